From an optimization exercise on the open Yosys and OpenROAD flow, aimed at small area; shortcuts taken in it are not production practice.
At most, simulation tests tie the RTL to the original design; equivalence was not proved.
Runs are listed by start time; runs that overlapped did not see each other's results, and the first one shown may already differ from the original design.
Some runs may be left out. An edit can pass the tests and still lose a function that they never use.
No functional check of the RTL was part of run 2.
Power and IR drop assume default switching activity.

### flow/run.sh
#!/bin/bash
# synth_recipe.tcl (not shown) runs the flow's synth.tcl, then flattens the netlist and writes it again
# the make line also repeats each setting of config.mk as NAME=value (left out here)
make -C /OpenROAD-flow-scripts/flow DESIGN_CONFIG=/design/flow/config.mk WORK_HOME=/design/flow/orfs CLKGATE_MAP_FILE= SYNTH_SCRIPT=/design/flow/synth_recipe.tcl finish
### flow/config.mk
export PLATFORM = sky130hd
export DESIGN_NAME = dual_stack_with_transfer
export DESIGN_NICKNAME = dual_stack_with_transfer
export VERILOG_FILES = /design/flow/design.v
export SDC_FILE = /design/flow/constraint.sdc
export NUM_CORES = 4
export LEC_CHECK = 0
export CAP_MARGIN = 20
export CORE_MARGIN = 2
export CORE_UTILIZATION = 40
export SLEW_MARGIN = 20
### flow/constraint.sdc
create_clock -name core_clock -period 5.0 [get_ports {clk_i}]
set_input_delay 1.0000 -clock core_clock [delete_from_list [all_inputs] [get_ports {clk_i}]]
set_output_delay 1.0000 -clock core_clock [all_outputs]
set_load 0.01 [all_outputs]
### flow/design.v
`default_nettype none
package dstk_pkg;
  localparam int unsigned STACK_DEPTH = 16;
  localparam int unsigned CNT_W       = $clog2(STACK_DEPTH + 1);
  localparam int unsigned VALUE_W  = 32;
  localparam int unsigned DEPTH_W  = 5;
  localparam int unsigned CMD_W    = 2;
  localparam int unsigned STATUS_W = 2;
  localparam int unsigned IN_RAW_W  = CMD_W + VALUE_W;
  localparam int unsigned IN_W      = ((IN_RAW_W + 7) / 8) * 8;
  localparam int unsigned OUT_RAW_W = STATUS_W + 2 * (VALUE_W + DEPTH_W);
  localparam int unsigned OUT_W     = ((OUT_RAW_W + 7) / 8) * 8;
  typedef enum logic [CMD_W-1:0] {
    CMD_PUSH        = 2'd0,
    CMD_POP         = 2'd1,
    CMD_MAIN_TO_AUX = 2'd2,
    CMD_AUX_TO_MAIN = 2'd3
  } cmd_e;
  typedef enum logic [STATUS_W-1:0] {
    ST_DONE  = 2'd0,
    ST_EMPTY = 2'd1,
    ST_FULL  = 2'd2
  } status_e;
  typedef struct packed {
    logic push;
    logic pop;
  } dstk_op_t;
  typedef struct packed {
    logic [VALUE_W-1:0] top;
    logic [CNT_W-1:0]   count;
    logic               empty;
    logic               full;
  } dstk_view_t;
endpackage
`default_nettype wire
`default_nettype none
module dstk_stack (
  input  wire logic               clk_i,
  input  wire logic               rst_ni,
  input  dstk_pkg::dstk_op_t      op_i,
  input  wire logic [dstk_pkg::VALUE_W-1:0] data_i,
  output dstk_pkg::dstk_view_t   cur_o,
  output logic [dstk_pkg::VALUE_W-1:0]      nxt_top_o,
  output logic [dstk_pkg::CNT_W-1:0]        nxt_count_o
);
  localparam int unsigned SecIdx = (dstk_pkg::STACK_DEPTH > 1) ? 1 : 0;
  logic [dstk_pkg::VALUE_W-1:0] ent_q [dstk_pkg::STACK_DEPTH];
  logic [dstk_pkg::VALUE_W-1:0] ent_d [dstk_pkg::STACK_DEPTH];
  logic [dstk_pkg::CNT_W-1:0]   cnt_q;
  logic [dstk_pkg::CNT_W-1:0]   cnt_d;
  always_comb begin
    for (int i = 0; i < dstk_pkg::STACK_DEPTH; i++) begin
      ent_d[i] = ent_q[i];
      if (op_i.push) begin
        ent_d[i] = (i == 0) ? data_i : ent_q[(i == 0) ? 0 : i - 1];
      end else if (op_i.pop && (i < dstk_pkg::STACK_DEPTH - 1)) begin
        ent_d[i] = ent_q[(i < dstk_pkg::STACK_DEPTH - 1) ? i + 1 : i];
      end
    end
  end
  always_comb begin
    cnt_d     = cnt_q;
    nxt_top_o = (cnt_q != '0) ? ent_q[0] : '0;
    if (op_i.push) begin
      cnt_d     = cnt_q + dstk_pkg::CNT_W'(1);
      nxt_top_o = data_i;
    end else if (op_i.pop) begin
      cnt_d     = cnt_q - dstk_pkg::CNT_W'(1);
      nxt_top_o = (cnt_q > dstk_pkg::CNT_W'(1)) ? ent_q[SecIdx] : '0;
    end
  end
  always_ff @(posedge clk_i or negedge rst_ni) begin
    if (!rst_ni) begin
      cnt_q <= '0;
    end else begin
      cnt_q <= cnt_d;
    end
  end
  always_ff @(posedge clk_i) begin
    if (op_i.push || op_i.pop) begin
      for (int i = 0; i < dstk_pkg::STACK_DEPTH; i++) begin
        ent_q[i] <= ent_d[i];
      end
    end
  end
  assign nxt_count_o = cnt_d;
  assign cur_o.top   = ent_q[0];
  assign cur_o.count = cnt_q;
  assign cur_o.empty = (cnt_q == '0);
  assign cur_o.full  = (cnt_q == dstk_pkg::CNT_W'(dstk_pkg::STACK_DEPTH));
endmodule
`default_nettype wire
`default_nettype none
module dual_stack_with_transfer (
  input  wire logic             clk_i,
  input  wire logic             rst_ni,
  input  wire logic             s_axis_tvalid_i,
  output logic                  s_axis_tready_o,
  input  wire logic [dstk_pkg::IN_W-1:0]  s_axis_tdata_i,
  output logic                  m_axis_tvalid_o,
  input  wire logic             m_axis_tready_i,
  output logic [dstk_pkg::OUT_W-1:0]      m_axis_tdata_o
);
  dstk_pkg::cmd_e in_cmd;
  logic [dstk_pkg::VALUE_W-1:0] in_value;
  logic               in_acc;
  assign in_cmd   = dstk_pkg::cmd_e'(s_axis_tdata_i[dstk_pkg::CMD_W-1:0]);
  assign in_value = s_axis_tdata_i[dstk_pkg::CMD_W +: dstk_pkg::VALUE_W];
  assign in_acc   = s_axis_tvalid_i && s_axis_tready_o;
  dstk_pkg::dstk_op_t main_op;
  dstk_pkg::dstk_op_t aux_op;
  logic [dstk_pkg::VALUE_W-1:0] main_data;
  logic [dstk_pkg::VALUE_W-1:0] aux_data;
  dstk_pkg::dstk_view_t main_cur;
  dstk_pkg::dstk_view_t aux_cur;
  logic [dstk_pkg::VALUE_W-1:0] main_nxt_top;
  logic [dstk_pkg::VALUE_W-1:0] aux_nxt_top;
  logic [dstk_pkg::CNT_W-1:0]   main_nxt_cnt;
  logic [dstk_pkg::CNT_W-1:0]   aux_nxt_cnt;
  dstk_pkg::status_e status;
  dstk_stack u_main (
    .clk_i       (clk_i),
    .rst_ni      (rst_ni),
    .op_i        (main_op),
    .data_i      (main_data),
    .cur_o       (main_cur),
    .nxt_top_o   (main_nxt_top),
    .nxt_count_o (main_nxt_cnt)
  );
  dstk_stack u_aux (
    .clk_i       (clk_i),
    .rst_ni      (rst_ni),
    .op_i        (aux_op),
    .data_i      (aux_data),
    .cur_o       (aux_cur),
    .nxt_top_o   (aux_nxt_top),
    .nxt_count_o (aux_nxt_cnt)
  );
  always_comb begin
    main_op   = '0;
    aux_op    = '0;
    status    = dstk_pkg::ST_DONE;
    main_data = (in_cmd == dstk_pkg::CMD_PUSH) ? in_value : aux_cur.top;
    aux_data  = main_cur.top;
    case (in_cmd)
      dstk_pkg::CMD_PUSH: begin
        if (main_cur.full) begin
          status = dstk_pkg::ST_FULL;
        end else begin
          main_op.push = in_acc;
        end
      end
      dstk_pkg::CMD_POP: begin
        if (main_cur.empty) begin
          status = dstk_pkg::ST_EMPTY;
        end else begin
          main_op.pop = in_acc;
        end
      end
      dstk_pkg::CMD_MAIN_TO_AUX: begin
        if (main_cur.empty) begin
          status = dstk_pkg::ST_EMPTY;
        end else if (aux_cur.full) begin
          status = dstk_pkg::ST_FULL;
        end else begin
          main_op.pop = in_acc;
          aux_op.push = in_acc;
        end
      end
      dstk_pkg::CMD_AUX_TO_MAIN: begin
        if (aux_cur.empty) begin
          status = dstk_pkg::ST_EMPTY;
        end else if (main_cur.full) begin
          status = dstk_pkg::ST_FULL;
        end else begin
          aux_op.pop   = in_acc;
          main_op.push = in_acc;
        end
      end
      default: begin
        status = dstk_pkg::ST_DONE;
      end
    endcase
  end
  logic                 out_vld_q;
  logic [dstk_pkg::OUT_RAW_W-1:0] out_q;
  logic [dstk_pkg::OUT_RAW_W-1:0] out_d;
  assign s_axis_tready_o = !out_vld_q || m_axis_tready_i;
  assign out_d = {dstk_pkg::DEPTH_W'(aux_nxt_cnt), aux_nxt_top,
                  dstk_pkg::DEPTH_W'(main_nxt_cnt), main_nxt_top, status};
  always_ff @(posedge clk_i or negedge rst_ni) begin
    if (!rst_ni) begin
      out_vld_q <= 1'b0;
    end else if (in_acc) begin
      out_vld_q <= 1'b1;
    end else if (m_axis_tready_i) begin
      out_vld_q <= 1'b0;
    end
  end
  always_ff @(posedge clk_i) begin
    if (in_acc) begin
      out_q <= out_d;
    end
  end
  assign m_axis_tvalid_o = out_vld_q;
  assign m_axis_tdata_o  = {(dstk_pkg::OUT_W - dstk_pkg::OUT_RAW_W)'(0), out_q};
endmodule
`default_nettype wire
==> impl_metrics.tcl, run 1 <==
set metrics [dict create \
    run_status "timing/DRC/antenna clean" \
    routed_via_density 4.92 \
    multiInputGateArea_mm2 0.0125 \
    post_cts_resized 0 \
    num_io_pins 126 \
    dr.first_iter.drc_count 2929 \
    regToRegStartpoint "u_aux.cnt_q[0]" \
    dpl.hpwl_um 56000 \
    clock_sinks 1111 \
    clk_latency_ns 0.69 \
    via_count 29800 \
    clock_skew_ns 0.0276 \
    post_synth.cell_area_avg_um2 10.7 \
    ctsHtreeMaxLevel 3 \
    synthesis.yosys.warnings 4 \
    netlist_instances 4385 \
    edff_count_synth 1100 \
    report.final.setup_viol 0 \
    synthTopCellsByArea "edfxtp_1 (71%), nand2_1 (22%), a221o_1 (1.4%)" \
    fp.dieArea_mm2 0.120 \
    postSynth.asyncResetShare_pct 0.990 \
    type_of_the_worst_setup_path "reg -> reg" \
    number_of_antenna_violations_at_the_first_check_in_global_routing 6 \
    timing_hold_violations_final 0 \
    ir_worst_vdd_mv 0.302 \
    static-leakage-power_nw 21.8 \
    sequential_cell_area_mm2 0.0333 \
    grt_overflow_total 0 \
    final_min_period_over_clock_period_pct 77.0 \
    vias_in_the_first_global_route 28200 \
    final_cell_area_mm2 0.0531 \
    worstPathRequired_ns 5.43 \
    finalMaxSlewViolations 0 \
    cts_hold_repair.buffers 0 \
    cellPowerDensity_mw_per_mm2 442 \
    clock.fmax_mhz 260 \
    post-route-util_pct 45.8 \
    crit_fanout 193 \
    worst_endpoint_data_arrival_time_ns 4.28 \
    setup_total_negative_slack_ns 0 \
    worstReg2RegEnd "out_q[24]" \
    layout.nets 4494 \
    holdPathStages 0 \
    antenna_left 0 \
    synth.largest_area_cell "edfxtp_1" \
    drv.max_cap_violation_count 0 \
    timing.final.crit_period_ns 3.85 \
    route.final.wire_length_um 95900 \
    row_count 125 \
    post_route_cells_drive_above_1_share_pct 4.98 \
    cts_made_buffers 114 \
    synth.yosys.seq_area_share_pct 71.2 \
    worst_hold_slack_ns 0.439 \
    setup.worst_path.start_class "flip-flop" \
    timing.hold.worst.start "u_main.ent_q[14][22]" \
    ctsLongestPathBuffers 3 \
    hold_class "reg -> reg" \
    worst-slew-pin-transition_ns 1.04 \
    synth_seq_cells 1111 \
    root_buffer_master "clkbuf_16" \
    post_synth_num_cell_types 48 \
    postCtsSetupBuffers 0 \
    detailedRoute.firstPassIterationCount 6 \
    n_fill_cell 10700 \
    yosysTopAreaCellShare_pct 70.6 \
    dpl_cell_area_mm2 0.0497 \
    worst_slew_margin_rel_pct 30.6 \
    initial_standard_cell_utilization_of_the_core_pct 40.3 \
    timing.hold.worst_endpoint "u_main.ent_q[15][22]" \
    portBuffers 115 \
    setup.worst_path.end_class "flip-flop" \
    clkSlewWorstSetupHoldPaths_ns 0.06 \
    gpl.final_weighted_congestion 0.747 \
    die_width_um 346 \
    cts_tree "built" \
    r2r_slack_ns 1.15 \
    post-route-drc-count 0 \
    grt_pass1_wl_um 152000 \
    core_region_mm2 0.116 \
    syn_to_final_growth_pct 13.5 \
    die_height_um 346 \
    rsz0062_at_grt "no" \
    all_layer_gr_usage_pct 15.6 \
    grt_max_degree 194 \
    ys.flop_type "edfxtp_1" \
    worst_r2r_path_depth 9 \
    synthesis.area_mm2 0.0468 \
    diodes 0 \
    wl_per_cell_um 15.8 \
]
-- cell families (layout without fill, tap and decap cells) --
kind of cell	Yosys count	count (layout)	share of synthesized area, %
flops	1111	1111	71.2
xor+xnor	8	8	0.150
buf+inv	245	391	2.32
compound gates	181	181	3.09
fa+ha+maj	8	8	0.214
simple gates	2831	2831	23.1
other cells	1	4	0.00801
-- through the flow --
| stage | instances | power [W] | setup slack (ns) |
|---|---|---|---|
| after global placement | 5850 | 0.0157 | 0.690 |
| final | 6058 | 0.0235 | 1.15 |
| after floorplan | 4388 | 0.0146 | 0.0218 |
| after detailed placement | 5850 | 0.0158 | 0.650 |
| after global routing | 6058 | 0.0246 | 0.896 |
| after CTS | 6058 | 0.0238 | 1.25 |
-- cell type report --
cell class | instances | area share (%)
clock buffers | 143 | 5.66
clock inverters | 65 | 0.778
inverters | 7 | 0.0778
multi-input cells | 3032 | 23.6
flip-flops and latches | 1111 | 62.7
well taps | 1524 | 3.59
repair buffers | 176 | 3.62
-- flip-flops by register name, summed over array words and instances, names as in the netlist --
name          count
u_main.ent_q    512
u_aux.ent_q     512
u_aux.cnt_q       5
u_main.cnt_q      5
out_q            76
out_vld_q         1
-- per-layer routing --
| metal | global-route usage, % | wire length (um) | part of all wire [%] |
|---|---|---|---|
| met2 | 23.9 | 43200 | 45 |
| met3 | 2.42 | 4620 | 4.8 |
| met1 | 23.1 | 46400 | 48 |
| met5 | 0 | 0 | 0 |
| met4 | 4.07 | 1720 | 1.8 |
-- worst max-delay path: stages, from the launching register on --
cell     delay (ns)
dfrtp_1        0.43
inv_1          0.14
ha_1           0.22
nor4b_4        0.37
o21ai_1        0.24
nand3_4        0.23
buf_12         0.49
buf_4          0.68
a21oi_1        0.14
a221o_1        0.30
-- cell usage after synthesis (2+ instances only) --
cell type / count
buf_2: 118
inv_2: 2
dfrtp_1: 11
inv_1: 5
or2_2: 3
ha_1: 8
o211ai_1: 4
nand2b_1: 3
and3_1: 2
nand2_1: 2767
buf_4: 4
a21o_1: 63
nand3_1: 5
clkbuf_1: 114
xor2_1: 4
o22ai_1: 2
nor2_1: 6
a22o_1: 2
xnor2_1: 4
a21oi_1: 33
and2_1: 32
a221o_1: 64
edfxtp_1: 1100
nor3_1: 5
-- cells in the final DEF (no fill, tap or decap), types with 3 or more instances in the layout --
cell type,n
a221o_1,64
inv_1,5
o211ai_1,4
nor2_1,4
conb_1,4
clkbuf_1,27
xor2_1,4
clkinv_2,20
and2_1,31
dfrtp_1,11
buf_4,36
ha_1,8
buf_12,25
bufinv_16,3
or2_2,3
clkdlybuf4s50_1,115
xnor2_1,4
nand2b_1,3
a21oi_1,33
nand3_1,4
clkbuf_16,116
clkinv_1,33
a21o_1,63
nand2_1,2765
clkinv_8,3
edfxtp_1,1100
nor3_1,4
-- power by group --
part,internal (W),switching (W)
sequential,0.0119,0.000633
clock,0.00438,0.00351
combinational,0.00107,0.00198
total,0.0174,0.00612
-- worst max path at each step --
stage / end / start
detailed placement: out_q[7] / s_axis_tdata_i[0]
global placement: out_q[7] / s_axis_tdata_i[0]
CTS: out_q[7] / u_aux.cnt_q[0]
floorplan: out_q[71] / m_axis_tready_i
finish: out_q[24] / u_aux.cnt_q[0]
global route: out_q[22] / u_aux.cnt_q[0]
==> run 2, diff against run 1 <==
==> flow/design.v (replaced) <==
`default_nettype none
package dstk_pkg;
  localparam int unsigned STACK_DEPTH = 16;
  localparam int unsigned CNT_W       = $clog2(STACK_DEPTH + 1);
  localparam int unsigned VALUE_W  = 32;
  localparam int unsigned DEPTH_W  = 5;
  localparam int unsigned CMD_W    = 2;
  localparam int unsigned STATUS_W = 2;
  localparam int unsigned IN_RAW_W  = CMD_W + VALUE_W;
  localparam int unsigned IN_W      = ((IN_RAW_W + 7) / 8) * 8;
  localparam int unsigned OUT_RAW_W = STATUS_W + 2 * (VALUE_W + DEPTH_W);
  localparam int unsigned OUT_W     = ((OUT_RAW_W + 7) / 8) * 8;
  localparam logic [CMD_W-1:0] CMD_PUSH        = 2'd0;
  localparam logic [CMD_W-1:0] CMD_POP         = 2'd1;
  localparam logic [CMD_W-1:0] CMD_MAIN_TO_AUX = 2'd2;
  localparam logic [CMD_W-1:0] CMD_AUX_TO_MAIN = 2'd3;
  localparam logic [STATUS_W-1:0] ST_DONE  = 2'd0;
  localparam logic [STATUS_W-1:0] ST_EMPTY = 2'd1;
  localparam logic [STATUS_W-1:0] ST_FULL  = 2'd2;
endpackage
`default_nettype wire
`default_nettype none
module dstk_row (
  input  wire logic                         clk_i,
  input  wire logic                         keep_i,
  input  wire logic                         load_i,
  input  wire logic [dstk_pkg::VALUE_W-1:0] d_i,
  output logic      [dstk_pkg::VALUE_W-1:0] q_o
);
  always_ff @(posedge clk_i) begin
    q_o <= ({dstk_pkg::VALUE_W{keep_i}} & q_o) | ({dstk_pkg::VALUE_W{load_i}} & d_i);
  end
endmodule
`default_nettype wire
`default_nettype none
module dstk_stack (
  input  wire logic                         clk_i,
  input  wire logic [dstk_pkg::CNT_W-1:0]   cnt_i,    
  input  wire logic [dstk_pkg::VALUE_W-1:0] wdata_i,  
  output logic      [dstk_pkg::VALUE_W-1:0] top_o     
);
  localparam int unsigned ROWS = dstk_pkg::STACK_DEPTH;
  logic [dstk_pkg::VALUE_W-1:0] ent_q [ROWS];
  logic [ROWS-1:0] used;
  logic [ROWS-1:0] wsel;
  logic [ROWS-1:0] rsel;
  always_comb begin
    for (int r = 0; r < ROWS; r++) begin
      used[r] = (cnt_i > dstk_pkg::CNT_W'(r));
      wsel[r] = (cnt_i == dstk_pkg::CNT_W'(r));
      rsel[r] = (cnt_i == dstk_pkg::CNT_W'(r + 1));
    end
  end
  for (genvar r = 0; r < ROWS; r++) begin : g_row
    dstk_row u_row (
      .clk_i  (clk_i),
      .keep_i (used[r]),
      .load_i (wsel[r]),
      .d_i    (wdata_i),
      .q_o    (ent_q[r])
    );
  end
  always_comb begin
    top_o = '0;
    for (int r = 0; r < ROWS; r++) begin
      top_o = top_o | ({dstk_pkg::VALUE_W{rsel[r]}} & ent_q[r]);
    end
  end
endmodule
`default_nettype wire
`default_nettype none
module dual_stack_with_transfer (
  input  wire logic             clk_i,
  input  wire logic             rst_ni,
  input  wire logic             s_axis_tvalid_i,
  output logic                  s_axis_tready_o,
  input  wire logic [dstk_pkg::IN_W-1:0]  s_axis_tdata_i,
  output logic                  m_axis_tvalid_o,
  input  wire logic             m_axis_tready_i,
  output logic [dstk_pkg::OUT_W-1:0]      m_axis_tdata_o
);
  localparam int unsigned VW = dstk_pkg::VALUE_W;
  localparam int unsigned CW = dstk_pkg::CNT_W;
  logic [dstk_pkg::CMD_W-1:0] in_cmd;
  logic [VW-1:0]              in_value;
  logic                       in_acc;
  assign in_cmd   = s_axis_tdata_i[dstk_pkg::CMD_W-1:0];
  assign in_value = s_axis_tdata_i[dstk_pkg::CMD_W +: VW];
  logic                          out_vld_q;
  logic [dstk_pkg::STATUS_W-1:0] st_q;
  logic [CW-1:0]                 mcnt_q, acnt_q;
  assign s_axis_tready_o = !out_vld_q || m_axis_tready_i;
  assign in_acc          = s_axis_tvalid_i && s_axis_tready_o;
  logic m_empty, m_full, a_empty, a_full;
  assign m_empty = (mcnt_q == '0);
  assign a_empty = (acnt_q == '0);
  assign m_full  = mcnt_q[CW-1];
  assign a_full  = acnt_q[CW-1];
  logic                          m_push, m_pop, a_push, a_pop;
  logic [dstk_pkg::STATUS_W-1:0] status;
  always_comb begin
    m_push = 1'b0;
    m_pop  = 1'b0;
    a_push = 1'b0;
    a_pop  = 1'b0;
    status = dstk_pkg::ST_DONE;
    case (in_cmd)
      dstk_pkg::CMD_PUSH: begin
        if (m_full) status = dstk_pkg::ST_FULL;
        else        m_push = 1'b1;
      end
      dstk_pkg::CMD_POP: begin
        if (m_empty) status = dstk_pkg::ST_EMPTY;
        else         m_pop  = 1'b1;
      end
      dstk_pkg::CMD_MAIN_TO_AUX: begin
        if (m_empty)     status = dstk_pkg::ST_EMPTY;
        else if (a_full) status = dstk_pkg::ST_FULL;
        else begin
          m_pop  = 1'b1;
          a_push = 1'b1;
        end
      end
      default: begin
        if (a_empty)     status = dstk_pkg::ST_EMPTY;
        else if (m_full) status = dstk_pkg::ST_FULL;
        else begin
          a_pop  = 1'b1;
          m_push = 1'b1;
        end
      end
    endcase
  end
  logic [VW-1:0] m_top, a_top;
  dstk_stack u_main (
    .clk_i   (clk_i),
    .cnt_i   (mcnt_q),
    .wdata_i ((in_cmd == dstk_pkg::CMD_PUSH) ? in_value : a_top),
    .top_o   (m_top)
  );
  dstk_stack u_aux (
    .clk_i   (clk_i),
    .cnt_i   (acnt_q),
    .wdata_i (m_top),
    .top_o   (a_top)
  );
  always_ff @(posedge clk_i or negedge rst_ni) begin
    if (!rst_ni) begin
      out_vld_q <= 1'b0;
      mcnt_q    <= '0;
      acnt_q    <= '0;
    end else begin
      if (in_acc) begin
        out_vld_q <= 1'b1;
        mcnt_q    <= mcnt_q + CW'(m_push) - CW'(m_pop);
        acnt_q    <= acnt_q + CW'(a_push) - CW'(a_pop);
      end else if (m_axis_tready_i) begin
        out_vld_q <= 1'b0;
      end
    end
  end
  always_ff @(posedge clk_i) begin
    if (in_acc) begin
      st_q <= status;
    end
  end
  assign m_axis_tvalid_o = out_vld_q;
  assign m_axis_tdata_o  = {(dstk_pkg::OUT_W - dstk_pkg::OUT_RAW_W)'(0),
                            acnt_q, a_top, mcnt_q, m_top, st_q};
endmodule
`default_nettype wire
--- a/flow/config.mk
+++ b/flow/config.mk
@@ -10,2 +10,3 @@
 export CORE_UTILIZATION = 40
 export SLEW_MARGIN = 20
+export SYNTH_HIERARCHICAL = 1
==> run 2 against run 1 <==
Still clean. Wire length increased by 45%. Clock-buffer cell count up 11. Cell area is 10% lower. Hold slack better by 0.043 ns. Clock skew up 0.019 ns. Register-to-register slack got worse by 0.03 ns. Clock power grew 13%. Cell count is 15% lower. Largest power group is now combinational cells. Highest routed layer unchanged.
==> impl_metrics.tcl, run 2 <==
set metrics [dict create \
    run_status "timing/DRC/antenna clean" \
    sequential_cell_area_mm2 0.0209 \
    grt_overflow_total 0 \
    clock.fmax_mhz 208 \
    initial_standard_cell_utilization_of_the_core_pct 40.2 \
    root_buffer_master "clkbuf_16" \
    ir_worst_vdd_mv 0.408 \
    ctsHtreeMaxLevel 3 \
    post_route_cells_drive_above_1_share_pct 16.0 \
    fp.dieArea_mm2 0.108 \
    largestRegisters "u_aux.g_row.u_row.q_o (512), u_main.g_row.u_row.q_o (512)" \
    row_count 119 \
    synthesis.yosys.warnings 10 \
    crit_fanout 32 \
    die_width_um 328 \
    clk_latency_ns 0.70 \
    number_of_antenna_violations_at_the_first_check_in_global_routing 7 \
    core_region_mm2 0.105 \
    setup.worst_path.end_class "primary output" \
    cellPowerDensity_mw_per_mm2 637 \
    detailedRoute.firstPassIterationCount 6 \
    synthesis.area_mm2 0.0421 \
    worstPathCellList "buf_4 > or4b_4 > o22ai_1 > a21oi_1 > nand3_1 > clkdlybuf4s50_1" \
    final_min_period_over_clock_period_pct 96.0 \
    worst_hold_slack_ns 0.482 \
    num_io_pins 126 \
    critical-path-top-delay-family "simple AND/OR/NAND/NOR gates" \
    dpl.hpwl_um 85100 \
    timing.final.crit_period_ns 4.80 \
    dr.first_iter.drc_count 3348 \
    yosysTopAreaCellShare_pct 48.7 \
    synth.largest_area_cell "dfxtp_1" \
    rsz0062_at_grt "no" \
    vias_in_the_first_global_route 31400 \
    post_synth_num_cell_types 50 \
    synth.yosys.seq_area_share_pct 49.5 \
    grt_max_degree 80 \
    layout.nets 3715 \
    drv.max_cap_violation_count 0 \
    portBuffers 115 \
    routed_via_density 6.23 \
    clock_skew_ns 0.0469 \
    synthTopCellsByArea "dfxtp_1 (49%), a22o_1 (21%), mux2i_1 (6.1%)" \
    edff_count_synth 2 \
    clkSlewWorstSetupHoldPaths_ns 0.06 \
    setup.worst_path.start_class "flip-flop" \
    hold_class "reg -> reg" \
    postSynth.asyncResetShare_pct 1.06 \
    worst_slew_margin_rel_pct 20.1 \
    type_of_the_worst_setup_path "reg -> out" \
    antenna_left 0 \
    worstPathRequired_ns 4.00 \
    finalMaxSlewViolations 0 \
    post-route-drc-count 0 \
    ctsLongestPathBuffers 3 \
    yosys-top-cells-count "a22o_1 (1024), dfxtp_1 (1024), mux2i_1 (256)" \
    gpl.final_weighted_congestion 0.818 \
    netlist_instances 3630 \
    clock_sinks 1037 \
    worst-slew-pin-transition_ns 1.20 \
    static-leakage-power_nw 18.2 \
    worst_endpoint_data_arrival_time_ns 3.80 \
    die_height_um 328 \
    syn_to_final_growth_pct 13.1 \
    multiInputGateArea_mm2 0.0184 \
    timing_hold_violations_final 0 \
    cts_made_buffers 108 \
    worst_path_max_delay_cell "or4b_4" \
    critical_path.n_buffers_inverters 2 \
    via_count 32000 \
    wl_per_cell_um 27.2 \
    route.final.wire_length_um 140000 \
    synth_seq_cells 1037 \
    setup_total_negative_slack_ns 0 \
    crit_path_max_incr_delay_ns 0.80 \
    all_layer_gr_usage_pct 25.1 \
    cts_tree "built" \
    ys.flop_type "dfxtp_1" \
    report.final.setup_viol 0 \
    grt_pass1_wl_um 206000 \
    post_synth.cell_area_avg_um2 11.6 \
    n_fill_cell 9751 \
    mostFrequentLayoutCells "a22o_1 (1024), dfxtp_1 (1024), mux2i_1 (256)" \
]
## run 2: cell count changes in the layout (fill, tap and decap cells not counted), moves of 69 or more
cell      delta
nand2_1   -2673
a211oi_1   +128
nor2_1      +69
edfxtp_1  -1098
mux2i_1    +256
a21oi_1     +99
dfxtp_1   +1024
a22o_1    +1022
buf_4      +118
## run 2: worst paths after layout
check	cells past startpoint	from	slack, ns	to
setup reg to reg	16	acnt_q[3]	1.12	mcnt_q[4]
hold / removal	1	u_main.g_row[0].u_row.q_o[18]	0.48	u_main.g_row[0].u_row.q_o[18]
max in group asynchronous	1	rst_ni	3.80	mcnt_q[0]
setup / recovery	6	mcnt_q[1]	0.20	m_axis_tdata_o[8]
hold reg to reg	1	u_main.g_row[0].u_row.q_o[18]	0.48	u_main.g_row[0].u_row.q_o[18]
min in group asynchronous	1	rst_ni	0.70	out_vld_q
## run 2: cell families after synthesis
| family | count (synthesis) | share of synthesized area [%] |
|---|---|---|
| AO/OA/AOI/OAI | 1562 | 30.8 |
| XOR/XNOR | 6 | 0.160 |
| adder cells (fa/ha/maj) | 19 | 0.600 |
| buffers and inverters | 394 | 7.65 |
| flip-flops | 1037 | 49.5 |
| multiplexers | 292 | 7.05 |
| other | 1 | 0.00891 |
| AND/OR/NAND/NOR | 319 | 4.23 |
## run 2: metal layers
metal | global-route usage, % | part of all wire (%) | up-vias
met2 | 40.0 | 45 | 1282
met1 | 34.1 | 44 | 16200
met5 | 0 | 0 | -
met4 | 8.80 | 3.4 | 0
met3 | 4.23 | 6.9 | 257
li1 | - | - | 14300
## run 2: per-module statistics from Yosys, one instance, submodules excluded
| module | area (um2) | times used | flops+latches | cells inside |
|---|---|---|---|---|
| dstk_row | 991 | 32 | 32 | 70 |
| dstk_stack | 4460 | 2 | 0 | 620 |
| dual_stack_with_transfer | 1470 | 1 | 13 | 150 |
## run 2: layout make-up
class                   instances  share of cell area (%)
flip-flops and latches       1037                    43.8
multi-input cells            2203                    38.6
clock buffers                 154                    6.76
repair buffers                280                    5.31
well taps                    1391                    3.66
clock inverters                48                    1.65
inverters                      22                   0.173
diodes                          2                  0.0105
## run 2: per-stage QoR
step                      std cells  worst slack [ns]  total power [W]  cell area [um2]  util, %
after global placement         4930             0.842           0.0213            43600     41.6
after global routing           5136            0.0956           0.0314            47600     45.4
after CTS                      5132             0.119           0.0302            47600     45.4
final                          5137             0.199           0.0303            47600     45.4
after floorplan                3633              1.61           0.0176            42100        -
after detailed placement       4930             0.841           0.0213            43600     41.6
## run 2: timing repair
item	4_1_cts	5_1_grt
hold endpoints to repair	0	0
hold buffers	0	0
gates resized for setup	0	0
setup endpoints to repair	0	1
setup buffers	0	2
## run 2: report_power, final
part	internal (W)	total [W]	switching [W]
registers	0.00940	0.0103	0.000863
logic	0.00343	0.0111	0.00772
clock network	0.00542	0.00893	0.00351
==> run 3, diff against run 2 <==
--- a/flow/design.v
+++ b/flow/design.v
@@ -34,4 +34,53 @@
 `default_nettype wire
 `default_nettype none
+module dstk_aoi222 (
+  input  wire logic a0_i, b0_i, a1_i, b1_i, a2_i, b2_i,
+  output logic      y_o
+);
+  assign y_o = !((a0_i && b0_i) || (a1_i && b1_i) || (a2_i && b2_i));
+endmodule
+module dstk_nand2 (
+  input  wire logic a_i, b_i,
+  output logic      y_o
+);
+  assign y_o = !(a_i && b_i);
+endmodule
+module dstk_and3 (
+  input  wire logic a_i, b_i, c_i,
+  output logic      y_o
+);
+  assign y_o = a_i && b_i && c_i;
+endmodule
+module dstk_nand4 (
+  input  wire logic a_i, b_i, c_i, d_i,
+  output logic      y_o
+);
+  assign y_o = !(a_i && b_i && c_i && d_i);
+endmodule
+`default_nettype wire
+`default_nettype none
+module dstk_rdmux (
+  input  wire logic [15:0]                                         sel_i,
+  input  wire logic [15:0][dstk_pkg::VALUE_W-1:0]                  d_i,
+  output logic      [dstk_pkg::VALUE_W-1:0]                        q_o
+);
+  for (genvar b = 0; b < dstk_pkg::VALUE_W; b++) begin : g_bit
+    logic [5:0] t_n;
+    logic       t_and;
+    for (genvar g = 0; g < 5; g++) begin : g_aoi
+      dstk_aoi222 u_aoi (
+        .a0_i (d_i[3*g][b]),   .b0_i (sel_i[3*g]),
+        .a1_i (d_i[3*g+1][b]), .b1_i (sel_i[3*g+1]),
+        .a2_i (d_i[3*g+2][b]), .b2_i (sel_i[3*g+2]),
+        .y_o  (t_n[g])
+      );
+    end
+    dstk_nand2 u_last (.a_i (d_i[15][b]), .b_i (sel_i[15]), .y_o (t_n[5]));
+    dstk_and3  u_and  (.a_i (t_n[0]), .b_i (t_n[1]), .c_i (t_n[2]), .y_o (t_and));
+    dstk_nand4 u_out  (.a_i (t_and), .b_i (t_n[3]), .c_i (t_n[4]), .d_i (t_n[5]), .y_o (q_o[b]));
+  end
+endmodule
+`default_nettype wire
+`default_nettype none
 module dstk_stack (
   input  wire logic                         clk_i,
@@ -41,5 +90,5 @@
 );
   localparam int unsigned ROWS = dstk_pkg::STACK_DEPTH;
-  logic [dstk_pkg::VALUE_W-1:0] ent_q [ROWS];
+  logic [ROWS-1:0][dstk_pkg::VALUE_W-1:0] ent_q;
   logic [ROWS-1:0] used;
   logic [ROWS-1:0] wsel;
@@ -61,10 +110,9 @@
     );
   end
-  always_comb begin
-    top_o = '0;
-    for (int r = 0; r < ROWS; r++) begin
-      top_o = top_o | ({dstk_pkg::VALUE_W{rsel[r]}} & ent_q[r]);
-    end
-  end
+  dstk_rdmux u_rd (
+    .sel_i (rsel),
+    .d_i   (ent_q),
+    .q_o   (top_o)
+  );
 endmodule
 `default_nettype wire
==> flow/flow/run.sh (new file) <==
#!/bin/bash
# The standard layout (standard.sh), with the port buffers that
# buffer_ports inserts made from the smallest plain buffer, buf_1, instead
# of its default pick (a delay buffer). Every port still gets its buffer,
# and repair may still resize it.
set -euo pipefail
export BUFFER_PORTS_ARGS="-buffer_cell sky130_fd_sc_hd__buf_1"
bash standard.sh > standard.log 2>&1
==> flow/standard.sh (new file) <==
#!/bin/bash
# synth_recipe.tcl (not shown) runs the flow's synth.tcl, then flattens the netlist and writes it again
# the make line also repeats each setting of config.mk as NAME=value (left out here)
make -C /OpenROAD-flow-scripts/flow DESIGN_CONFIG=/design/flow/config.mk WORK_HOME=/design/flow/orfs CLKGATE_MAP_FILE= SYNTH_SCRIPT=/design/flow/synth_recipe.tcl "${@:-finish}"
--- a/flow/config.mk
+++ b/flow/config.mk
@@ -8,5 +8,7 @@
 export CAP_MARGIN = 20
 export CORE_MARGIN = 2
-export CORE_UTILIZATION = 40
+export CORE_UTILIZATION = 65
+export CTS_CLUSTER_DIAMETER = 100
+export CTS_CLUSTER_SIZE = 20
 export SLEW_MARGIN = 20
 export SYNTH_HIERARCHICAL = 1
removed: flow/run.sh
==> run 3 against run 2 <==
Still clean on timing, DRC and antenna. Clock-buffer cell count down 93. Total power down 33%. Global-route usage up 11 points. Sequential share of layout area up 8.2 points. Via count down 8.1%. Register-to-register slack better by 0.18 ns. Hold slack worse by 0.089 ns. Clock skew down 0.028 ns. First-iteration DRC count up 33%. Sequential power down 7%. Die area down 44%. Largest power group is now registers.
==> impl_metrics.tcl, run 3 <==
set metrics [dict create \
    synth_seq_cells 1037 \
    via_count 29400 \
    mostFrequentLayoutCells "dfxtp_1 (1024), a22o_1 (960), a222oi_1 (320)" \
    die_height_um 246 \
    netlist_instances 3004 \
    root_buffer_master "clkbuf_16" \
    postSynth.asyncResetShare_pct 1.06 \
    crit_fanout 48 \
    grt_max_degree 65 \
    critical_path.n_buffers_inverters 4 \
    synthTopCellsByArea "dfxtp_1 (54%), a22o_1 (22%), a222oi_1 (8.4%)" \
    cellPowerDensity_mw_per_mm2 507 \
    final_cell_area_mm2 0.0401 \
    num_io_pins 126 \
    worstPathCellList "or3_2 > buf_4 > nor2_4 > buf_12 > buf_12 > a222oi_1 > and3_1 > nand4_1 > buf_1" \
    syn_to_final_growth_pct 5.74 \
    synthMostInstantiatedCell "dfxtp_1" \
    path_common_cell "buf_12" \
    worst-slew-pin-transition_ns 1.20 \
    clock.fmax_mhz 209 \
    route.final.wire_length_um 113000 \
    crit_path_max_incr_delay_ns 0.61 \
    ctsLongestPathBuffers 3 \
    post_route_cells_drive_above_1_share_pct 11.2 \
    timing.final.crit_period_ns 4.78 \
    detailedRoute.firstPassIterationCount 12 \
    yosys-top-cells-count "dfxtp_1 (1024), a22o_1 (960), a222oi_1 (320)" \
    worst_path_max_delay_cell "dfrtp_1" \
    clock_sinks 1037 \
    ctsHtreeMaxLevel 2 \
    worstPathRequired_ns 4.00 \
    clkSlewWorstSetupHoldPaths_ns 0.09 \
    static-leakage-power_nw 14.7 \
    global_route.peak_usage_layer "met2" \
    layout_commonest_cell "dfxtp_1" \
    dpl.hpwl_um 65400 \
    initial_standard_cell_utilization_of_the_core_pct 65.7 \
    diodes 0 \
    setup.worst_path.end_class "primary output" \
    edff_count_synth 2 \
    core_region_mm2 0.0577 \
    routed_via_density 7.62 \
    worst_endpoint_data_arrival_time_ns 3.78 \
    synth.largest_area_cell "dfxtp_1" \
    post-route-drc-count 0 \
    synth.yosys.seq_area_share_pct 55.0 \
    yosysTopAreaCellShare_pct 54.1 \
    vias_in_the_first_global_route 28400 \
    rsz0062_at_grt "no" \
    clk_latency_ns 0.65 \
    met3_resource_use_gr_pct 6.38 \
    largestRegisters "u_aux.g_row.u_row.q_o (512), u_main.g_row.u_row.q_o (512)" \
    number_of_antenna_violations_at_the_first_check_in_global_routing 3 \
    hold_class "in -> async" \
    clock_skew_ns 0.0189 \
    setup.worst_path.start_class "flip-flop" \
    n_fill_cell 4239 \
    post_synth.cell_area_avg_um2 12.6 \
    setup_total_negative_slack_ns 0 \
    portBuffers 115 \
    worst_slew_margin_rel_pct 19.7 \
    finalMaxSlewViolations 0 \
    drv.max_cap_violation_count 0 \
    ys.flop_type "dfxtp_1" \
    die_width_um 246 \
    grt_overflow_total 0 \
    post-route-util_pct 69.5 \
    critical-path-top-delay-family "simple AND/OR/NAND/NOR gates" \
    ir_worst_vdd_mv 0.381 \
    layout.nets 3156 \
    run_status "timing/DRC/antenna clean" \
    grt_use_met2_pct 57.8 \
    synthesis.area_mm2 0.0379 \
    gpl.final_weighted_congestion 0.911 \
    wl_per_cell_um 29.4 \
    fp.dieArea_mm2 0.0603 \
    final_min_period_over_clock_period_pct 95.7 \
    cts_made_buffers 57 \
    grt_pass1_wl_um 172000 \
    timing_hold_violations_final 0 \
    type_of_the_worst_setup_path "reg -> out" \
    report.final.setup_viol 0 \
    post_synth_num_cell_types 41 \
    synthesis.yosys.warnings 9 \
    row_count 88 \
    dpl_cell_area_mm2 0.0385 \
    cts_tree "built" \
    all_layer_gr_usage_pct 36.4 \
    dr.first_iter.drc_count 4468 \
    antenna_left 0 \
    use_met1_pct 49.4 \
]
## run 3: cell count changes after synthesis, moves of 65 or more
| cell | before | now |
|---|---|---|
| a211oi_1 | 128 | 0 |
| a21oi_1 | 136 | 9 |
| a222oi_1 | 64 | 320 |
| and3_1 | 1 | 66 |
| buf_2 | 86 | 7 |
| mux2i_1 | 256 | 0 |
| nor2_1 | 93 | 22 |
## run 3: final timing paths
kind,start,endpoint,slack (ns),depth (start not counted)
worst min-delay path,rst_ni,mcnt_q[0],0.39,1
min in group core_clock,u_main.g_row[15].u_row.q_o[12],u_main.g_row[15].u_row.q_o[12],0.49,1
max in group asynchronous,rst_ni,acnt_q[4],4.09,1
worst max-delay path,mcnt_q[3],m_axis_tdata_o[11],0.22,9
worst max register to register,acnt_q[2],u_main.g_row[0].u_row.q_o[29],1.30,9
worst min register to register,u_main.g_row[15].u_row.q_o[12],u_main.g_row[15].u_row.q_o[12],0.49,1
## run 3: power by group
group	switching [W]	total, W	internal, W
combinational	0.00452	0.00614	0.00163
sequential	0.000525	0.00956	0.00903
clock	0.00259	0.00463	0.00204
total	0.00763	0.0203	0.0127
## run 3: routing by layer
layer,share of wire [%],vias up
met3,10,272
met1,41,14900
met4,3.6,0
met5,0,-
met2,46,1616
li1,-,12700
## run 3: stage by stage
| stage | worst slack, ns | power, W | std cells | hold slack, ns |
|---|---|---|---|---|
| 2_1_floorplan | 0.0622 | 0.0139 | 3007 | 0.454 |
| 3_3_place_gp | 0.841 | 0.0154 | 3789 | 0.465 |
| 3_5_place_dp | 0.745 | 0.0156 | 3790 | 0.470 |
| 4_1_cts | 0.0541 | 0.0201 | 3854 | 0.367 |
| 5_1_grt | 0.0437 | 0.0210 | 3863 | 0.403 |
| 6_report | 0.215 | 0.0203 | 3863 | 0.393 |
## run 3: modules after synthesis (local to each module, per instance), excerpt
module,flops+latches,cells,copies in the design
dstk_nand4,0,1,64
dstk_and3,0,1,64
dstk_stack,0,53,2
dstk_row,32,70,32
dstk_aoi222,0,1,320
dual_stack_with_transfer,13,146,1
## run 3: area by class of cell
type | count | area, um2 | share of cell area [%]
flip-flops and latches | 1037 | 20800 | 52.0
inverters | 19 | 71.3 | 0.178
repair buffers | 245 | 1730 | 4.32
clock buffers | 61 | 1440 | 3.60
clock inverters | 3 | 22.5 | 0.0562
multi-input cells | 1733 | 15000 | 37.5
well taps | 765 | 957 | 2.39
## run 3: repair_timing
action,in CTS,in global routing
setup endpoints to repair,0,14
setup buffers,0,7
hold buffers,0,0
gates resized for setup,0,1
## run 3: cell families after synthesis
family,Yosys count,share of synthesized area (%)
AO/OA/AOI/OAI,1375,32.8
XOR/XNOR,6,0.139
adder cells (fa/ha/maj),19,0.667
buffers and inverters,237,6.23
flip-flops,1037,55.0
multiplexers,36,1.07
other,1,0.00989
AND/OR/NAND/NOR,293,4.10
==> run 4, diff against run 3 <==
==> flow/run.sh (new file) <==
#!/bin/bash
# synth_recipe.tcl (not shown) runs the flow's synth.tcl, then flattens the netlist and writes it again
# the make line also repeats each setting of config.mk as NAME=value (left out here)
make -C /OpenROAD-flow-scripts/flow DESIGN_CONFIG=/design/flow/config.mk WORK_HOME=/design/flow/orfs CLKGATE_MAP_FILE= SYNTH_SCRIPT=/design/flow/synth_recipe.tcl finish
--- a/flow/config.mk
+++ b/flow/config.mk
@@ -11,4 +11,5 @@
 export CTS_CLUSTER_DIAMETER = 100
 export CTS_CLUSTER_SIZE = 20
+export SETUP_SLACK_MARGIN = 0.15
 export SLEW_MARGIN = 20
 export SYNTH_HIERARCHICAL = 1
removed: flow/flow/run.sh
removed: flow/standard.sh
==> run 4 against run 3 <==
Still clean on timing, DRC and antenna. Clock skew barely moved. Clock-buffer cell count grew 2. Synthesized cell count is the same. Core utilization increased by 1.8 points. Largest power group unchanged.
==> impl_metrics.tcl, run 4 <==
set metrics [dict create \
    run_status "timing/DRC/antenna clean" \
    timing_hold_violations_final 0 \
    portion_of_total_power_attributed_to_the_clock_network_pct 22.6 \
    synth.yosys.seq_area_share_pct 55.0 \
    setup.worst_path.end_class "primary output" \
    grt_pass1_wl_um 176000 \
    core_region_mm2 0.0577 \
    switching_power_w 0.00786 \
    final_min_period_over_clock_period_pct 97.3 \
    place_ws_ns 0.750 \
    gpl.final_weighted_congestion 0.907 \
    syn_to_final_growth_pct 8.55 \
    all_layer_gr_usage_pct 37.3 \
    combPwrFrac_pct 31.8 \
    via_count 29900 \
    edff_count_synth 2 \
    clk_latency_ns 0.66 \
    type_of_the_worst_setup_path "reg -> out" \
    route.final.wire_length_um 116000 \
    layout.nets 3186 \
    die_height_um 246 \
    cts_tree "built" \
    ir_worst_vdd_mv 0.414 \
    num_io_pins 126 \
    largestRegisters "u_aux.g_row.u_row.q_o (512), u_main.g_row.u_row.q_o (512)" \
    crit_fanout 28 \
    synth.largest_area_cell "dfxtp_1" \
    synthesis.area_mm2 0.0379 \
    synthTopCellsByArea "dfxtp_1 (54%), a22o_1 (22%), a222oi_1 (8.4%)" \
    root_buffer_master "clkbuf_16" \
    detailedRoute.firstPassIterationCount 13 \
    ctsHtreeMaxLevel 2 \
    setup_total_negative_slack_ns 0 \
    worstPathRequired_ns 4.00 \
    setup.worst_path.start_class "flip-flop" \
    clkSlewWorstSetupHoldPaths_ns 0.09 \
    dr.first_iter.drc_count 4634 \
    static-leakage-power_nw 15.1 \
    worst-slew-pin-transition_ns 1.24 \
    post_synth_num_cell_types 41 \
    power.total_w 0.0208 \
    regToRegStartpoint "acnt_q[3]" \
    dpl.hpwl_um 67700 \
    postLayoutSetupSlackWorst_ns 0.137 \
    hold_class "reg -> reg" \
    final_cell_count_no_fill 3895 \
    timing.final.crit_period_ns 4.86 \
    report.final.setup_viol 0 \
    post_synth.cell_area_avg_um2 12.6 \
    power_report.internal_total_w 0.0130 \
    post-route-drc-count 0 \
    worst_slew_margin_rel_pct 17.6 \
    number_of_antenna_violations_at_the_first_check_in_global_routing 2 \
    ys.flop_type "dfxtp_1" \
    timing.hold.worst.start "u_main.g_row[8].u_row.q_o[29]" \
    cellPowerDensity_mw_per_mm2 506 \
    layout_commonest_cell "dfxtp_1" \
    vias_in_the_first_global_route 29100 \
    yosysTopAreaCellShare_pct 54.1 \
    antenna_left 0 \
    yosys-top-cells-count "dfxtp_1 (1024), a22o_1 (960), a222oi_1 (320)" \
    mostFrequentLayoutCells "dfxtp_1 (1024), a22o_1 (960), a222oi_1 (320)" \
    clock.fmax_mhz 206 \
    synthesis.yosys.warnings 9 \
    postSynth.asyncResetShare_pct 1.06 \
    portBuffers 115 \
    row_count 88 \
    drv.max_cap_violation_count 0 \
    synthMostInstantiatedCell "dfxtp_1" \
    synth_seq_cells 1037 \
    netlist_instances 3004 \
    fp.dieArea_mm2 0.0603 \
    worst_endpoint_data_arrival_time_ns 3.86 \
    cts_made_buffers 57 \
    rsz0062_at_grt "yes" \
    critPathLaunch "mcnt_q[1]" \
    grt_overflow_total 0 \
    routed_via_density 7.69 \
    seq_power_share_pct 45.5 \
    initial_standard_cell_utilization_of_the_core_pct 65.7 \
    wl_per_cell_um 29.9 \
    clock_sinks 1037 \
    p_sw_share_pct 37.8 \
    clock_skew_ns 0.0189 \
    die_width_um 246 \
    post-route-util_pct 71.3 \
    grt_max_degree 65 \
    post_route_cells_drive_above_1_share_pct 12.1 \
    finalMaxSlewViolations 0 \
    dp_cell_count 3814 \
    ctsLongestPathBuffers 3 \
]
## run 4: cell counts after synthesis
Identical to the previous run, type by type.
## run 4: cells by family (layout without fill, tap and decap cells)
logic type	Yosys count	count (layout)	share of synthesized area, %
XOR/XNOR	6	6	0.139
buffers and inverters	237	359	6.23
AO/OA/AOI/OAI	1375	1375	32.8
AND/OR/NAND/NOR	293	293	4.10
multiplexers	36	36	1.07
adder cells (fa/ha/maj)	19	19	0.667
other	1	5	0.00989
flip-flops	1037	1037	55.0
## run 4: metrics by stage
step / hold WS [ns] / area [um2]
2_1_floorplan: 0.454 / 37900
3_3_place_gp: 0.465 / 39500
3_5_place_dp: 0.468 / 39500
4_1_cts: 0.491 / 41000
5_1_grt: 0.498 / 41200
6_report: 0.489 / 41200
## run 4: power groups by stage
stage | combinational [W] | clock (W) | sequential [W]
2_1_floorplan | 0.00428 | 0 | 0.00958
3_3_place_gp | 0.00612 | 0 | 0.00958
3_5_place_dp | 0.00628 | 0 | 0.00964
4_1_cts | 0.00632 | 0.00474 | 0.00945
5_1_grt | 0.00678 | 0.00503 | 0.00955
6_report | 0.00662 | 0.00471 | 0.00948
## run 4: final cells by class
cell class	instances	area [um2]
inverters	19	71.3
repair buffers	275	2710
clock buffers	63	1490
well taps	765	957
fillers	4077	16500
diodes	1	2.50
flip-flops and latches	1037	20800
multi-input cells	1733	15100
clock inverters	2	13.8
## run 4: critical path, cell delays in order (launching register included)
cell,delay (ns)
dfrtp_1,0.52
buf_4,0.25
nand2b_1,0.31
nor2_4,0.07
buf_4,0.26
a222oi_1,0.38
and3_1,0.27
nand4_1,0.48
clkdlybuf4s50_1,0.65
## run 4: worst paths after layout
kind                                                 endpoint  slack, ns  depth (start not counted)
worst min-delay path            u_main.g_row[8].u_row.q_o[29]       0.49                          1
max in group asynchronous                           acnt_q[4]       3.85                          1
worst min register to register  u_main.g_row[8].u_row.q_o[29]       0.49                          1
min in group asynchronous                           mcnt_q[0]       0.72                          1
worst max register to register                      acnt_q[4]       1.55                         14
worst max-delay path                        m_axis_tdata_o[9]       0.14                          8
## run 4: routing by layer
metal  wire, um  GRT usage (%)  part of all wire [%]  vias up
li1           -              -                     -    12800
met1      46200           49.0                    40    15100
met2      53900           60.1                    46     1825
met3      11900           6.92                    10      300
met4       4350           16.4                   3.7        4
met5         29              0                 0.025        -
## run 4: repair_timing
item / 4_1_cts / 5_1_grt
pin swaps: 0 / 9
hold buffers: 0 / 0
endpoints found under the setup margin: 26 / 25
setup buffers: 0 / 13
resized for setup: 5 / 2
## run 4: modules after synthesis (local to each module, per instance), a selection
module / flops+latches / cells / copies in the design
dstk_row: 32 / 70 / 32
dstk_stack: 0 / 53 / 2
dstk_aoi222: 0 / 1 / 320
dstk_and3: 0 / 1 / 64
dstk_nand4: 0 / 1 / 64
dstk_nand2: 0 / 1 / 64
==> run 5, diff against run 4 <==
--- a/flow/design.v
+++ b/flow/design.v
@@ -180,9 +180,11 @@
     endcase
   end
-  logic [VW-1:0] m_top, a_top;
+  logic [VW-1:0] m_top, a_top, m_wdata;
+  assign m_wdata = ({VW{in_cmd == dstk_pkg::CMD_PUSH}}        & in_value) |
+                   ({VW{in_cmd == dstk_pkg::CMD_AUX_TO_MAIN}} & a_top);
   dstk_stack u_main (
     .clk_i   (clk_i),
     .cnt_i   (mcnt_q),
-    .wdata_i ((in_cmd == dstk_pkg::CMD_PUSH) ? in_value : a_top),
+    .wdata_i (m_wdata),
     .top_o   (m_top)
   );
@@ -201,6 +203,8 @@
       if (in_acc) begin
         out_vld_q <= 1'b1;
-        mcnt_q    <= mcnt_q + CW'(m_push) - CW'(m_pop);
-        acnt_q    <= acnt_q + CW'(a_push) - CW'(a_pop);
+        if (m_push)     mcnt_q <= mcnt_q + CW'(1);
+        else if (m_pop) mcnt_q <= mcnt_q - CW'(1);
+        if (a_push)     acnt_q <= acnt_q + CW'(1);
+        else if (a_pop) acnt_q <= acnt_q - CW'(1);
       end else if (m_axis_tready_i) begin
         out_vld_q <= 1'b0;
==> flow/flow/run.sh (new file) <==
#!/bin/bash
# The standard layout (standard.sh), with the port buffers that
# buffer_ports inserts made from the smallest plain buffer, buf_1, instead
# of its default pick (a delay buffer). Every port still gets its buffer,
# and repair may still resize it.
set -euo pipefail
export BUFFER_PORTS_ARGS="-buffer_cell sky130_fd_sc_hd__buf_1"
bash standard.sh > standard.log 2>&1
==> flow/standard.sh (new file) <==
#!/bin/bash
# synth_recipe.tcl (not shown) runs the flow's synth.tcl, then flattens the netlist and writes it again
# the make line also repeats each setting of config.mk as NAME=value (left out here)
make -C /OpenROAD-flow-scripts/flow DESIGN_CONFIG=/design/flow/config.mk WORK_HOME=/design/flow/orfs CLKGATE_MAP_FILE= SYNTH_SCRIPT=/design/flow/synth_recipe.tcl "${@:-finish}"
--- a/flow/config.mk
+++ b/flow/config.mk
@@ -10,6 +10,5 @@
 export CORE_UTILIZATION = 65
 export CTS_CLUSTER_DIAMETER = 100
-export CTS_CLUSTER_SIZE = 20
-export SETUP_SLACK_MARGIN = 0.15
+export CTS_CLUSTER_SIZE = 25
 export SLEW_MARGIN = 20
 export SYNTH_HIERARCHICAL = 1
removed: flow/run.sh
==> run 5 against run 4 <==
Clock skew increased by 0.0085 ns. Register-to-register slack got worse by 0.44 ns. Cell area fell by 3.6%. Core utilization decreased by 2.4 points. Via count decreased by 1.0%. Cell count is 1.3% lower. Total power is 16% lower. Clock-buffer cell count is 12 lower. Fmax is 1.2% lower. Global-route usage shrank 0.23 points. Synthesized cell count decreased by 0.20%. Critical endpoint is now m_axis_tdata_o[28]. Largest cell class unchanged.
==> impl_metrics.tcl, run 5 <==
set metrics [dict create \
    worst_hold_slack_ns 0.373 \
    cts_made_buffers 47 \
    ir_worst_vdd_mv 0.346 \
    power_report.internal_total_w 0.0119 \
    route.met3.wl_um 10900 \
    static-leakage-power_nw 14.4 \
    all_layer_gr_usage_pct 37.1 \
    post_synth_fa_ha_maj_area_fraction_pct 0.384 \
    clock_sinks 1037 \
    seq_power_share_pct 54.9 \
    critical-path-top-delay-family "simple AND/OR/NAND/NOR gates" \
    route.final.wire_length_um 115000 \
    highest-signal-layer "met4" \
    p_sw_share_pct 31.8 \
    number_of_antenna_violations_at_the_first_check_in_global_routing 2 \
    post_route_cells_drive_above_1_share_pct 10.0 \
    grt_overflow_total 0 \
    setup_total_negative_slack_ns 0 \
    clock.fmax_mhz 203 \
    worst_slew_margin_rel_pct 22.9 \
    layout.nets 3130 \
    dpl.hpwl_um 68100 \
    num_io_pins 126 \
    portBuffers 115 \
    critical_path.n_buffers_inverters 2 \
    worstPathCellList "nand2b_1 > nor3_2 > buf_4 > a222oi_1 > nand4_1 > buf_1" \
    yosys-top-cells-count "dfxtp_1 (1024), a22o_1 (992), a222oi_1 (320)" \
    switching_power_w 0.00552 \
    synthesis.area_mm2 0.0378 \
    final_min_period_over_clock_period_pct 98.4 \
    worst_path_max_delay_cell "nor3_2" \
    die_height_um 245 \
    setup.worst_path.start_class "flip-flop" \
    xor_and_xnor_area_share_after_synthesis_pct 0.162 \
    core_region_mm2 0.0576 \
    clkSlewWorstSetupHoldPaths_ns 0.11 \
    final_cell_area_mm2 0.0397 \
    dr_wl_met2_um 53000 \
    routed_via_density 7.71 \
    yosysTopAreaCellShare_pct 54.3 \
    post_synth_num_cell_types 55 \
    antenna_left 0 \
    postSynth.asyncResetShare_pct 1.06 \
    post-route-drc-count 0 \
    drv.max_cap_violation_count 0 \
    report.final.setup_viol 0 \
    dpl_cell_area_mm2 0.0384 \
    met1Wirelength_um 46000 \
    root_buffer_master "clkbuf_16" \
    synth_seq_cells 1037 \
    setup.worst_path.end_class "primary output" \
    timing_hold_violations_final 0 \
    synth.yosys.seq_area_share_pct 55.1 \
    synthMostInstantiatedCell "dfxtp_1" \
    syn_to_final_growth_pct 5.06 \
    layout_commonest_cell "dfxtp_1" \
    worst-slew-pin-transition_ns 1.15 \
    post_synth_and_or_nand_nor_area_fraction_pct 4.09 \
    grt_max_degree 65 \
    clk_latency_ns 0.63 \
    detailedRoute.firstPassIterationCount 8 \
    post_synth_mux_area_share_pct 0.0861 \
    portion_of_total_power_attributed_to_the_clock_network_pct 24.7 \
    rsz0062_at_grt "no" \
    cellPowerDensity_mw_per_mm2 438 \
    post_synth.cell_area_avg_um2 12.6 \
    combPwrFrac_pct 20.3 \
    crit_fanout 34 \
    synthesis.yosys.warnings 9 \
    dr.first_iter.drc_count 4275 \
    timing.final.crit_period_ns 4.92 \
    largestRegisters "u_aux.g_row.u_row.q_o (512), u_main.g_row.u_row.q_o (512)" \
    mostFrequentLayoutCells "dfxtp_1 (1024), a22o_1 (992), a222oi_1 (320)" \
    edff_count_synth 2 \
    type_of_the_worst_setup_path "reg -> out" \
    initial_standard_cell_utilization_of_the_core_pct 65.6 \
    grt_pass1_wl_um 174000 \
    hold_class "in -> async" \
    die_width_um 245 \
    crit_path_max_incr_delay_ns 0.85 \
    synth_comb_area_leader "compound AO/OA/AOI/OAI gates" \
    ys.flop_type "dfxtp_1" \
    fp.dieArea_mm2 0.0601 \
    via_count 29600 \
    worstPathRequired_ns 4.00 \
    clock_skew_ns 0.0274 \
    ctsLongestPathBuffers 3 \
    ctsHtreeMaxLevel 2 \
    run_status "timing/DRC/antenna clean" \
    synth.largest_area_cell "dfxtp_1" \
    finalMaxSlewViolations 0 \
    n_fill_cell 4264 \
    netlist_instances 2998 \
    cts_tree "built" \
    vias_in_the_first_global_route 28700 \
    worst_endpoint_data_arrival_time_ns 3.92 \
    synthTopCellsByArea "dfxtp_1 (54%), a22o_1 (23%), a222oi_1 (8.5%)" \
    wl_per_cell_um 29.9 \
    gpl.final_weighted_congestion 0.867 \
    row_count 88 \
    fraction_of_the_mapped_netlist_area_in_compound_gates_pct 33.9 \
]
-- run 5: cell types whose count changed after synthesis, sizes merged, moves of 3 or more --
cell and delta:
a21oi +4, a22o +32, buf -3, clkbuf +6, ha -7, inv -9, mux2 -34, nand3 -5
nor2 +3, o21ai -5, or2 +3
-- run 5: cell type report --
| cell class | count | area [um2] | share of cell area, % |
|---|---|---|---|
| Inverter | 10 | 37.5 | 0.0946 |
| Clock inverter | 1 | 16.3 | 0.0410 |
| Sequential cell | 1037 | 20800 | 52.5 |
| Timing Repair Buffer | 246 | 1670 | 4.20 |
| Multi-Input combinational cell | 1733 | 14900 | 37.6 |
| Tap cell | 765 | 957 | 2.41 |
| Clock buffer | 51 | 1230 | 3.11 |
| Antenna cell | 1 | 2.50 | 0.00630 |
-- run 5: kinds of logic after synthesis --
| kind of cell | after synthesis |
|---|---|
| compound gates | 1416 |
| flops | 1037 |
| simple gates | 292 |
| buf+inv | 231 |
| fa+ha+maj | 11 |
| xor+xnor | 7 |
| mux | 3 |
| other cells | 1 |
-- run 5: worst paths after layout --
check / startpoint / end / slack [ns] / depth (start not counted)
setup / recovery: mcnt_q[4] / m_axis_tdata_o[28] / 0.08 / 6
hold / removal: rst_ni / acnt_q[2] / 0.37 / 1
setup reg to reg: acnt_q[4] / u_main.g_row[5].u_row.q_o[29] / 1.11 / 9
hold reg to reg: u_main.g_row[15].u_row.q_o[2] / u_main.g_row[15].u_row.q_o[2] / 0.49 / 1
max in group asynchronous: rst_ni / mcnt_q[4] / 4.13 / 1
min in group core_clock: u_main.g_row[15].u_row.q_o[2] / u_main.g_row[15].u_row.q_o[2] / 0.49 / 1
-- run 5: through the flow --
step	setup WS, ns	util [%]	power (W)	cells
detailed placement	0.861	66.7	0.0131	3791
global placement	0.835	66.7	0.0130	3791
CTS	0.179	68.9	0.0173	3843
floorplan	0.0803	-	0.0120	3001
global route	0.0263	68.9	0.0179	3844
finish	0.0788	68.9	0.0174	3844
-- run 5: worst register-to-register path, stage by stage, from the launching register on --
cell	delay, ns
dfrtp_2	0.62
nor2_2	0.56
inv_2	0.41
nor3_2	0.36
buf_12	0.34
a222oi_1	0.18
and3_1	0.18
nand4_1	0.28
a22o_1	0.64
a22o_2	0.25
-- run 5: metal layers --
layer  track usage (%)  vias up
met4              16.2        0
met2              60.0     1683
met5                 0        -
met3              6.37      311
li1                  -    12700
met1              48.9    15000
-- run 5: what timing repair did --
| action | CTS | global route |
|---|---|---|
| hold endpoints to repair | 0 | 0 |
| hold buffers | 0 | 0 |
| endpoints found under the setup margin | 0 | 1 |
| setup buffers | 0 | 0 |
| resized for setup | 0 | 1 |
-- run 5: Yosys stat by module (local to each module, per instance), excerpt --
module / cells inside / copies in the design / area, um2 / flip-flops and latches
dstk_stack: 53 / 2 / 264 / 0
dual_stack_with_transfer: 140 / 1 / 1300 / 13
dstk_aoi222: 1 / 320 / 10.0 / 0
dstk_nand2: 1 / 64 / 3.75 / 0
dstk_nand4: 1 / 64 / 6.26 / 0
dstk_and3: 1 / 64 / 6.26 / 0
-- run 5: power by group through the flow --
| stage | registers [W] | clock network (W) | logic [W] |
|---|---|---|---|
| global placement | 0.00965 | 0 | 0.00334 |
| CTS | 0.00952 | 0.00432 | 0.00344 |
| global route | 0.00962 | 0.00461 | 0.00366 |
| floorplan | 0.00956 | 0 | 0.00246 |
| detailed placement | 0.00970 | 0 | 0.00343 |
| finish | 0.00955 | 0.00430 | 0.00354 |
==> run 6, diff against run 5 <==
==> flow/run.sh (new file) <==
#!/bin/bash
# synth_recipe.tcl (not shown) runs the flow's synth.tcl, then flattens the netlist and writes it again
# the make line also repeats each setting of config.mk as NAME=value (left out here)
make -C /OpenROAD-flow-scripts/flow DESIGN_CONFIG=/design/flow/config.mk WORK_HOME=/design/flow/orfs CLKGATE_MAP_FILE= SYNTH_SCRIPT=/design/flow/synth_recipe.tcl finish
--- a/flow/config.mk
+++ b/flow/config.mk
@@ -11,4 +11,5 @@
 export CTS_CLUSTER_DIAMETER = 100
 export CTS_CLUSTER_SIZE = 25
+export SETUP_SLACK_MARGIN = 0.1
 export SLEW_MARGIN = 20
 export SYNTH_HIERARCHICAL = 1
removed: flow/flow/run.sh
removed: flow/standard.sh
==> run 6 against run 5 <==
Worst setup slack better by 0.065 ns. Via count increased by 0.76%. Synthesized cell count stayed put. Area after synthesis did not move. First-iteration DRC count rose by 18%. Register-to-register slack improved by 0.35 ns. Highest routed layer is now met5. Fmax rose by 1.3%. Critical path type unchanged. Global-route usage up 0.41 points.
==> impl_metrics.tcl, run 6 <==
set metrics [dict create \
    crit_fanout 44 \
    row_count 88 \
    clock.fmax_mhz 206 \
    syn_to_final_growth_pct 7.31 \
    cellPowerDensity_mw_per_mm2 431 \
    timing.final.crit_period_ns 4.86 \
    final_min_period_over_clock_period_pct 97.1 \
    setup_total_negative_slack_ns 0 \
    die_width_um 245 \
    ir_worst_vdd_mv 0.361 \
    finalMaxSlewViolations 0 \
    r2r_slack_ns 1.46 \
    worstPathRequired_ns 4.00 \
    type_of_the_worst_setup_path "reg -> out" \
    portBuffers 115 \
    setup.worst_path.end_class "primary output" \
    grt_max_degree 65 \
    post-route-drc-count 0 \
    initial_standard_cell_utilization_of_the_core_pct 65.6 \
    worstPathCellList "buf_4 > nor3b_2 > buf_4 > nand2_1 > nand4_1 > clkdlybuf4s50_1" \
    dr.first_iter.drc_count 5031 \
    yosysTopAreaCellShare_pct 54.3 \
    synthesis.area_mm2 0.0378 \
    grt_overflow_total 0 \
    final_cell_area_mm2 0.0405 \
    clk_latency_ns 0.64 \
    dpl_cell_area_mm2 0.0392 \
    gpl.final_weighted_congestion 0.857 \
    via_count 29900 \
    setup.worst_path.start_class "flip-flop" \
    worstReg2RegEnd "u_main.g_row[0].u_row.q_o[30]" \
    clkSlewWorstSetupHoldPaths_ns 0.09 \
    post_synth.cell_area_avg_um2 12.6 \
    report.final.setup_viol 0 \
    post_synth_num_cell_types 55 \
    antenna_left 0 \
    clock_sinks 1037 \
    timing.hold.worst_endpoint "u_main.g_row[15].u_row.q_o[9]" \
    dpl.hpwl_um 66700 \
    dp_cell_count 3790 \
    postSynth.asyncResetShare_pct 1.06 \
    vias_in_the_first_global_route 29200 \
    num_io_pins 126 \
    regToRegStartpoint "acnt_q[4]" \
    routed_via_density 7.75 \
    timing_hold_violations_final 0 \
    ys.flop_type "dfxtp_1" \
    worst_endpoint_data_arrival_time_ns 3.86 \
    number_of_antenna_violations_at_the_first_check_in_global_routing 4 \
    cts_made_buffers 47 \
    root_buffer_master "clkbuf_16" \
    synthMostInstantiatedCell "dfxtp_1" \
    drv.max_cap_violation_count 0 \
    static-leakage-power_nw 14.7 \
    edff_count_synth 2 \
    synthesis.yosys.warnings 9 \
    path_common_cell "buf_4" \
    clock_skew_ns 0.0291 \
    holdPathStages 1 \
    mostFrequentLayoutCells "dfxtp_1 (1024), a22o_1 (992), a222oi_1 (320)" \
    route.final.wire_length_um 117000 \
    multiInputGateArea_mm2 0.0149 \
    run_status "timing/DRC/antenna clean" \
    sequential_cell_area_mm2 0.0208 \
    core_region_mm2 0.0576 \
    die_height_um 245 \
    synthTopCellsByArea "dfxtp_1 (54%), a22o_1 (23%), a222oi_1 (8.5%)" \
    yosys-top-cells-count "dfxtp_1 (1024), a22o_1 (992), a222oi_1 (320)" \
    post_route_cells_drive_above_1_share_pct 10.2 \
    worst_r2r_path_depth 8 \
    worst_slew_margin_rel_pct 19.0 \
    ctsHtreeMaxLevel 2 \
    cts_tree "built" \
    worst-slew-pin-transition_ns 1.21 \
    fp.dieArea_mm2 0.0601 \
    worst_hold_slack_ns 0.492 \
    netlist_instances 2998 \
    post-route-util_pct 70.4 \
    all_layer_gr_usage_pct 37.5 \
    synth_seq_cells 1037 \
    crit_path_max_incr_delay_ns 0.77 \
    final_cell_count_no_fill 3852 \
    synth.largest_area_cell "dfxtp_1" \
    ctsLongestPathBuffers 3 \
    synth.yosys.seq_area_share_pct 55.1 \
    layout_commonest_cell "dfxtp_1" \
    detailedRoute.firstPassIterationCount 12 \
    critical_path.n_buffers_inverters 3 \
    worst_path_max_delay_cell "nor3b_2" \
    critical-path-top-delay-family "buffers and inverters" \
    largestRegisters "u_aux.g_row.u_row.q_o (512), u_main.g_row.u_row.q_o (512)" \
    grt_pass1_wl_um 176000 \
    n_fill_cell 4052 \
    hold_class "reg -> reg" \
    timing.hold.worst.start "u_main.g_row[15].u_row.q_o[9]" \
    timing.critical_path.depth 6 \
    layout.nets 3135 \
    rsz0062_at_grt "yes" \
    wl_per_cell_um 30.2 \
]
-- run 6: per-layer routing --
metal,global-route usage (%),vias up,wire [um]
met3,6.28,345,12100
met2,61.1,1814,53000
met4,16.1,2,4960
met1,49.2,15000,46400
li1,-,12700,-
met5,0,-,13
-- run 6: metrics by stage --
stage	total power [W]	setup WS (ns)
floorplan	0.0120	0.117
global placement	0.0131	0.767
detailed placement	0.0132	0.743
CTS	0.0174	0.135
global route	0.0180	0.0426
finish	0.0175	0.144
-- run 6: how the worst max path moves through the flow --
stage	startpoint	endpoint	slack [ns]
finish	acnt_q[4]	m_axis_tdata_o[70]	0.14
global route	mcnt_q[4]	m_axis_tdata_o[10]	0.04
CTS	acnt_q[3]	m_axis_tdata_o[69]	0.14
detailed placement	mcnt_q[4]	m_axis_tdata_o[2]	0.74
global placement	mcnt_q[4]	m_axis_tdata_o[2]	0.77
floorplan	mcnt_q[4]	m_axis_tdata_o[10]	0.12
-- run 6: cells by family (layout without fill, tap and decap cells) --
logic type	count (synthesis)	in the layout	synth area share (%)
buffers and inverters	231	314	6.20
and+or+nand+nor	292	292	4.09
other	1	7	0.00993
adders and majority gates	11	11	0.384
muxes	3	3	0.0861
xor gates and xnor gates	7	7	0.162
AOI/OAI and AO/OA	1416	1416	33.9
DFF	1037	1037	55.1
-- run 6: worst reg2reg max path, cell delays in order, from the launching register on --
cell	delay [ns]
dfrtp_2	0.40
buf_4	0.58
nor3b_2	0.78
buf_4	0.39
nand2_1	0.10
nand4_1	0.27
buf_4	0.21
a22o_1	0.51
a22o_1	0.23
-- run 6: per-module statistics from Yosys (local to each module, per instance), excerpt --
module	flops+latches	cells inside
dstk_and3	0	1
dstk_nand4	0	1
dstk_row	32	70
dual_stack_with_transfer	13	140
dstk_aoi222	0	1
dstk_stack	0	53
dstk_nand2	0	1
-- run 6: where the power goes --
group | internal (W) | switching [W] | total (W) | leakage, nW
Combinational | 0.00119 | 0.00249 | 0.00368 | 5.72
Sequential | 0.00901 | 0.000492 | 0.00950 | 8.40
Clock | 0.00177 | 0.00253 | 0.00430 | 0.615
Total | 0.0120 | 0.00551 | 0.0175 | 14.7
-- run 6: area by class of cell --
cell class / instances / share of cell area [%]
Clock inverter: 2 / 0.0370
Tap cell: 765 / 2.36
Timing Repair Buffer: 251 / 6.24
Inverter: 10 / 0.0926
Multi-Input combinational cell: 1733 / 36.8
Antenna cell: 3 / 0.0185
Clock buffer: 51 / 3.04
Sequential cell: 1037 / 51.4
-- run 6: repair_timing --
action / CTS / global route
hold buffers: 0 / 0
cloned: 0 / 1
pin swaps: 0 / 5
setup endpoints to repair: 10 / 8
setup buffers: 0 / 5
gates resized for setup: 2 / 3
==> run 7, diff against run 6 <==
--- a/flow/design.v
+++ b/flow/design.v
@@ -21,4 +21,17 @@
 `default_nettype wire
 `default_nettype none
+module dstk_cell (
+  input  wire logic clk_i,
+  input  wire logic keep_i,
+  input  wire logic load_i,
+  input  wire logic d_i,
+  output logic      q_o
+);
+  always_ff @(posedge clk_i) begin
+    q_o <= (keep_i && q_o) || (load_i && d_i);
+  end
+endmodule
+`default_nettype wire
+`default_nettype none
 module dstk_row (
   input  wire logic                         clk_i,
@@ -28,6 +41,12 @@
   output logic      [dstk_pkg::VALUE_W-1:0] q_o
 );
-  always_ff @(posedge clk_i) begin
-    q_o <= ({dstk_pkg::VALUE_W{keep_i}} & q_o) | ({dstk_pkg::VALUE_W{load_i}} & d_i);
+  for (genvar b = 0; b < dstk_pkg::VALUE_W; b++) begin : g_bit
+    dstk_cell u_cell (
+      .clk_i  (clk_i),
+      .keep_i (keep_i),
+      .load_i (load_i),
+      .d_i    (d_i[b]),
+      .q_o    (q_o[b])
+    );
   end
 endmodule
==> flow/flow/run.sh (new file) <==
#!/bin/bash
# The standard layout (standard.sh), with the port buffers that
# buffer_ports inserts made from the smallest plain buffer, buf_1, instead
# of its default pick (a delay buffer). Every port still gets its buffer,
# and repair may still resize it.
set -euo pipefail
export BUFFER_PORTS_ARGS="-buffer_cell sky130_fd_sc_hd__buf_1"
bash standard.sh > standard.log 2>&1
==> flow/standard.sh (new file) <==
#!/bin/bash
# synth_recipe.tcl (not shown) runs the flow's synth.tcl, then flattens the netlist and writes it again
# the make line also repeats each setting of config.mk as NAME=value (left out here)
make -C /OpenROAD-flow-scripts/flow DESIGN_CONFIG=/design/flow/config.mk WORK_HOME=/design/flow/orfs CLKGATE_MAP_FILE= SYNTH_SCRIPT=/design/flow/synth_recipe.tcl "${@:-finish}"
--- a/flow/config.mk
+++ b/flow/config.mk
@@ -11,5 +11,4 @@
 export CTS_CLUSTER_DIAMETER = 100
 export CTS_CLUSTER_SIZE = 25
-export SETUP_SLACK_MARGIN = 0.1
 export SLEW_MARGIN = 20
 export SYNTH_HIERARCHICAL = 1
removed: flow/run.sh
==> run 7 against run 6 <==
Critical path type unchanged. Critical path depth up 2. First-iteration DRC count down 11%. Area after synthesis down 5.9%. Still clean on timing, DRC and antenna. Clock skew up 0.00098 ns. Cell count down 2.0%. Hold slack worse by 0.14 ns.
==> impl_metrics.tcl, run 7 <==
set metrics [dict create \
    run_status "timing/DRC/antenna clean" \
    setup.worst_path.end_class "primary output" \
    critical_path.n_buffers_inverters 3 \
    dpl.hpwl_um 66000 \
    postSynth.asyncResetShare_pct 1.06 \
    syn_to_final_growth_pct 11.5 \
    final_min_period_over_clock_period_pct 98.0 \
    worst_endpoint_data_arrival_time_ns 3.90 \
    via_count 30000 \
    portBuffers 115 \
    portion_of_total_power_attributed_to_the_clock_network_pct 24.8 \
    largestRegisters "u_aux.g_row.u_row.g_bit.u_cell.q_o (512), u_main.g_row.u_row.g_bit.u_cell.q_o (512)" \
    ctsLongestPathBuffers 3 \
    finalMaxSlewViolations 0 \
    worst_hold_slack_ns 0.355 \
    clk_latency_ns 0.63 \
    vias_in_the_first_global_route 28800 \
    cts_made_buffers 47 \
    timing.critical_path.depth 8 \
    worst-slew-pin-transition_ns 1.24 \
    seq_power_share_pct 54.8 \
    grt_max_degree 65 \
    grt_pass1_wl_um 172000 \
    crit_fanout 64 \
    cts_hold_repair.buffers 0 \
    setup.worst_path.start_class "flip-flop" \
    root_buffer_master "clkbuf_16" \
    post_cts_resized 0 \
    worst_slew_margin_rel_pct 17.4 \
    synthesis.yosys.warnings 9 \
    post_route_cells_drive_above_1_share_pct 7.68 \
    p_sw_share_pct 31.9 \
    core_region_mm2 0.0539 \
    crit_path_max_incr_delay_ns 0.56 \
    postCtsSetupBuffers 0 \
    route.final.wire_length_um 113000 \
    mostFrequentLayoutCells "a22o_1 (1056), dfxtp_1 (1024), a222oi_1 (320)" \
    critical-path-top-delay-family "simple AND/OR/NAND/NOR gates" \
    cts_tree "built" \
    yosys-top-cells-count "a22o_1 (1056), dfxtp_1 (1024), a222oi_1 (320)" \
    critPathLaunch "acnt_q[3]" \
    antenna_left 0 \
    dr.first_iter.drc_count 4475 \
    synth_seq_cells 1037 \
    r2r_slack_ns 1.02 \
    drv.max_cap_violation_count 0 \
    post-route-drc-count 0 \
    worst_r2r_path_depth 8 \
    edff_count_synth 2 \
    cellPowerDensity_mw_per_mm2 437 \
    netlist_instances 2806 \
    grt_overflow_total 0 \
    routed_via_density 7.95 \
    rsz0062_at_grt "no" \
    synth.yosys.seq_area_share_pct 58.6 \
    clkSlewWorstSetupHoldPaths_ns 0.10 \
    yosysTopAreaCellShare_pct 57.7 \
    fp.dieArea_mm2 0.0566 \
    ir_worst_vdd_mv 0.332 \
    die_width_um 238 \
    synthMostInstantiatedCell "a22o_1" \
    die_height_um 238 \
    synth.largest_area_cell "dfxtp_1" \
    initial_standard_cell_utilization_of_the_core_pct 65.9 \
    report.final.setup_viol 0 \
    worst_path_max_delay_cell "dfrtp_1" \
    layout.nets 3124 \
    timing_hold_violations_final 0 \
    clock.fmax_mhz 204 \
    post_synth_num_cell_types 54 \
    type_of_the_worst_setup_path "reg -> out" \
    wl_per_cell_um 30.0 \
    num_io_pins 126 \
    gpl.final_weighted_congestion 0.914 \
    synthTopCellsByArea "dfxtp_1 (58%), a22o_1 (26%), a222oi_1 (9.0%)" \
    ctsHtreeMaxLevel 2 \
    timing.final.crit_period_ns 4.90 \
    synthesis.area_mm2 0.0355 \
    ys.flop_type "dfxtp_1" \
    layout_commonest_cell "a22o_1" \
    setup.worst_path.end "m_axis_tdata_o[62]" \
    all_layer_gr_usage_pct 38.7 \
    worstPathCellList "nor2_2 > inv_2 > nor3_4 > buf_12 > a222oi_1 > and3_1 > nand4_1 > buf_1" \
    clock_skew_ns 0.0300 \
    row_count 85 \
    worstReg2RegEnd "u_main.g_row[5].u_row.g_bit[4].u_cell.q_o" \
    hold_class "in -> async" \
    power_report.internal_total_w 0.0118 \
    detailedRoute.firstPassIterationCount 11 \
    switching_power_w 0.00551 \
    setup_total_negative_slack_ns 0 \
    worstPathRequired_ns 4.00 \
    regToRegStartpoint "acnt_q[3]" \
    static-leakage-power_nw 14.4 \
    combPwrFrac_pct 20.4 \
    post_synth.cell_area_avg_um2 12.7 \
    number_of_antenna_violations_at_the_first_check_in_global_routing 6 \
    clock_sinks 1037 \
]
-- run 7: cell types whose count changed after synthesis, sizes merged --
cell,previous run,this run
buf,202,10
-- run 7: Yosys stat by module, one instance, submodules excluded, a selection --
module | copies in the design | cells inside
dstk_nand2 | 64 | 1
dstk_and3 | 64 | 1
dstk_stack | 2 | 53
dual_stack_with_transfer | 1 | 140
dstk_cell | 1024 | 2
dstk_aoi222 | 320 | 1
dstk_nand4 | 64 | 1
-- run 7: kinds of logic (layout without fill, tap and decap cells) --
family | count (synthesis) | in the layout | synth area share, %
AO/OA/AOI/OAI | 1416 | 1416 | 35.8
XOR/XNOR | 7 | 7 | 0.173
adder cells (fa/ha/maj) | 11 | 11 | 0.408
buffers and inverters | 39 | 304 | 0.507
flip-flops | 1037 | 1037 | 58.6
multiplexers | 3 | 3 | 0.0915
other | 1 | 8 | 0.0106
AND/OR/NAND/NOR | 292 | 292 | 4.34
-- run 7: area by class of cell --
class                      count  area (um2)
clock inverter                 1        16.3
clock buffer                  53        1240
antenna                        4        10.0
multi-input combinational   1733       14900
inverter                      10        37.5
fill                        3695       14300
tap                          696         871
timing repair buffer         240        1670
sequential                  1037       20800
-- run 7: power by group through the flow --
stage	clock (W)	sequential, W	combinational (W)
2_1_floorplan	0	0.00955	0.00183
3_3_place_gp	0	0.00958	0.00328
3_5_place_dp	0	0.00963	0.00342
4_1_cts	0.00431	0.00945	0.00343
5_1_grt	0.00461	0.00955	0.00364
6_report	0.00430	0.00948	0.00352
-- run 7: layer usage --
layer  track usage, %  vias up  routed length [um]  part of all wire (%)
met5                0        -                  15                 0.013
met4             18.1        2                5260                   4.6
met1             50.6    15100               43600                    39
li1                 -    12700                   -                     -
met2             62.8     1860               52100                    46
met3             7.00      338               12200                    11
-- run 7: metrics by stage --
stage	std cells	total power (W)	area, um2	utilization, %	setup WS [ns]
floorplan	2809	0.0114	35700	-	0.0747
global placement	3714	0.0129	38300	71.0	0.948
detailed placement	3716	0.0130	38300	71.1	0.893
CTS	3770	0.0172	39600	73.4	0.201
global route	3774	0.0178	39600	73.5	0.000305
finish	3774	0.0173	39600	73.5	0.0994
-- run 7: worst min path at each step --
stage,startpoint,endpoint,cells past startpoint
finish,rst_ni,acnt_q[3],1
floorplan,u_aux.g_row[0].u_row.g_bit[0].u_cell.q_o,u_aux.g_row[0].u_row.g_bit[0].u_cell.q_o,1
detailed placement,u_aux.g_row[8].u_row.g_bit[17].u_cell.q_o,u_aux.g_row[8].u_row.g_bit[17].u_cell.q_o,1
global route,rst_ni,acnt_q[0],1
CTS,rst_ni,mcnt_q[2],1
global placement,u_aux.g_row[12].u_row.g_bit[21].u_cell.q_o,u_aux.g_row[12].u_row.g_bit[21].u_cell.q_o,1

## what the ideal ports hide
The flow's constraints put no driver on any port. The routed layouts listed below were extracted and timed again, unchanged, in two steps.
Step 1 sets driving cells, clkbuf_16 on the clock port and buf_2 on the other inputs (assumed; they add their load-dependent delay and slew).
Step 2 times the ports against the registers' clock, not the clock port: input delays grow and output delays shrink by t, the midpoint of the rising clock arrivals with the driver on.
a / b / c = ideal ports / drivers / drivers and shift; a / b = the first two.
run	t, ns	setup WS [ns]	worst setup path after step 2	worst data-port slew with drivers (ns)	cell pins on the clock port's net
run 1	0.740	1.149 / 1.149 / 0.445	input to register	0.10	1
run 2	0.746	0.199 / 0.129 / 0.820	input to register	0.09	1
run 3	0.706	0.215 / 0.150 / 0.856	register to output	0.04	1
run 4	0.710	0.137 / 0.074 / 0.784	register to output	0.07	1
run 5	0.683	0.079 / 0.013 / 0.696	register to output	0.08	1
run 6	0.691	0.144 / 0.077 / 0.768	register to output	0.10	1
run 7	0.683	0.099 / 0.034 / 0.717	register to output	0.10	1
After both steps setup and hold are still met in every run listed. The setup slack of run 1, which loses most, moves by 0.000 ns with the drivers and by -0.704 ns with both steps.
